Source: an optimization exercise on an open RTL-to-GDS flow (aim: small area). Production flows keep margins and buffers that such runs may drop. Only simulation tests tie the RTL to the original design; equivalence was not proved. The runs stand in the order in which they began. Some may have run side by side, so a run need not build on the results above it, and the first need not be the original design. Some runs may be left out. An edit can pass the tests and still lose a function that they never use. No activity file was given, so power comes from the tool's default toggle rates.

**design/flow/config.mk**
```make
export PLATFORM = sky130hd
export DESIGN_NAME = reg_file_param
export DESIGN_NICKNAME = reg_file_param
export VERILOG_FILES = /design/flow/design.v
export SDC_FILE = /design/flow/constraint.sdc
export NUM_CORES = 8
export LEC_CHECK = 0
export CAP_MARGIN = 20
export CORE_MARGIN = 2
export CORE_UTILIZATION = 45
export SLEW_MARGIN = 20
```
**design/flow/constraint.sdc**
```tcl
create_clock -name core_clock -period 5.0 [get_ports {clk}]
set_input_delay 1.0000 -clock core_clock [delete_from_list [all_inputs] [get_ports {clk}]]
set_output_delay 1.0000 -clock core_clock [all_outputs]
set_load 0.01 [all_outputs]
```
**design/flow/design.v**
```verilog
module reg_file_param #(
  parameter int XLEN = 64,
  parameter int NREGS = 32,
  parameter int NRD = 2,
  parameter int ZERO_REG = 1,
  parameter int BYPASS = 1,
  localparam int AW = $clog2(NREGS)
) (
  input  logic                clk,
  input  logic                rst_n,
  input  logic [NRD-1:0]      rd_en,
  input  logic [NRD*AW-1:0]   rd_addr,
  output logic [NRD*XLEN-1:0] rd_data,
  output logic [NRD-1:0]      rd_busy,
  input  logic                wr_en,
  input  logic [AW-1:0]       wr_addr,
  input  logic [XLEN-1:0]     wr_data,
  input  logic                iss_en,
  input  logic [AW-1:0]       iss_addr
);
  logic [XLEN-1:0] regs [NREGS];
  logic [NREGS-1:0] pending, pendNext;
  logic [XLEN-1:0] dNext [NRD];
  logic [NRD-1:0] bNext;
  logic [AW-1:0] rdA [NRD];
  logic wrOk, issOk;
  logic [NRD-1:0] hit;
  function automatic logic usable(input logic [AW-1:0] a);
    usable = ((32'(a) < 32'(NREGS)) && (ZERO_REG == 0 || a != '0));
  endfunction
  always_comb begin
    wrOk = wr_en && usable(wr_addr);
    issOk = iss_en && usable(iss_addr);
    hit = '0;
    bNext = '0;
    for (int r = 0; r < NREGS; r++)
      pendNext[r] = (issOk && iss_addr == AW'(r)) ? 1'b1 : (wrOk && wr_addr == AW'(r)) ? 1'b0 : pending[r];
    for (int i = 0; i < NRD; i++) begin
      rdA[i] = rd_addr[i*AW +: AW];
      hit[i] = (BYPASS != 0) && wrOk && wr_addr == rdA[i];
      dNext[i] = !usable(rdA[i]) ? '0 : hit[i] ? wr_data : regs[rdA[i]];
      bNext[i] = !usable(rdA[i]) ? 1'b0 : hit[i] ? (issOk && iss_addr == rdA[i]) : pending[rdA[i]];
    end
  end
  always_ff @(posedge clk or negedge rst_n)
    if (!rst_n) begin
      for (int r = 0; r < NREGS; r++) regs[r] <= '0;
      pending <= '0;
      rd_data <= '0;
      rd_busy <= '0;
    end else begin
      if (wrOk) regs[wr_addr] <= wr_data;
      pending <= pendNext;
      for (int i = 0; i < NRD; i++)
        if (rd_en[i]) begin
          rd_data[i*XLEN +: XLEN] <= dNext[i];
          rd_busy[i] <= bNext[i];
        end
    end
endmodule
```
**design/flow/run.sh**
```bash
#!/bin/bash
# synth_recipe.tcl (not shown) runs the flow's synth.tcl, then flattens the netlist and writes it again
# the make line also repeats each setting of config.mk as NAME=value (left out here)
make -C /OpenROAD-flow-scripts/flow DESIGN_CONFIG=/design/flow/config.mk WORK_HOME=/design/flow/orfs CLKGATE_MAP_FILE= SYNTH_SCRIPT=/design/flow/synth_recipe.tcl finish
```
==> summary.md, run 1 <==
| Metric | Value |
|---|---|
| Status | no timing/DRC/antenna violations |
| Nets | 9,264 |
| Commonest non-fill, non-tap cell in the layout | dfrtp_1 |
| Global-route wire length before repair | 822,000 um |
| Leak | 56.1 nW |
| Clock-pin slew on the worst setup and hold paths | 0.06 ns |
| WP data arrival | 4.79 ns |
| Final clock skew | 0.0514 ns |
| Slew @ Worst Pin | 1.37 ns |
| Worst min-delay path class | in -> async |
| Clock Path Buffers | 3 |
| Top Metal Used | met5 |
| Met2 wire len | 235,000 um |
| DRT antenna net count | 0 |
| Final hold violations | 0 |
| Met1 Routed Length | 213,000 um |
| Met3 routed WL | 105,000 um |
| Final wirelength | 613,000 um |
| Fmax | 0.252 GHz |
| WL/cell | 48.4 um |
| P_sw | 0.0153 W |
| Part of the power in registers | 48.1% |
| Die area | 244,000 um^2 |
| Inserted Clock Buffers | 229 |
| DRT Pass-1 Iters | 11 |
| Max-Cap Viols | 0 |
| Int Power | 0.0352 W |
| Largest net degree at the start of global routing | 135 |
| Sequential-to-total area share from yosys stat | 49.7% |
| Slew Limit Fails | 0 |
| Non-Filler Instances | 12,700 |
| RSZ-0062 raised after global routing | no |
| CP startpoint kind | input port |
| Htree depth | 4 |
| Port bufs | 219 |
| Core ar. | 238,000 um^2 |
| Max VDD drop | 0.338 mV |
| Number of global-route vias before repair | 95,500 |
| FF+latch count, synth | 2,146 |
| CTS resizes | 0 |
| Most frequent cell on the critical path | buf_4 |
| Minimum clock period | 3.97 ns |
| Clock root cell | clkbuf_16 |
| TritonCTS clock tree | built |
| Hold_buf cts | 0 |
| Clock power frac | 36.7% |
| Worst-Skew Late Latency | 0.96 ns |
| PD cells | 405 nW/um^2 |
| Gpl congestion | 1.00 |
| Largest area contributor in the netlist | dfrtp_1 |
| Power Total | 0.0505 W |
| Finish-stage setup viols | 0 |
| Share of the synthesized area in the top cell type | 49.7% |
| Crit path kind | in -> reg |
| Area delta synth->final | 15.6% |
| Mean Syn Cell Area | 11.7 um^2 |
| Vias per inst | 8.18 |
| Post-DP HPWL | 350,000 um |
| Number of flops mapped to enable cells by yosys | 0 |
| Asr flop ratio synth | 100% |
| Gr ovfl total | 0 |
| Combinational share of power | 15.1% |
| Site Rows | 179 |
| Tot GR Track Use | 48.8% |
| CTS sink cnt | 2,146 |
| Num ports | 220 |
| DRT iter0 DRCs | 23,600 |
| # DRC | 0 |
| Share of cells above drive strength 1 | 33.3% |
| Die Wd | 494 um |
| Initial antenna violation count | 85 |
| Chip height | 494 um |
| Sw frac | 30.4% |
| Netlist Area Pre-Place | 108,000 um^2 |
| CP max stage delay | 1.18 ns |
| CP max FO | 28 |
| Total negative slack | 0 ns |
| Post-CTS Setup Repair Bufs | 0 |
| Final period util | 79.4% |
| Filler cell count | 20,700 |
| Area after DPL | 116,000 um^2 |
| Worst Path Required | 5.82 ns |
| Critical Path End Type | flop |
| Most frequent cells in the layout | dfrtp_1 (2,146), mux2_2 (1,986), a22oi_1 (1,232) |
| Starting Density | 45.3% |
| Ys Warns | 4 |
| Worst slew margin | 8.33% |
| Design area | 125,000 um^2 |
| Max stage delay cell, worst path | nor2_4 |
| Library cells used by synthesis | 71 |
| Largest cells by area after synthesis | dfrtp_1 (50%), mux2_2 (21%), a22oi_1 (8.6%) |
| Vias | 104,000 |
| Syn Inst Count | 9,207 |
| Placed Instances | 12,100 |
| Most used DFF post-synth | dfrtp_1 |
| Cell Chain, Critical Path | buf_2 -> nand3_2 -> nor2_4 -> buf_4 -> a22oi_1 -> nand3_1 -> nor4_1 -> buf_4 -> o221ai_1 |
## sequential cells by signal, indices dropped and copies added, names as in the netlist
name     count
rd_busy      2
rd_data    128
regs      1984
pending     32
## per-layer routing
layer | up-vias | global-route usage [%]
li1 | 35700 | -
met1 | 51500 | 60.7
met2 | 12100 | 64.0
met3 | 4133 | 24.5
met4 | 46 | 36.2
met5 | - | 0.724
## worst max-delay path: cells and delay by family
kind / cells / cell delay [ns]
compound gates: 2 / 0.30
buf+inv: 3 / 1.52
simple gates: 4 / 1.90
## cell usage after synthesis (all sizes together) (2+ instances only)
library cell and count:
nand3b 35, a21oi 104, a32o 28, inv 118, or3 10, o211ai 3
or4 6, a22o 38, nand2 112, nor4 128, mux2i 11, mux4 16
nor2b 16, or2 6, o21ai 64, o22ai 22, nand4b 5, clkbuf 660
mux2 1986, xnor2 12, a222oi 5, and2 2, or3b 8, buf 357
nand2b 15, nor3 26, a21boi 2, a221o 9, and3 799, a2bb2oi 5
and3b 11, a2111oi 267, xor2 8, a32oi 16, nand4 240, a221oi 63
o221ai 98, nor2 99, dfrtp 2146, nand3 383, a22oi 1232, a211oi 10
nor3b 14, a31oi 6
## power by group through the flow
stage | registers [W] | logic, W | clock network, W
2_1_floorplan | 0.0229 | 0.00440 | 0
3_3_place_gp | 0.0242 | 0.00713 | 0
3_5_place_dp | 0.0243 | 0.00734 | 0
4_1_cts | 0.0240 | 0.00737 | 0.0185
5_1_grt | 0.0245 | 0.00791 | 0.0192
6_report | 0.0243 | 0.00763 | 0.0186
## area by class of cell
| class | instances | area (um^2) | share of cell area (%) |
|---|---|---|---|
| sequential | 2146 | 53700 | 43.0 |
| inverter | 118 | 443 | 0.355 |
| clock inverter | 97 | 1420 | 1.14 |
| multi-input combinational | 5926 | 50200 | 40.2 |
| antenna | 123 | 308 | 0.247 |
| tap | 3167 | 3960 | 3.17 |
| clock buffer | 326 | 6680 | 5.35 |
| timing repair buffer | 753 | 8080 | 6.48 |
## cell families after synthesis
group | count (synthesis) | share of synthesized area (%)
AOI/OAI and AO/OA | 1975 | 14.1
xor gates and xnor gates | 20 | 0.162
buffers and inverters | 1135 | 4.49
DFF | 2146 | 49.7
muxes | 2013 | 21.1
and+or+nand+nor | 1918 | 10.4
## final timing paths
path                                          from                  endpoint  depth (start not counted)  slack [ns]
hold reg to reg             pending[0]$_DFFE_PN0P_    pending[0]$_DFFE_PN0P_                          0        0.41
max in group asynchronous                    rst_n   rd_data[82]$_DFFE_PN0P_                          2        3.35
hold / removal                               rst_n  regs[29][56]$_DFFE_PN0P_                          1       0.004
setup reg to reg           regs[8][46]$_DFFE_PN0P_   rd_data[46]$_DFFE_PN0P_                          6        2.25
min in group core_clock     pending[0]$_DFFE_PN0P_    pending[0]$_DFFE_PN0P_                          0        0.41
setup / recovery                        rd_addr[7]  rd_data[105]$_DFFE_PN0P_                          9        1.03
## per-stage QoR
| step | hold slack (ns) | util, % | worst slack (ns) |
|---|---|---|---|
| 2_1_floorplan | 0.441 | - | 2.24 |
| 3_3_place_gp | 0.386 | 48.8 | 0.536 |
| 3_5_place_dp | 0.393 | 48.9 | 0.491 |
| 4_1_cts | 0.0356 | 52.2 | 1.47 |
| 5_1_grt | 0.0506 | 52.3 | 1.19 |
| 6_report | 0.00363 | 52.4 | 1.03 |
==> run 2: changes to the inputs <==
==> design/flow/design.v (replaced) <==
module rf_aoi222 (
  input  logic a0, b0, a1, b1, a2, b2,
  output logic y
);
  assign y = ~((a0 & b0) | (a1 & b1) | (a2 & b2));
endmodule
module rf_sel_bit #(
  parameter int N = 33
) (
  input  logic [N-1:0] s,
  input  logic [N-1:0] d,
  output logic         y
);
  localparam int NG = (N + 2) / 3;
  logic [3*NG-1:0] sp, dp;
  logic [NG-1:0] g;
  assign sp = (3*NG)'(s);
  assign dp = (3*NG)'(d);
  for (genvar k = 0; k < NG; k++) begin : g_aoi
    rf_aoi222 u (.a0(sp[3*k]), .b0(dp[3*k]), .a1(sp[3*k+1]), .b1(dp[3*k+1]),
                 .a2(sp[3*k+2]), .b2(dp[3*k+2]), .y(g[k]));
  end
  assign y = ~&g;
endmodule
module reg_file_param #(
  parameter int XLEN = 64,
  parameter int NREGS = 32,
  parameter int NRD = 2,
  parameter int ZERO_REG = 1,
  parameter int BYPASS = 1,
  localparam int AW = $clog2(NREGS)
) (
  input  logic                clk,
  input  logic                rst_n,
  input  logic [NRD-1:0]      rd_en,
  input  logic [NRD*AW-1:0]   rd_addr,
  output logic [NRD*XLEN-1:0] rd_data,
  output logic [NRD-1:0]      rd_busy,
  input  logic                wr_en,
  input  logic [AW-1:0]       wr_addr,
  input  logic [XLEN-1:0]     wr_data,
  input  logic                iss_en,
  input  logic [AW-1:0]       iss_addr
);
  localparam int Z = (ZERO_REG != 0) ? 1 : 0;   
  localparam int NU = NREGS - Z;                
  localparam int NT = NU + 2;                   
  logic [XLEN-1:0] regs [NREGS];
  logic [NREGS-1:0] valid, pending;
  logic [NREGS-1:0] wsel, isel;
  logic wrOk, issOk;
  function automatic logic usable(input logic [AW-1:0] a);
    usable = ((32'(a) < 32'(NREGS)) && (ZERO_REG == 0 || a != '0));
  endfunction
  always_comb begin
    wrOk = wr_en && usable(wr_addr);
    issOk = iss_en && usable(iss_addr);
    for (int r = 0; r < NREGS; r++) begin
      wsel[r] = wrOk && wr_addr == AW'(r);
      isel[r] = issOk && iss_addr == AW'(r);
    end
  end
  always_ff @(posedge clk)
    for (int r = Z; r < NREGS; r++)
      if (wsel[r]) regs[r] <= wr_data;
  always_ff @(posedge clk or negedge rst_n)
    if (!rst_n) begin
      valid <= '0;
      pending <= '0;
    end else begin
      valid <= valid | wsel;
      pending <= isel | (pending & ~wsel);
    end
  for (genvar i = 0; i < NRD; i++) begin : g_rd
    logic [AW-1:0] a;
    logic hit;
    logic [NREGS-1:0] s;
    logic [NT-1:0] ds;
    logic [XLEN-1:0] dNext;
    logic bNext;
    always_comb begin
      a = rd_addr[i*AW +: AW];
      hit = (BYPASS != 0) && wrOk && wr_addr == a;
      for (int r = 0; r < NREGS; r++)
        s[r] = rd_en[i] && usable(AW'(r)) && a == AW'(r) && !hit;
      ds = {!rd_en[i], rd_en[i] && hit, s[NREGS-1:Z] & valid[NREGS-1:Z]};
      bNext = (!rd_en[i] && rd_busy[i]) || (rd_en[i] && hit && issOk && iss_addr == a) ||
              |(s & pending);
    end
    for (genvar b = 0; b < XLEN; b++) begin : g_bit
      logic [NT-1:0] dd;
      for (genvar r = Z; r < NREGS; r++) begin : g_t
        assign dd[r-Z] = regs[r][b];
      end
      assign dd[NU] = wr_data[b];
      assign dd[NU+1] = rd_data[i*XLEN + b];
      rf_sel_bit #(.N(NT)) u_sel (.s(ds), .d(dd), .y(dNext[b]));
    end
    always_ff @(posedge clk or negedge rst_n)
      if (!rst_n) begin
        rd_data[i*XLEN +: XLEN] <= '0;
        rd_busy[i] <= 1'b0;
      end else begin
        rd_data[i*XLEN +: XLEN] <= dNext;
        rd_busy[i] <= bNext;
      end
  end
endmodule
--- a/design/flow/config.mk
+++ b/design/flow/config.mk
@@ -9,3 +9,5 @@
 export CORE_MARGIN = 2
 export CORE_UTILIZATION = 45
 export SLEW_MARGIN = 20
+export SYNTH_HIERARCHICAL = 1
+export SYNTH_MINIMUM_KEEP_SIZE = 0
==> summary.md, run 2 <==
| Metric | Value |
|---|---|
| Final hold violations | 0 (unchanged) |
| Library cells used by synthesis | 59 (was 71) |
| Largest net degree at the start of global routing | 76 (was 135) |
| Final wirelength | 346,000 um (was 613,000 um) |
| Number of flops mapped to enable cells by yosys | 1,984 (was 0) |
| Synth cell count leaders | edfxtp_1 (1,984), a222oi_1 (1,408), nand4_1 (260), dfrtp_1 (192), nand3_1 (145) (was dfrtp_1 (2,146), mux2_2 (1,986), a22oi_1 (1,232), and3_1 (795), clkbuf_1 (658)) |
| # DRC | 0 (unchanged) |
| Finish-stage setup viols | 0 (unchanged) |
| Minimum clock period | 4.34 ns (was 3.97 ns) |
| Status | no timing/DRC/antenna violations (unchanged) |
| Total negative slack | 0 ns (unchanged) |
| Adder-cell share of the synthesized area | 0% (unchanged) |
| Asr flop ratio synth | 8.82% (was 100%) |
| Max FFs per register | 1,984 (unchanged) |
| Ys Warns | 8 (was 4) |
| Critical Path Source | wr_addr[0] (was rd_addr[7]) |
| Largest area contributor in the netlist | edfxtp_1 (was dfrtp_1) |
| Number of global-route vias before repair | 62,200 (was 95,500) |
| Post-CTS Setup Repair Bufs | 0 (unchanged) |
| Most used DFF post-synth | edfxtp_1 (was dfrtp_1) |
| Die Wd | 438 um (was 494 um) |
| Compound-Gate Fraction of Synth Area | 17.3% (was 14.1%) |
| Share of cells above drive strength 1 | 14.2% (was 33.3%) |
| Commonest non-fill, non-tap cell in the layout | edfxtp_1 (was dfrtp_1) |
| Inserted Clock Buffers | 217 (was 229) |
| Max VDD drop | 0.375 mV (was 0.338 mV) |
| Final clock skew | 0.0360 ns (was 0.0514 ns) |
| Simple-Gate Fraction of Synth Area | 5.35% (was 10.4%) |
| Share of the synthesized area in the top cell type | 70.4% (was 49.7%) |
| Crit path buf inv count | 3 (unchanged) |
| Final worst setup slack | 0.660 ns (was 1.03 ns) |
| Vias | 63,700 (was 104,000) |
| Die area | 192,000 um^2 (was 244,000 um^2) |
| Nets | 5,313 (was 9,264) |
| Largest cells by area after synthesis | edfxtp_1 (70%), a222oi_1 (17%), dfrtp_1 (5.7%) (was dfrtp_1 (50%), mux2_2 (21%), a22oi_1 (8.6%)) |
| Clock root cell | clkbuf_16 (unchanged) |
| Mean Syn Cell Area | 18.4 um^2 (was 11.7 um^2) |
| Core ar. | 187,000 um^2 (was 238,000 um^2) |
| Most frequent cells in the layout | edfxtp_1 (1,984), a222oi_1 (1,408), nand4_1 (260) (was dfrtp_1 (2,146), mux2_2 (1,986), a22oi_1 (1,232)) |
| Final core occ | 53.8% (was 52.4%) |
| TritonCTS clock tree | built (unchanged) |
| R2R depth | 5 (was 6) |
| Worst path top cell family by delay | simple AND/OR/NAND/NOR gates (unchanged) |
| Netlist Area Pre-Place | 84,700 um^2 (was 108,000 um^2) |
| CP max stage delay | 0.71 ns (was 1.18 ns) |
| Max-Cap Viols | 0 (unchanged) |
| Crit path kind | in -> reg (unchanged) |
| Register-to-Register Setup Slack | 2.50 ns (was 2.25 ns) |
| Clock-pin slew on the worst setup and hold paths | 0.06 ns (about the same) |
| Most frequent cell after synthesis | edfxtp_1 (was dfrtp_1) |
| Worst-Skew Late Latency | 0.87 ns (was 0.96 ns) |
| WP data arrival | 5.06 ns (was 4.79 ns) |
| FF+latch count, synth | 2,176 (was 2,146) |
| Tot GR Track Use | 35.0% (was 48.8%) |
| Num ports | 220 (unchanged) |
| Vias per inst | 8.05 (was 8.18) |
| Sequential-to-total area share from yosys stat | 76.0% (was 49.7%) |
| Gr ovfl total | 0 (unchanged) |
| CP startpoint kind | input port (unchanged) |
| Cell Chain, Critical Path | clkdlybuf4s50_1 -> xnor2_1 -> nand3_1 -> o311ai_1 -> buf_4 -> and2b_1 -> and3_4 -> buf_4 -> a222oi_1 -> nand3_1 -> or3_1 (was buf_2 -> nand3_2 -> nor2_4 -> buf_4 -> a22oi_1 -> nand3_1 -> nor4_1 -> buf_4 -> o221ai_1) |
| Site Rows | 159 (was 179) |
| Levels on crit path | 11 (was 9) |
| Largest family of logic cells by synthesized area | compound AO/OA/AOI/OAI gates (was multiplexers) |
| DRT iter0 DRCs | 17,200 (was 23,600) |
| Place WS | -0.0418 ns (was 0.491 ns) |
| Multi-input gate area | 20,000 um^2 (was 50,200 um^2) |
| Global-route wire length before repair | 474,000 um (was 822,000 um) |
| Gpl congestion | 0.900 (was 1.00) |
| Slew Limit Fails | 0 (unchanged) |
| Htree depth | 4 (unchanged) |
| Max stage delay cell, worst path | clkdlybuf4s50_1 (was nor2_4) |
| Filler cell count | 14,800 (was 20,700) |
| Top reg by flops | regs (unchanged) |
| RSZ-0062 raised after global routing | no (unchanged) |
| Starting Density | 45.2% (was 45.3%) |
| Post-DP HPWL | 195,000 um (was 350,000 um) |
| Syn Inst Count | 4,598 (was 9,207) |
| Hold_buf cts | 0 (unchanged) |
| Initial antenna violation count | 15 (was 85) |
| CTS resizes | 0 (unchanged) |
| Reg2reg end | rd_data[100]$_DFF_PN0_ (was rd_data[46]$_DFFE_PN0P_) |
| Critical Path End Type | flop (unchanged) |
| Leak | 32.3 nW (was 56.1 nW) |
| DRT antenna net count | 0 (unchanged) |
| DRT Pass-1 Iters | 13 (was 11) |
| Fmax | 0.230 GHz (was 0.252 GHz) |
| Critical Path End | rd_data[96]$_DFF_PN0_ (was rd_data[105]$_DFFE_PN0P_) |
| Worst Path Required | 5.72 ns (was 5.82 ns) |
| Clock Path Buffers | 3 (unchanged) |
| CP max FO | 32 (was 28) |
| Worst r2r src | valid[4]$_DFF_PN0_ (was regs[8][46]$_DFFE_PN0P_) |
| Worst slew margin | 22.1% (was 8.33%) |
| Chip height | 438 um (was 494 um) |
| WHS | 0.215 ns (was 0.00363 ns) |
| PD cells | 392 nW/um^2 (was 405 nW/um^2) |
| Final period util | 86.8% (was 79.4%) |
| Area delta synth->final | 19.0% (was 15.6%) |
| Worst min-delay path class | in -> async (unchanged) |
| Post-synthesis mux area share | 0.229% (was 21.1%) |
| CTS sink cnt | 2,176 (was 2,146) |
| Slew @ Worst Pin | 1.17 ns (was 1.37 ns) |
| Post-synthesis xor/xnor area fraction | 0.207% (was 0.162%) |
| WL/cell | 43.7 um (was 48.4 um) |
| Port bufs | 219 (unchanged) |
| FF/Latch Area | 64,400 um^2 (was 53,700 um^2) |
| Biggest regs | regs (1984), rd_data (128) (was regs (1984), rd_data (128), pending (32)) |
run 2: changes by cell type after synthesis, sizes merged, moves of 278 or more:
cell,previous run,this run
a222oi,5,1408
a22oi,1232,4
and3,799,45
buf,357,79
clkbuf,660,16
dfrtp,2146,192
edfxtp,0,1984
mux2,1986,9
run 2: logic make-up after synthesis:
logic type | Yosys count
flops | 2176
xor+xnor | 20
compound gates | 1490
simple gates | 779
mux | 17
buf+inv | 116
run 2: modules after synthesis (local to each module, per instance), a selection:
module          copies in the design  flops+latches  cells inside
rf_aoi222                       1408              0             1
reg_file_param                     1           2176          2678
run 2: worst min path at each step:
stage,startpoint,end,slack (ns),cells after the start
finish,rst_n,rd_data[39]$_DFF_PN0_,0.22,1
detailed placement,valid[2]$_DFF_PN0_,valid[2]$_DFF_PN0_,0.48,1
global route,rst_n,rd_data[39]$_DFF_PN0_,0.23,1
global placement,valid[18]$_DFF_PN0_,valid[18]$_DFF_PN0_,0.48,1
CTS,rst_n,rd_data[39]$_DFF_PN0_,0.22,1
floorplan,valid[20]$_DFF_PN0_,valid[20]$_DFF_PN0_,0.44,1
run 2: per-layer routing:
layer	track usage [%]	part of all wire (%)
met4	21.4	7.2
met3	8.89	15
met2	53.9	45
met1	44.6	33
met5	0	0.027
run 2: power breakdown:
group	switching (W)	internal, W	leakage [nW]
combinational	0.00135	0.000935	8.54
clock	0.00708	0.00927	3.48
sequential	0.000505	0.0204	20.3
run 2: final cells by class:
class | instances | area share, %
timing repair buffer | 501 | 5.89
sequential | 2176 | 63.9
tap | 2495 | 3.10
antenna | 4 | 0.00993
clock buffer | 316 | 6.14
multi-input combinational | 2306 | 19.9
clock inverter | 98 | 0.955
inverter | 21 | 0.118
run 2: per-stage QoR:
stage	instance area, um^2	power, W	std cells
5_1_grt	101000	0.0404	7914
2_1_floorplan	84700	0.0220	4598
3_3_place_gp	93700	0.0235	7495
4_1_cts	101000	0.0395	7909
6_report	101000	0.0395	7917
3_5_place_dp	93700	0.0235	7495
==> run 3: changes to the inputs <==
--- a/design/flow/config.mk
+++ b/design/flow/config.mk
@@ -7,7 +7,8 @@
 export LEC_CHECK = 0
 export CAP_MARGIN = 20
 export CORE_MARGIN = 2
-export CORE_UTILIZATION = 45
+export CORE_UTILIZATION = 65
+export CTS_BUF_LIST = sky130_fd_sc_hd__clkbuf_4 sky130_fd_sc_hd__clkbuf_8
 export SLEW_MARGIN = 20
 export SYNTH_HIERARCHICAL = 1
 export SYNTH_MINIMUM_KEEP_SIZE = 0
==> summary.md, run 3 <==
| Metric | Value |
|---|---|
| Status | no timing/DRC/antenna violations (unchanged) |
| CP max FO | 35 (was 32) |
| CP max stage delay | 0.82 ns (was 0.71 ns) |
| Number of flops mapped to enable cells by yosys | 1,984 (unchanged) |
| Global-route wire length before repair | 466,000 um (was 474,000 um) |
| Max FFs per register | 1,984 (unchanged) |
| WP data arrival | 4.91 ns (was 5.06 ns) |
| Most frequent cell on the critical path | nand3_1 |
| Crit path buf inv count | 2 (was 3) |
| Sequential-to-total area share from yosys stat | 76.0% (unchanged) |
| Area delta synth->final | 17.7% (was 19.0%) |
| Inserted Clock Buffers | 352 (was 217) |
| Mean Syn Cell Area | 18.4 um^2 (unchanged) |
| Slew @ Worst Pin | 1.15 ns (was 1.17 ns) |
| Leak | 32.7 nW (was 32.3 nW) |
| Total negative slack | 0 ns (unchanged) |
| Commonest non-fill, non-tap cell in the layout | edfxtp_1 (unchanged) |
| Site Rows | 132 (was 159) |
| Nets | 5,463 (was 5,313) |
| DRT antenna net count | 0 (unchanged) |
| # DRC | 0 (unchanged) |
| Number of global-route vias before repair | 64,400 (was 62,200) |
| Final wirelength | 339,000 um (was 346,000 um) |
| Clock power frac | 40.4% (was 41.4%) |
| Clock Path Buffers | 4 (was 3) |
| Worst slew margin | 23.2% (was 22.1%) |
| Finish-stage setup viols | 0 (unchanged) |
| Fmax | 0.252 GHz (was 0.230 GHz) |
| Core ar. | 129,000 um^2 (was 187,000 um^2) |
| Sw frac | 22.8% (was 22.6%) |
| Die Wd | 365 um (was 438 um) |
| Port bufs | 219 (unchanged) |
| Clock root cell | clkbuf_8 (was clkbuf_16) |
| Library cells used by synthesis | 59 (unchanged) |
| CP startpoint kind | input port (unchanged) |
| WL/cell | 45.9 um (was 43.7 um) |
| Share of cells above drive strength 1 | 18.6% (was 14.2%) |
| DRT Pass-1 Iters | 15 (was 13) |
| Worst Path Required | 5.93 ns (was 5.72 ns) |
| Critical Path End Type | flop (unchanged) |
| Asr flop ratio synth | 8.82% (unchanged) |
| Worst min-delay path class | in -> reg (was in -> async) |
| Die area | 133,000 um^2 (was 192,000 um^2) |
| Ys Warns | 8 (unchanged) |
| FF+latch count, synth | 2,176 (unchanged) |
| Clock-pin slew on the worst setup and hold paths | 0.07 ns (was 0.06 ns) |
| Initial antenna violation count | 12 (was 15) |
| Synth cell count leaders | edfxtp_1 (1,984), a222oi_1 (1,408), nand4_1 (260), dfrtp_1 (192), nand3_1 (145) (unchanged) |
| Max VDD drop | 0.318 mV (was 0.375 mV) |
| Netlist Area Pre-Place | 84,700 um^2 (unchanged) |
| Top reg by flops | regs (unchanged) |
| Chip height | 365 um (was 438 um) |
| Post-CTS Setup Repair Bufs | 0 (unchanged) |
| Num ports | 220 (unchanged) |
| DRT iter0 DRCs | 20,200 (was 17,200) |
| Largest area contributor in the netlist | edfxtp_1 (unchanged) |
| Gr ovfl total | 0 (unchanged) |
| Int Power | 0.0300 W (was 0.0306 W) |
| Gpl congestion | 0.960 (was 0.900) |
| CTS sink cnt | 2,176 (unchanged) |
| PD cells | 390 nW/um^2 (was 392 nW/um^2) |
| Largest cells by area after synthesis | edfxtp_1 (70%), a222oi_1 (17%), dfrtp_1 (5.7%) (unchanged) |
| Vias | 66,600 (was 63,700) |
| Starting Density | 65.5% (was 45.2%) |
| Htree depth | 5 (was 4) |
| Most frequent cell after synthesis | edfxtp_1 (unchanged) |
| RSZ-0062 raised after global routing | no (unchanged) |
| Worst path top cell family by delay | simple AND/OR/NAND/NOR gates (unchanged) |
| Hold_buf cts | 1 (was 0) |
| Worst-Skew Late Latency | 1.09 ns (was 0.87 ns) |
| Final clock skew | 0.0973 ns (was 0.0360 ns) |
| Most used DFF post-synth | edfxtp_1 (unchanged) |
| Slew Limit Fails | 0 (unchanged) |
| Final hold violations | 0 (unchanged) |
| Syn Inst Count | 4,598 (unchanged) |
| P_sw | 0.00886 W (was 0.00894 W) |
| Cell Chain, Critical Path | clkdlybuf4s50_1 -> xnor2_1 -> nand3_1 -> o311ai_1 -> buf_4 -> and2b_1 -> and3_4 -> a222oi_1 -> nand3_1 -> or3_1 (was clkdlybuf4s50_1 -> xnor2_1 -> nand3_1 -> o311ai_1 -> buf_4 -> and2b_1 -> and3_4 -> buf_4 -> a222oi_1 -> nand3_1 -> or3_1) |
| Max stage delay cell, worst path | a222oi_1 (was clkdlybuf4s50_1) |
| Power Total | 0.0389 W (was 0.0395 W) |
| Tot GR Track Use | 50.3% (was 35.0%) |
| Minimum clock period | 3.97 ns (was 4.34 ns) |
| Max-Cap Viols | 0 (unchanged) |
| Biggest regs | regs (1984), rd_data (128) (unchanged) |
| Part of the power in registers | 53.7% (was 52.9%) |
| Share of the synthesized area in the top cell type | 70.4% (unchanged) |
| Vias per inst | 9.02 (was 8.05) |
| Largest net degree at the start of global routing | 76 (unchanged) |
| Crit path kind | in -> reg (unchanged) |
| Most frequent cells in the layout | edfxtp_1 (1,984), a222oi_1 (1,408), clkbuf_8 (412) (was edfxtp_1 (1,984), a222oi_1 (1,408), nand4_1 (260)) |
| Post-DP HPWL | 189,000 um (was 195,000 um) |
| Combinational share of power | 5.9% (was 5.8%) |
| CTS resizes | 0 (unchanged) |
| Final period util | 79.4% (was 86.8%) |
| TritonCTS clock tree | built (unchanged) |
run 3: cell type report:
cell class                 instances  area [um^2]
fill                            7414        29700
timing repair buffer             516         5770
inverter                          21          119
clock buffer                     547         6680
multi-input combinational       2306        20000
tap                             1742         2180
antenna                           12         30.0
clock inverter                    69          450
sequential                      2176        64400
run 3: per-stage QoR:
step / setup slack (ns) / cell area (um^2) / utilization, % / instances / hold slack [ns]
after floorplan: 0.0462 / 84700 / - / 4598 / 0.440
after global placement: 0.331 / 92600 / 71.6 / 6758 / 0.476
after detailed placement: 0.271 / 92600 / 71.6 / 6758 / 0.483
after CTS: 1.36 / 99800 / 77.1 / 7375 / 0.497
after global routing: 1.01 / 99600 / 77.0 / 7380 / 0.446
final: 1.03 / 99600 / 77.1 / 7389 / 0.441
run 3: cells by family (layout without fill, tap and decap cells):
group                  Yosys count  in the layout  share of synthesized area (%)
AO/OA/AOI/OAI                 1490           1490                           17.3
XOR/XNOR                        20             20                          0.207
buffers and inverters          116           1153                          0.839
flip-flops                    2176           2176                           76.0
multiplexers                    17             17                          0.229
other                            0             12                              0
AND/OR/NAND/NOR                779            779                           5.35
run 3: worst paths after layout:
| kind | endpoint | slack [ns] | cells after the start | from |
|---|---|---|---|---|
| setup / recovery | rd_data[93]$_DFF_PN0_ | 1.03 | 10 | wr_addr[4] |
| hold / removal | regs[13][46]$_DFFE_PP_ | 0.44 | 1 | wr_data[46] |
| setup reg to reg | rd_data[3]$_DFF_PN0_ | 2.48 | 7 | valid[4]$_DFF_PN0_ |
| hold reg to reg | valid[3]$_DFF_PN0_ | 0.49 | 1 | valid[3]$_DFF_PN0_ |
| max in group asynchronous | rd_data[58]$_DFF_PN0_ | 3.19 | 3 | rst_n |
| min in group asynchronous | pending[19]$_DFF_PN0_ | 0.57 | 2 | rst_n |
run 3: metal layers:
| layer | global-route usage (%) | share of wire, % | vias up |
|---|---|---|---|
| met1 | 64.0 | 30 | 31900 |
| li1 | - | - | 24300 |
| met4 | 33.7 | 8.1 | 10 |
| met2 | 70.0 | 41 | 8613 |
| met3 | 22.3 | 21 | 1859 |
| met5 | 1.09 | 0.056 | - |
run 3: power by group through the flow:
stage	Sequential [W]	Combinational (W)	Clock, W
detailed placement	0.0212	0.00222	0
CTS	0.0209	0.00222	0.0156
floorplan	0.0210	0.000986	0
finish	0.0209	0.00229	0.0157
global route	0.0209	0.00238	0.0164
global placement	0.0212	0.00217	0
run 3: modules after synthesis, one instance, submodules excluded, a selection:
module / times used / flops+latches / area (um^2) / cells inside
reg_file_param: 1 / 2176 / 67500 / 2678
rf_aoi222: 1408 / 0 / 10.0 / 1
==> run 4: changes to the inputs <==
==> design/flow/flow/run.sh (new file) <==
#!/bin/bash
# Layout flow: the standard synthesis unchanged, then the standard ORFS
# steps with these changes to how the layout is made:
#  - placement repair may not use the largest buffers (buf_6 and up), so the
#    high-fanout select nets are driven by trees of smaller buffers;
#  - each port gets a buf_1 as its port buffer;
#  - clock tree: clkbuf_8 buffers, sink clusters of at most 15 flip-flops
#    within 60 um, no dummy loads.
# Each step's full log is in orfs/logs/; make's output is in synth.log and
# layout.log here.
set -uo pipefail
DU="$(tr '\n' ' ' < flow/dont_use.txt)"
bash standard.sh synth > synth.log 2>&1 || exit 1
bash standard.sh "DONT_USE_CELLS=$DU" \
  "BUFFER_PORTS_ARGS=-buffer_cell sky130_fd_sc_hd__buf_1" \
  "CTS_ARGS=-sink_clustering_enable -repair_clock_nets -dont_use_dummy_load -buf_list sky130_fd_sc_hd__clkbuf_8 -sink_clustering_size 15 -sink_clustering_max_diameter 60" \
  finish > layout.log 2>&1
==> design/flow/flow/dont_use.txt (new file) <==
sky130_fd_sc_hd__probe_p_8 sky130_fd_sc_hd__probec_p_8 sky130_fd_sc_hd__lpflow_bleeder_1 sky130_fd_sc_hd__lpflow_clkbufkapwr_1 sky130_fd_sc_hd__lpflow_clkbufkapwr_16 sky130_fd_sc_hd__lpflow_clkbufkapwr_2 sky130_fd_sc_hd__lpflow_clkbufkapwr_4 sky130_fd_sc_hd__lpflow_clkbufkapwr_8 sky130_fd_sc_hd__lpflow_clkinvkapwr_1 sky130_fd_sc_hd__lpflow_clkinvkapwr_16 sky130_fd_sc_hd__lpflow_clkinvkapwr_2 sky130_fd_sc_hd__lpflow_clkinvkapwr_4 sky130_fd_sc_hd__lpflow_clkinvkapwr_8 sky130_fd_sc_hd__lpflow_decapkapwr_12 sky130_fd_sc_hd__lpflow_decapkapwr_3 sky130_fd_sc_hd__lpflow_decapkapwr_4 sky130_fd_sc_hd__lpflow_decapkapwr_6 sky130_fd_sc_hd__lpflow_decapkapwr_8 sky130_fd_sc_hd__lpflow_inputiso0n_1 sky130_fd_sc_hd__lpflow_inputiso0p_1 sky130_fd_sc_hd__lpflow_inputiso1n_1 sky130_fd_sc_hd__lpflow_inputiso1p_1 sky130_fd_sc_hd__lpflow_inputisolatch_1 sky130_fd_sc_hd__lpflow_isobufsrc_1 sky130_fd_sc_hd__lpflow_isobufsrc_16 sky130_fd_sc_hd__lpflow_isobufsrc_2 sky130_fd_sc_hd__lpflow_isobufsrc_4 sky130_fd_sc_hd__lpflow_isobufsrc_8 sky130_fd_sc_hd__lpflow_isobufsrckapwr_16 sky130_fd_sc_hd__lpflow_lsbuf_lh_hl_isowell_tap_1 sky130_fd_sc_hd__lpflow_lsbuf_lh_hl_isowell_tap_2 sky130_fd_sc_hd__lpflow_lsbuf_lh_hl_isowell_tap_4 sky130_fd_sc_hd__lpflow_lsbuf_lh_isowell_4 sky130_fd_sc_hd__lpflow_lsbuf_lh_isowell_tap_1 sky130_fd_sc_hd__lpflow_lsbuf_lh_isowell_tap_2 sky130_fd_sc_hd__lpflow_lsbuf_lh_isowell_tap_4
sky130_fd_sc_hd__buf_6 sky130_fd_sc_hd__buf_8 sky130_fd_sc_hd__buf_12 sky130_fd_sc_hd__buf_16 sky130_fd_sc_hd__bufbuf_16 sky130_fd_sc_hd__bufinv_16
==> design/flow/standard.sh (new file) <==
#!/bin/bash
# synth_recipe.tcl (not shown) runs the flow's synth.tcl, then flattens the netlist and writes it again
# the make line also repeats each setting of config.mk as NAME=value (left out here)
make -C /OpenROAD-flow-scripts/flow DESIGN_CONFIG=/design/flow/config.mk WORK_HOME=/design/flow/orfs CLKGATE_MAP_FILE= SYNTH_SCRIPT=/design/flow/synth_recipe.tcl "${@:-finish}"
--- a/design/flow/config.mk
+++ b/design/flow/config.mk
@@ -7,8 +7,7 @@
 export LEC_CHECK = 0
 export CAP_MARGIN = 20
 export CORE_MARGIN = 2
-export CORE_UTILIZATION = 65
-export CTS_BUF_LIST = sky130_fd_sc_hd__clkbuf_4 sky130_fd_sc_hd__clkbuf_8
+export CORE_UTILIZATION = 50
 export SLEW_MARGIN = 20
 export SYNTH_HIERARCHICAL = 1
 export SYNTH_MINIMUM_KEEP_SIZE = 0
removed: design/flow/run.sh
==> summary.md, run 4 <==
| Metric | Value |
|---|---|
| Worst r2r src | valid[4]$_DFF_PN0_ (unchanged) |
| DRT iter0 DRCs | 16,600 (was 20,200) |
| Commonest non-fill, non-tap cell in the layout | edfxtp_1 (unchanged) |
| Share of cells above drive strength 1 | 14.2% (was 18.6%) |
| Gpl congestion | 0.914 (was 0.960) |
| Vias | 62,100 (was 66,600) |
| Max-Cap Viols | 0 (unchanged) |
| Clock Path Buffers | 3 (was 4) |
| CTS resizes | 0 (unchanged) |
| Int Power | 0.0241 W (was 0.0300 W) |
| Clock power frac | 27.5% (was 40.4%) |
| Clock-pin slew on the worst setup and hold paths | 0.10 ns (was 0.07 ns) |
| # DRC | 0 (unchanged) |
| FF/Latch Area | 64,400 um^2 (unchanged) |
| Worst Path Required | 5.91 ns (was 5.93 ns) |
| Number of flops mapped to enable cells by yosys | 1,984 (unchanged) |
| TritonCTS clock tree | built (unchanged) |
| Area delta synth->final | 10.9% (was 17.7%) |
| Port bufs | 219 (unchanged) |
| WP data arrival | 4.75 ns (was 4.91 ns) |
| Mean Syn Cell Area | 18.4 um^2 (unchanged) |
| Die Wd | 415 um (was 365 um) |
| Combinational share of power | 6.3% (was 5.9%) |
| Nets | 5,429 (was 5,463) |
| DRT Pass-1 Iters | 14 (was 15) |
| Critical Path End Type | flop (unchanged) |
| Non-Filler Instances | 7,560 (was 7,389) |
| Final core occ | 55.6% (was 77.1%) |
| Largest net degree at the start of global routing | 54 (was 76) |
| CP max FO | 40 (was 35) |
| Die area | 173,000 um^2 (was 133,000 um^2) |
| Slew @ Worst Pin | 1.14 ns (was 1.15 ns) |
| Gr ovfl total | 0 (unchanged) |
| Worst slew margin | 24.2% (was 23.2%) |
| WHS | 0.132 ns (was 0.441 ns) |
| Most frequent cell after synthesis | edfxtp_1 (unchanged) |
| Site Rows | 151 (was 132) |
| Minimum clock period | 3.83 ns (was 3.97 ns) |
| Global-route wire length before repair | 440,000 um (was 466,000 um) |
| Inserted Clock Buffers | 173 (was 352) |
| Syn Inst Count | 4,598 (unchanged) |
| Max VDD drop | 0.277 mV (was 0.318 mV) |
| Post-DP HPWL | 198,000 um (was 189,000 um) |
| Netlist Area Pre-Place | 84,700 um^2 (unchanged) |
| CTS sink cnt | 2,176 (unchanged) |
| Register-to-Register Setup Slack | 2.44 ns (was 2.48 ns) |
| Placed Instances | 7,382 (was 6,758) |
| CP max stage delay | 0.71 ns (was 0.82 ns) |
| Starting Density | 50.2% (was 65.5%) |
| Vias per inst | 8.22 (was 9.02) |
| WL/cell | 42.1 um (was 45.9 um) |
| Final period util | 76.6% (was 79.4%) |
| Fmax | 0.261 GHz (was 0.252 GHz) |
| Slew Limit Fails | 0 (unchanged) |
| Largest cells by area after synthesis | edfxtp_1 (70%), a222oi_1 (17%), dfrtp_1 (5.7%) (unchanged) |
| FF+latch count, synth | 2,176 (unchanged) |
| Top reg by flops | regs (unchanged) |
| Core ar. | 169,000 um^2 (was 129,000 um^2) |
| RSZ-0062 raised after global routing | no (unchanged) |
| Biggest regs | regs (1984), rd_data (128) (unchanged) |
| Number of global-route vias before repair | 59,800 (was 64,400) |
| Most used DFF post-synth | edfxtp_1 (unchanged) |
| Chip height | 415 um (was 365 um) |
| Final wirelength | 318,000 um (was 339,000 um) |
| Crit path kind | in -> reg (unchanged) |
| Leak | 30.0 nW (was 32.7 nW) |
| Synth cell count leaders | edfxtp_1 (1,984), a222oi_1 (1,408), nand4_1 (260), dfrtp_1 (192), nand3_1 (145) (unchanged) |
| Sw frac | 23.4% (was 22.8%) |
| P_sw | 0.00736 W (was 0.00886 W) |
| Ys Warns | 8 (unchanged) |
| Share of the synthesized area in the top cell type | 70.4% (unchanged) |
| Status | no timing/DRC/antenna violations (unchanged) |
| PD cells | 335 nW/um^2 (was 390 nW/um^2) |
| Final hold violations | 0 (unchanged) |
| Design area | 93,900 um^2 (was 99,600 um^2) |
| Finish-stage setup viols | 0 (unchanged) |
| Max FFs per register | 1,984 (unchanged) |
| Post-CTS Setup Repair Bufs | 0 (unchanged) |
| Sequential-to-total area share from yosys stat | 76.0% (unchanged) |
| Asr flop ratio synth | 8.82% (unchanged) |
| Most frequent cells in the layout | edfxtp_1 (1,984), a222oi_1 (1,408), buf_4 (442) (was edfxtp_1 (1,984), a222oi_1 (1,408), clkbuf_8 (412)) |
| Multi-input gate area | 20,000 um^2 (unchanged) |
| Num ports | 220 (unchanged) |
| R2R depth | 5 (was 7) |
| Filler cell count | 13,200 (was 7,414) |
| DRT antenna net count | 0 (unchanged) |
| Max stage delay cell, worst path | and3_4 (was a222oi_1) |
| Library cells used by synthesis | 59 (unchanged) |
| Area after DPL | 91,500 um^2 (was 92,600 um^2) |
| Initial antenna violation count | 10 (was 12) |
| Largest area contributor in the netlist | edfxtp_1 (unchanged) |
| Most frequent cell on the critical path | buf_4 (was nand3_1) |
| Worst min-delay path class | in -> async (was in -> reg) |
| Tot GR Track Use | 35.6% (was 50.3%) |
| Total negative slack | 0 ns (unchanged) |
| Final clock skew | 0.101 ns (was 0.0973 ns) |
| Worst-Skew Late Latency | 0.97 ns (was 1.09 ns) |
| Clock root cell | clkbuf_8 (unchanged) |
| CP startpoint kind | input port (unchanged) |
| Htree depth | 4 (was 5) |
| Hold_buf cts | 0 (was 1) |
| Part of the power in registers | 66.2% (was 53.7%) |
| Reg2reg end | rd_data[114]$_DFF_PN0_ (was rd_data[3]$_DFF_PN0_) |
| Cell Chain, Critical Path | buf_1 -> or4_4 -> o21ai_4 -> o311ai_1 -> buf_4 -> nor2_1 -> and3_4 -> buf_4 -> a222oi_1 -> nand4_1 -> or3_1 (was clkdlybuf4s50_1 -> xnor2_1 -> nand3_1 -> o311ai_1 -> buf_4 -> and2b_1 -> and3_4 -> a222oi_1 -> nand3_1 -> or3_1) |
[run 4: cell counts after synthesis]
Identical to the previous run, type by type.
[run 4: worst max-delay path, delay by kind of cell]
family,cells,cell delay [ns]
buffers and inverters,3,0.97
AOI/OAI and AO/OA,3,0.58
and+or+nand+nor,5,2.13
[run 4: cells by family after synthesis]
family                    after synthesis  share of synthesized area [%]
xor gates and xnor gates               20                          0.207
AOI/OAI and AO/OA                    1490                           17.3
DFF                                  2176                           76.0
buffers and inverters                 116                          0.839
muxes                                  17                          0.229
and+or+nand+nor                       779                           5.35
[run 4: per-stage QoR]
step	power (W)	setup slack [ns]
final	0.0314	1.17
after global routing	0.0322	1.23
after CTS	0.0314	1.43
after detailed placement	0.0232	0.398
after global placement	0.0231	0.454
after floorplan	0.0220	0.0462
[run 4: area by class of cell]
type,count,share of cell area [%]
clock buffer,173,2.54
multi-input combinational,2306,21.3
timing repair buffer,661,4.42
tap,2218,2.96
antenna,5,0.0133
inverter,21,0.128
sequential,2176,68.6
[run 4: worst max-delay path by stage]
stage	from	to	slack [ns]	cells past startpoint
2_1_floorplan	rd_en[1]	rd_data[100]$_DFF_PN0_	0.05	5
3_3_place_gp	wr_addr[4]	rd_data[107]$_DFF_PN0_	0.45	11
3_5_place_dp	wr_addr[4]	rd_data[121]$_DFF_PN0_	0.40	11
4_1_cts	wr_addr[4]	rd_data[93]$_DFF_PN0_	1.43	11
5_1_grt	wr_addr[4]	rd_data[92]$_DFF_PN0_	1.23	11
6_report	wr_addr[4]	rd_data[111]$_DFF_PN0_	1.17	11
[run 4: power groups by stage]
stage | logic (W) | registers (W) | clock network, W
final | 0.00197 | 0.0208 | 0.00865
after detailed placement | 0.00193 | 0.0212 | 0
after global routing | 0.00208 | 0.0209 | 0.00930
after CTS | 0.00193 | 0.0208 | 0.00868
after global placement | 0.00190 | 0.0212 | 0
after floorplan | 0.000986 | 0.0210 | 0
[run 4: per-module statistics from Yosys, one instance, submodules excluded, excerpt]
module / cells inside / times used
rf_aoi222: 1 / 1408
reg_file_param: 2678 / 1
[run 4: layer usage]
| metal | global-route usage [%] | vias up | share of wire (%) |
|---|---|---|---|
| met5 | 0 | - | 0.0038 |
| met4 | 16.3 | 2 | 5.1 |
| met3 | 9.54 | 918 | 15 |
| met2 | 54.4 | 5878 | 45 |
| met1 | 48.0 | 31400 | 35 |
| li1 | - | 23900 | - |
==> run 5: changes to the inputs <==
--- a/design/flow/flow/run.sh
+++ b/design/flow/flow/run.sh
@@ -1,7 +1,7 @@
 #!/bin/bash
 # Layout flow: the standard synthesis unchanged, then the standard ORFS
 # steps with these changes to how the layout is made:
-#  - placement repair may not use the largest buffers (buf_6 and up), so the
+#  - placement repair may not use the largest buffers (buf_6 and up, bufbuf_8), so the
 #    high-fanout select nets are driven by trees of smaller buffers;
 #  - each port gets a buf_1 as its port buffer;
 #  - clock tree: clkbuf_8 buffers, sink clusters of at most 15 flip-flops
==> design/flow/flow/dont_use.txt (replaced) <==
sky130_fd_sc_hd__probe_p_8 sky130_fd_sc_hd__probec_p_8 sky130_fd_sc_hd__lpflow_bleeder_1 sky130_fd_sc_hd__lpflow_clkbufkapwr_1 sky130_fd_sc_hd__lpflow_clkbufkapwr_16 sky130_fd_sc_hd__lpflow_clkbufkapwr_2 sky130_fd_sc_hd__lpflow_clkbufkapwr_4 sky130_fd_sc_hd__lpflow_clkbufkapwr_8 sky130_fd_sc_hd__lpflow_clkinvkapwr_1 sky130_fd_sc_hd__lpflow_clkinvkapwr_16 sky130_fd_sc_hd__lpflow_clkinvkapwr_2 sky130_fd_sc_hd__lpflow_clkinvkapwr_4 sky130_fd_sc_hd__lpflow_clkinvkapwr_8 sky130_fd_sc_hd__lpflow_decapkapwr_12 sky130_fd_sc_hd__lpflow_decapkapwr_3 sky130_fd_sc_hd__lpflow_decapkapwr_4 sky130_fd_sc_hd__lpflow_decapkapwr_6 sky130_fd_sc_hd__lpflow_decapkapwr_8 sky130_fd_sc_hd__lpflow_inputiso0n_1 sky130_fd_sc_hd__lpflow_inputiso0p_1 sky130_fd_sc_hd__lpflow_inputiso1n_1 sky130_fd_sc_hd__lpflow_inputiso1p_1 sky130_fd_sc_hd__lpflow_inputisolatch_1 sky130_fd_sc_hd__lpflow_isobufsrc_1 sky130_fd_sc_hd__lpflow_isobufsrc_16 sky130_fd_sc_hd__lpflow_isobufsrc_2 sky130_fd_sc_hd__lpflow_isobufsrc_4 sky130_fd_sc_hd__lpflow_isobufsrc_8 sky130_fd_sc_hd__lpflow_isobufsrckapwr_16 sky130_fd_sc_hd__lpflow_lsbuf_lh_hl_isowell_tap_1 sky130_fd_sc_hd__lpflow_lsbuf_lh_hl_isowell_tap_2 sky130_fd_sc_hd__lpflow_lsbuf_lh_hl_isowell_tap_4 sky130_fd_sc_hd__lpflow_lsbuf_lh_isowell_4 sky130_fd_sc_hd__lpflow_lsbuf_lh_isowell_tap_1 sky130_fd_sc_hd__lpflow_lsbuf_lh_isowell_tap_2 sky130_fd_sc_hd__lpflow_lsbuf_lh_isowell_tap_4
sky130_fd_sc_hd__buf_6 sky130_fd_sc_hd__buf_8 sky130_fd_sc_hd__buf_12 sky130_fd_sc_hd__buf_16 sky130_fd_sc_hd__bufbuf_16 sky130_fd_sc_hd__bufinv_16
 sky130_fd_sc_hd__bufbuf_8
--- a/design/flow/config.mk
+++ b/design/flow/config.mk
@@ -7,7 +7,8 @@
 export LEC_CHECK = 0
 export CAP_MARGIN = 20
 export CORE_MARGIN = 2
-export CORE_UTILIZATION = 50
+export CORE_UTILIZATION = 70
+export GPL_TIMING_DRIVEN = 0
 export SLEW_MARGIN = 20
 export SYNTH_HIERARCHICAL = 1
 export SYNTH_MINIMUM_KEEP_SIZE = 0
==> summary.md, run 5 <==
| Metric | Value |
|---|---|
| Gpl congestion | 0.947 (was 0.914) |
| Worst Path Required | 5.79 ns (was 5.91 ns) |
| Most frequent cell after synthesis | edfxtp_1 (unchanged) |
| WHS | 0.504 ns (was 0.132 ns) |
| Met3 Use GR | 24.4% (was 9.54%) |
| Max FFs per register | 1,984 (unchanged) |
| Num ports | 220 (unchanged) |
| P_sw | 0.00714 W (was 0.00736 W) |
| Commonest non-fill, non-tap cell in the layout | edfxtp_1 (unchanged) |
| CTS sink cnt | 2,176 (unchanged) |
| Area delta synth->final | 8.72% (was 10.9%) |
| Hold path cells | 1 |
| Worst slew margin | 25.8% (was 24.2%) |
| Largest net degree at the start of global routing | 43 (was 54) |
| Int Power | 0.0241 W (about the same) |
| WL/cell | 47.6 um (was 42.1 um) |
| Final clock skew | 0.0607 ns (was 0.101 ns) |
| Chip height | 352 um (was 415 um) |
| FF+latch count, synth | 2,176 (unchanged) |
| Crit path kind | in -> reg (unchanged) |
| CP max FO | 35 (was 40) |
| Non-Filler Instances | 6,819 (was 7,560) |
| Post-DP HPWL | 188,000 um (was 198,000 um) |
| Initial antenna violation count | 17 (was 10) |
| Asr flop ratio synth | 8.82% (unchanged) |
| Worst r2r src | valid[6]$_DFF_PN0_ (was valid[4]$_DFF_PN0_) |
| Post-CTS Setup Repair Bufs | 0 (unchanged) |
| Die area | 124,000 um^2 (was 173,000 um^2) |
| Max VDD drop | 0.295 mV (was 0.277 mV) |
| Final hold violations | 0 (unchanged) |
| Site Rows | 127 (was 151) |
| Mean Syn Cell Area | 18.4 um^2 (unchanged) |
| Netlist Area Pre-Place | 84,700 um^2 (unchanged) |
| Met2 usage | 72.5% (was 54.4%) |
| Share of the synthesized area in the top cell type | 70.4% (unchanged) |
| Sw frac | 22.9% (was 23.4%) |
| Max-Cap Viols | 0 (unchanged) |
| Finish-stage setup viols | 0 (unchanged) |
| Clock-pin slew on the worst setup and hold paths | 0.09 ns (was 0.10 ns) |
| Inserted Clock Buffers | 166 (was 173) |
| Clock root cell | clkbuf_8 (unchanged) |
| Number of flops mapped to enable cells by yosys | 1,984 (unchanged) |
| Top reg by flops | regs (unchanged) |
| Part of the power in registers | 66.5% (was 66.2%) |
| Worst-Skew Late Latency | 0.98 ns (was 0.97 ns) |
| CP startpoint kind | input port (unchanged) |
| Combinational share of power | 6.6% (was 6.3%) |
| Clock power frac | 26.9% (was 27.5%) |
| Register-to-Register Setup Slack | 2.21 ns (was 2.44 ns) |
| GR Layer Usage met1 | 64.3% (was 48.0%) |
| PD cells | 339 nW/um^2 (was 335 nW/um^2) |
| Clock Path Buffers | 3 (unchanged) |
| CTS resizes | 0 (unchanged) |
| Nets | 5,278 (was 5,429) |
| Largest cells by area after synthesis | edfxtp_1 (70%), a222oi_1 (17%), dfrtp_1 (5.7%) (unchanged) |
| Leak | 29.3 nW (was 30.0 nW) |
| Worst Hold Path EP | valid[26]$_DFF_PN0_ |
| Most Crowded Layer GR | met2 (unchanged) |
| Slew @ Worst Pin | 1.11 ns (was 1.14 ns) |
| Biggest regs | regs (1984), rd_data (128) (unchanged) |
| Minimum clock period | 4.38 ns (was 3.83 ns) |
| Final wirelength | 325,000 um (was 318,000 um) |
| Starting Density | 70.6% (was 50.2%) |
| Hold path startpoint | valid[26]$_DFF_PN0_ |
| Most frequent cells in the layout | edfxtp_1 (1,984), a222oi_1 (1,408), buf_4 (282) (was edfxtp_1 (1,984), a222oi_1 (1,408), buf_4 (442)) |
| Largest area contributor in the netlist | edfxtp_1 (unchanged) |
| Most used DFF post-synth | edfxtp_1 (unchanged) |
| Port bufs | 206 (was 219) |
| Gr ovfl total | 0 (unchanged) |
| Htree depth | 4 (unchanged) |
| Status | no timing/DRC/antenna violations (unchanged) |
| Vias per inst | 9.66 (was 8.22) |
| Placed Instances | 6,631 (was 7,382) |
| Slew Limit Fails | 0 (unchanged) |
| Ys Warns | 8 (unchanged) |
| Tot GR Track Use | 52.0% (was 35.6%) |
| R2R depth | 7 (was 5) |
| Worst min-delay path class | reg -> reg (was in -> async) |
| Share of cells above drive strength 1 | 12.7% (was 14.2%) |
| # DRC | 0 (unchanged) |
| RSZ-0062 raised after global routing | no (unchanged) |
| Number of global-route vias before repair | 63,300 (was 59,800) |
| Critical Path End Type | flop (unchanged) |
| Sequential-to-total area share from yosys stat | 76.0% (unchanged) |
| Global-route wire length before repair | 447,000 um (was 440,000 um) |
| DRT iter0 DRCs | 20,500 (was 16,600) |
| DRT antenna net count | 0 (unchanged) |
| DRT Pass-1 Iters | 17 (was 14) |
| Reg2reg end | rd_data[10]$_DFF_PN0_ (was rd_data[114]$_DFF_PN0_) |
| Library cells used by synthesis | 59 (unchanged) |
| Syn Inst Count | 4,598 (unchanged) |
| TritonCTS clock tree | built (unchanged) |
| Die Wd | 352 um (was 415 um) |
| Fmax | 0.228 GHz (was 0.261 GHz) |
| Final period util | 87.7% (was 76.6%) |
| Vias | 65,900 (was 62,100) |
| Synth cell count leaders | edfxtp_1 (1,984), a222oi_1 (1,408), nand4_1 (260), dfrtp_1 (192), nand3_1 (145) (unchanged) |
| WP data arrival | 5.18 ns (was 4.75 ns) |
| Core ar. | 120,000 um^2 (was 169,000 um^2) |
## run 5: cell counts after synthesis
No cell type changed its count.
## run 5: layout make-up
| type | instances | area [um^2] |
|---|---|---|
| clock buffers | 166 | 2280 |
| well taps | 1612 | 2020 |
| plain buffers | 95 | 632 |
| flip-flops and latches | 2176 | 64400 |
| repair buffers | 422 | 2480 |
| multi-input cells | 2306 | 20000 |
| fillers | 6917 | 27900 |
| diodes | 21 | 52.6 |
| inverters | 21 | 164 |
## run 5: logic make-up (layout without fill, tap and decap cells)
family / after synthesis / in the layout / share of synthesized area (%)
xor gates and xnor gates: 20 / 20 / 0.207
muxes: 17 / 17 / 0.229
and+or+nand+nor: 779 / 779 / 5.35
buffers and inverters: 116 / 704 / 0.839
DFF: 2176 / 2176 / 76.0
AOI/OAI and AO/OA: 1490 / 1490 / 17.3
other: 0 / 21 / 0
## run 5: worst max path at each step
stage | from | to | cells past startpoint | slack [ns]
2_1_floorplan | rd_en[1] | rd_data[100]$_DFF_PN0_ | 5 | 0.05
3_3_place_gp | rst_n | rd_data[17]$_DFF_PN0_ | 1 | -8.41
3_5_place_dp | wr_addr[2] | rd_data[114]$_DFF_PN0_ | 10 | 0.06
4_1_cts | wr_addr[2] | rd_data[86]$_DFF_PN0_ | 10 | 1.03
5_1_grt | wr_addr[2] | rd_data[122]$_DFF_PN0_ | 10 | 0.72
6_report | wr_addr[2] | rd_data[86]$_DFF_PN0_ | 10 | 0.62
## run 5: through the flow
| step | power [W] | utilization [%] | cell area [um^2] | TNS, ns | setup WS, ns |
|---|---|---|---|---|---|
| 4_1_cts | 0.0309 | 76.6 | 91900 | 0 | 1.03 |
| 2_1_floorplan | 0.0220 | - | 84700 | 0 | 0.0462 |
| 5_1_grt | 0.0318 | 76.7 | 92000 | 0 | 0.719 |
| 3_3_place_gp | 0.0230 | 72.9 | 87500 | -7960.04 | -8.41 |
| 6_report | 0.0312 | 76.7 | 92000 | 0 | 0.616 |
| 3_5_place_dp | 0.0231 | 74.7 | 89600 | 0 | 0.0600 |
## run 5: repair_timing
item / CTS / global route
hold endpoints to repair: 5 / 0
endpoints found under the setup margin: 0 / 0
hold buffers: 1 / 0
## run 5: critical path: stages
cell	delay [ns]
buf_1	0.34
xnor2_1	0.17
nand3_1	0.21
o311ai_1	0.88
nor2_1	0.30
and3_4	0.48
buf_4	0.47
a222oi_1	0.50
nand4_1	0.28
or3_1	0.46
## run 5: power by group through the flow
stage / sequential (W) / combinational [W] / clock, W
2_1_floorplan: 0.0210 / 0.000986 / 0
3_3_place_gp: 0.0211 / 0.00188 / 0
3_5_place_dp: 0.0211 / 0.00196 / 0
4_1_cts: 0.0207 / 0.00197 / 0.00826
5_1_grt: 0.0208 / 0.00216 / 0.00886
6_report: 0.0207 / 0.00206 / 0.00839
## run 5: per-module statistics from Yosys, one instance, submodules excluded, a selection
module	times used	area [um^2]	flops+latches
reg_file_param	1	67500	2176
rf_aoi222	1408	10.0	0
## run 5: routing by layer
layer / wire length [um] / vias to the layer above
li1: - / 23600
met1: 91300 / 31100
met2: 133000 / 8808
met3: 69500 / 2345
met4: 30500 / 10
met5: 134 / -
==> run 6: changes to the inputs <==
--- a/design/flow/design.v
+++ b/design/flow/design.v
@@ -1,3 +1,15 @@
+module rf_and2 (
+  input  logic a, b,
+  output logic y
+);
+  assign y = a & b;
+endmodule
+module rf_not (
+  input  logic a,
+  output logic y
+);
+  assign y = ~a;
+endmodule
 module rf_aoi222 (
   input  logic a0, b0, a1, b1, a2, b2,
   output logic y
@@ -47,17 +59,26 @@
   localparam int NT = NU + 2;                   
   logic [XLEN-1:0] regs [NREGS];
   logic [NREGS-1:0] valid, pending;
-  logic [NREGS-1:0] wsel, isel;
+  wire  [NREGS-1:0] wsel;
+  logic [NREGS-1:0] isel;
   logic wrOk, issOk;
   function automatic logic usable(input logic [AW-1:0] a);
     usable = ((32'(a) < 32'(NREGS)) && (ZERO_REG == 0 || a != '0));
   endfunction
+  logic [NREGS-1:0] wdec, idec, ok;
   always_comb begin
     wrOk = wr_en && usable(wr_addr);
     issOk = iss_en && usable(iss_addr);
     for (int r = 0; r < NREGS; r++) begin
-      wsel[r] = wrOk && wr_addr == AW'(r);
+      wdec[r] = wr_addr == AW'(r);
       isel[r] = issOk && iss_addr == AW'(r);
+    end
+  end
+  for (genvar r = 0; r < NREGS; r++) begin : g_we
+    if (r < Z) begin : g_none
+      assign wsel[r] = 1'b0;
+    end else begin : g_and
+      rf_and2 u_we (.a(wrOk), .b(wdec[r]), .y(wsel[r]));
     end
   end
   always_ff @(posedge clk)
@@ -71,22 +92,32 @@
       valid <= valid | wsel;
       pending <= isel | (pending & ~wsel);
     end
+  logic [NREGS-1:0] wnow;
+  assign wnow = {NREGS{wrOk}} & wdec;
+  assign ok = (BYPASS != 0) ? valid & ~wnow : valid;
   for (genvar i = 0; i < NRD; i++) begin : g_rd
     logic [AW-1:0] a;
-    logic hit;
-    logic [NREGS-1:0] s;
+    logic hit, hitSel, holdSel;
+    logic [NREGS-1:0] dec;
     logic [NT-1:0] ds;
     logic [XLEN-1:0] dNext;
     logic bNext;
     always_comb begin
       a = rd_addr[i*AW +: AW];
       hit = (BYPASS != 0) && wrOk && wr_addr == a;
-      for (int r = 0; r < NREGS; r++)
-        s[r] = rd_en[i] && usable(AW'(r)) && a == AW'(r) && !hit;
-      ds = {!rd_en[i], rd_en[i] && hit, s[NREGS-1:Z] & valid[NREGS-1:Z]};
-      bNext = (!rd_en[i] && rd_busy[i]) || (rd_en[i] && hit && issOk && iss_addr == a) ||
-              |(s & pending);
+      bNext = (!rd_en[i] && rd_busy[i]) || (rd_en[i] && hit && issOk && iss_addr == a);
+      for (int r = 0; r < NREGS; r++) begin
+        dec[r] = rd_en[i] && a == AW'(r);
+        if (r >= Z && dec[r] && (BYPASS == 0 || !wnow[r]) && pending[r]) bNext = 1'b1;
+      end
     end
+    for (genvar r = Z; r < NREGS; r++) begin : g_sel
+      rf_and2 u_sel (.a(dec[r]), .b(ok[r]), .y(ds[r-Z]));
+    end
+    rf_and2 u_hit (.a(rd_en[i]), .b(hit), .y(hitSel));
+    rf_not u_hold (.a(rd_en[i]), .y(holdSel));
+    assign ds[NU] = hitSel;
+    assign ds[NU+1] = holdSel;
     for (genvar b = 0; b < XLEN; b++) begin : g_bit
       logic [NT-1:0] dd;
       for (genvar r = Z; r < NREGS; r++) begin : g_t
--- a/design/flow/flow/run.sh
+++ b/design/flow/flow/run.sh
@@ -3,6 +3,8 @@
 # steps with these changes to how the layout is made:
 #  - placement repair may not use the largest buffers (buf_6 and up, bufbuf_8), so the
 #    high-fanout select nets are driven by trees of smaller buffers;
+#  - the buffers from synthesis are removed at floorplan (placement repair
+#    buffers what needs it);
 #  - each port gets a buf_1 as its port buffer;
 #  - clock tree: clkbuf_8 buffers, sink clusters of at most 15 flip-flops
 #    within 60 um, no dummy loads.
@@ -11,7 +13,7 @@
 set -uo pipefail
 DU="$(tr '\n' ' ' < flow/dont_use.txt)"
 bash standard.sh synth > synth.log 2>&1 || exit 1
-bash standard.sh "DONT_USE_CELLS=$DU" \
+bash standard.sh "DONT_USE_CELLS=$DU" REMOVE_ABC_BUFFERS=1 \
   "BUFFER_PORTS_ARGS=-buffer_cell sky130_fd_sc_hd__buf_1" \
   "CTS_ARGS=-sink_clustering_enable -repair_clock_nets -dont_use_dummy_load -buf_list sky130_fd_sc_hd__clkbuf_8 -sink_clustering_size 15 -sink_clustering_max_diameter 60" \
   finish > layout.log 2>&1
--- a/design/flow/config.mk
+++ b/design/flow/config.mk
@@ -9,6 +9,7 @@
 export CORE_MARGIN = 2
 export CORE_UTILIZATION = 70
 export GPL_TIMING_DRIVEN = 0
+export SETUP_SLACK_MARGIN = 0.3
 export SLEW_MARGIN = 20
 export SYNTH_HIERARCHICAL = 1
 export SYNTH_MINIMUM_KEEP_SIZE = 0
==> summary.md, run 6 <==
| Metric | Value |
|---|---|
| WP data arrival | 4.97 ns (was 5.18 ns) |
| Starting Density | 70.4% (was 70.6%) |
| Max VDD drop | 0.348 mV (was 0.295 mV) |
| Combinational share of power | 6.3% (was 6.6%) |
| Initial antenna violation count | 14 (was 17) |
| Inserted Clock Buffers | 167 (was 166) |
| Place WS | -0.489 ns (was 0.0600 ns) |
| Mean Syn Cell Area | 18.0 um^2 (was 18.4 um^2) |
| Slew @ Worst Pin | 1.21 ns (was 1.11 ns) |
| Global-route wire length before repair | 455,000 um (was 447,000 um) |
| Nets | 5,276 (was 5,278) |
| Sw frac | 23.0% (was 22.9%) |
| CP startpoint kind | input port (unchanged) |
| WL/cell | 48.4 um (was 47.6 um) |
| Htree depth | 4 (unchanged) |
| Final worst setup slack | 0.609 ns (was 0.616 ns) |
| Die area | 125,000 um^2 (was 124,000 um^2) |
| Netlist Area Pre-Place | 85,400 um^2 (was 84,700 um^2) |
| PD cells | 340 nW/um^2 (was 339 nW/um^2) |
| Share of cells above drive strength 1 | 10.5% (was 12.7%) |
| Library cells used by synthesis | 45 (was 59) |
| DRT antenna net count | 0 (unchanged) |
| Multi-input gate area | 20,500 um^2 (was 20,000 um^2) |
| Die Wd | 353 um (was 352 um) |
| Most used DFF post-synth | edfxtp_1 (unchanged) |
| Hold path cells | 1 (unchanged) |
| Port bufs | 219 (was 206) |
| Num ports | 220 (unchanged) |
| Minimum clock period | 4.39 ns (was 4.38 ns) |
| Most frequent cell after synthesis | edfxtp_1 (unchanged) |
| Ys Warns | 8 (unchanged) |
| Final hold violations | 0 (unchanged) |
| P_sw | 0.00717 W (was 0.00714 W) |
| WHS | 0.472 ns (was 0.504 ns) |
| Clock root cell | clkbuf_8 (unchanged) |
| R2R depth | 7 (unchanged) |
| Site Rows | 128 (was 127) |
| Share of the synthesized area in the top cell type | 69.7% (was 70.4%) |
| Worst-Skew Late Latency | 0.99 ns (was 0.98 ns) |
| FF+latch count, synth | 2,176 (unchanged) |
| DRT iter0 DRCs | 21,900 (was 20,500) |
| TritonCTS clock tree | built (unchanged) |
| Syn Inst Count | 4,738 (was 4,598) |
| RSZ-0062 raised after global routing | no (unchanged) |
| FF/Latch Area | 64,400 um^2 (unchanged) |
| Critical Path End Type | flop (unchanged) |
| Area delta synth->final | 7.21% (was 8.72%) |
| Biggest regs | regs (1984), rd_data (128) (unchanged) |
| Synth cell count leaders | edfxtp_1 (1,984), a222oi_1 (1,408), nand4_1 (264), dfrtp_1 (192), nand3_1 (137) (was edfxtp_1 (1,984), a222oi_1 (1,408), nand4_1 (260), dfrtp_1 (192), nand3_1 (145)) |
| Post-CTS Setup Repair Bufs | 0 (unchanged) |
| Top reg by flops | regs (unchanged) |
| Leak | 29.0 nW (was 29.3 nW) |
| Fmax | 0.228 GHz (about the same) |
| Vias | 66,300 (was 65,900) |
| Commonest non-fill, non-tap cell in the layout | edfxtp_1 (unchanged) |
| Largest area contributor in the netlist | edfxtp_1 (unchanged) |
| Worst slew margin | 19.5% (was 25.8%) |
| Int Power | 0.0240 W (was 0.0241 W) |
| Max-Cap Viols | 0 (unchanged) |
| CP max FO | 31 (was 35) |
| Clock-pin slew on the worst setup and hold paths | 0.08 ns (was 0.09 ns) |
| Worst Path Required | 5.58 ns (was 5.79 ns) |
| Gpl congestion | 0.917 (was 0.947) |
| Slew Limit Fails | 0 (unchanged) |
| Filler cell count | 7,296 (was 6,917) |
| Largest cells by area after synthesis | edfxtp_1 (70%), a222oi_1 (16%), dfrtp_1 (5.6%) (was edfxtp_1 (70%), a222oi_1 (17%), dfrtp_1 (5.7%)) |
| Total negative slack | 0 ns (unchanged) |
| DRT Pass-1 Iters | 22 (was 17) |
| Asr flop ratio synth | 8.82% (unchanged) |
| Final period util | 87.8% (was 87.7%) |
| Gr ovfl total | 0 (unchanged) |
| Core ar. | 121,000 um^2 (was 120,000 um^2) |
| Clock Path Buffers | 3 (unchanged) |
| Post-DP HPWL | 190,000 um (was 188,000 um) |
| # DRC | 0 (unchanged) |
| Number of global-route vias before repair | 64,600 (was 63,300) |
| Number of flops mapped to enable cells by yosys | 1,984 (unchanged) |
| Final wirelength | 330,000 um (was 325,000 um) |
| Most frequent cells in the layout | edfxtp_1 (1,984), a222oi_1 (1,408), nand4_1 (264) (was edfxtp_1 (1,984), a222oi_1 (1,408), buf_4 (282)) |
| Clock power frac | 27.1% (was 26.9%) |
| Chip height | 353 um (was 352 um) |
| Sequential-to-total area share from yosys stat | 75.3% (was 76.0%) |
| Worst min-delay path class | reg -> reg (unchanged) |
| Largest net degree at the start of global routing | 42 (was 43) |
| Vias per inst | 9.72 (was 9.66) |
| Crit path kind | in -> reg (unchanged) |
| Tot GR Track Use | 52.0% (about the same) |
| Max FFs per register | 1,984 (unchanged) |
| Status | no timing/DRC/antenna violations (unchanged) |
| Finish-stage setup viols | 0 (unchanged) |
| Final clock skew | 0.0935 ns (was 0.0607 ns) |
| Part of the power in registers | 66.6% (was 66.5%) |
| CTS sink cnt | 2,176 (unchanged) |
==> run 6: power by group through the flow <==
stage / sequential [W] / combinational, W / clock [W]
global route: 0.0208 / 0.00202 / 0.00892
global placement: 0.0211 / 0.00176 / 0
floorplan: 0.0211 / 0.000800 / 0
detailed placement: 0.0211 / 0.00184 / 0
finish: 0.0207 / 0.00195 / 0.00844
CTS: 0.0207 / 0.00185 / 0.00830
==> run 6: kinds of logic (layout without fill, tap and decap cells) <==
family | count (synthesis) | count (layout) | share of synthesized area, %
DFF | 2176 | 2176 | 75.3
AOI/OAI and AO/OA | 1541 | 1541 | 17.7
and+or+nand+nor | 844 | 844 | 5.78
buffers and inverters | 155 | 601 | 0.981
xor gates and xnor gates | 20 | 20 | 0.205
muxes | 2 | 2 | 0.0234
other | 0 | 18 | 0
==> run 6: per-stage QoR <==
stage               cell area (um^2)  cells  total power [W]  utilization (%)
CTS                            91500   6809           0.0309             75.4
global route                   91600   6813           0.0317             75.4
finish                         91600   6827           0.0311             75.5
detailed placement             89200   6641           0.0230             73.5
floorplan                      84800   4623           0.0219                -
global placement               87600   6467           0.0229             72.2
==> run 6: per-module statistics from Yosys (local to each module, per instance), excerpt <==
module | cells inside | copies in the design | cell area, um^2
reg_file_param | 2721 | 1 | 67700
rf_aoi222 | 1 | 1408 | 10.0
rf_not | 1 | 2 | 3.75
rf_and2 | 1 | 95 | 6.26
==> run 6: worst paths after layout <==
kind                                     start                endpoint  slack, ns
max                                 wr_addr[3]  regs[31][24]$_DFFE_PP_       0.61
min                        valid[10]$_DFF_PN0_     valid[10]$_DFF_PN0_       0.47
max reg2reg                valid[28]$_DFF_PN0_   rd_data[84]$_DFF_PN0_       2.09
min reg2reg                valid[10]$_DFF_PN0_     valid[10]$_DFF_PN0_       0.47
max in group asynchronous                rst_n   rd_data[29]$_DFF_PN0_       3.15
min in group asynchronous                rst_n   pending[24]$_DFF_PN0_       0.51
==> run 6: critical path, cell delays in order <==
cell     delay (ns)
buf_1          0.26
or2_2          0.61
o21ai_0        0.33
inv_1          0.77
and2_4         0.53
buf_4          0.81
buf_4          0.59
==> run 6: layout make-up <==
type | instances | area share [%]
Timing Repair Buffer | 394 | 2.42
Antenna cell | 18 | 0.0492
Sequential cell | 2176 | 70.3
Inverter | 40 | 0.175
Clock buffer | 167 | 2.51
Tap cell | 1625 | 2.22
Multi-Input combinational cell | 2407 | 22.3
==> run 6: per-layer routing <==
metal,GRT usage [%],wire length [um],vias to the layer above
met5,0.717,162,-
met4,32.8,28500,12
met3,24.3,70800,2212
li1,-,-,23800
met1,66.5,95900,31500
met2,72.2,135000,8773
==> run 6: what timing repair did <==
| action | CTS | global route |
|---|---|---|
| endpoints found under the setup margin | 0 | 439 |
| endpoints found under the hold margin | 13 | 0 |
| resized for setup | 0 | 1 |
| hold buffers | 1 | 0 |
==> run 7: changes to the inputs <==
--- a/design/flow/config.mk
+++ b/design/flow/config.mk
@@ -7,7 +7,7 @@
 export LEC_CHECK = 0
 export CAP_MARGIN = 20
 export CORE_MARGIN = 2
-export CORE_UTILIZATION = 70
+export CORE_UTILIZATION = 60
 export GPL_TIMING_DRIVEN = 0
 export SETUP_SLACK_MARGIN = 0.3
 export SLEW_MARGIN = 20
==> summary.md, run 7 <==
| Metric | Value |
|---|---|
| Num ports | 220 (unchanged) |
| Asr flop ratio synth | 8.82% (unchanged) |
| Slew @ Worst Pin | 1.02 ns (was 1.21 ns) |
| DRT iter0 DRCs | 19,300 (was 21,900) |
| # DRC | 0 (unchanged) |
| Share of the synthesized area in the top cell type | 69.7% (unchanged) |
| Max-Cap Viols | 0 (unchanged) |
| Largest area contributor in the netlist | edfxtp_1 (unchanged) |
| Adder-cell share of the synthesized area | 0% (unchanged) |
| Non-Filler Instances | 7,085 (was 6,827) |
| Die Wd | 381 um (was 353 um) |
| Inserted Clock Buffers | 169 (was 167) |
| Part of the power in registers | 66.4% (was 66.6%) |
| Gpl congestion | 0.917 (about the same) |
| Netlist Area Pre-Place | 85,400 um^2 (unchanged) |
| Max VDD drop | 0.283 mV (was 0.348 mV) |
| Critical Path End Type | flop (unchanged) |
| Worst min-delay path class | in -> async (was reg -> reg) |
| TritonCTS clock tree | built (unchanged) |
| WL/cell | 47.9 um (was 48.4 um) |
| Worst slew margin | 31.8% (was 19.5%) |
| Library cells used by synthesis | 45 (unchanged) |
| PD cells | 340 nW/um^2 (about the same) |
| Placed Instances | 6,902 (was 6,641) |
| CP max FO | 27 (was 31) |
| CP startpoint kind | input port (unchanged) |
| P_sw | 0.00723 W (was 0.00717 W) |
| Worst Path Required | 5.82 ns (was 5.58 ns) |
| RSZ-0062 raised after global routing | no (unchanged) |
| Status | no timing/DRC/antenna violations (unchanged) |
| Post-synthesis mux area share | 0.0234% (unchanged) |
| Core ar. | 141,000 um^2 (was 121,000 um^2) |
| Gr ovfl total | 0 (unchanged) |
| Post-CTS Setup Repair Bufs | 0 (unchanged) |
| Global-route wire length before repair | 465,000 um (was 455,000 um) |
| DRT Pass-1 Iters | 13 (was 22) |
| Starting Density | 60.4% (was 70.4%) |
| Final period util | 91.3% (was 87.8%) |
| Crit path kind | in -> reg (unchanged) |
| Int Power | 0.0240 W (about the same) |
| Most frequent cells in the layout | edfxtp_1 (1,984), a222oi_1 (1,408), nand4_1 (264) (unchanged) |
| Syn Inst Count | 4,738 (unchanged) |
| Number of global-route vias before repair | 63,100 (was 64,600) |
| Clock root cell | clkbuf_8 (unchanged) |
| Chip height | 381 um (was 353 um) |
| Final hold violations | 0 (unchanged) |
| Sequential-to-total area share from yosys stat | 75.3% (unchanged) |
| Final core occ | 65.0% (was 75.5%) |
| DRT antenna net count | 0 (unchanged) |
| Port bufs | 219 (unchanged) |
| Area delta synth->final | 7.58% (was 7.21%) |
| Ys Warns | 8 (unchanged) |
| Commonest non-fill, non-tap cell in the layout | edfxtp_1 (unchanged) |
| Largest family of logic cells by synthesized area | compound AO/OA/AOI/OAI gates (unchanged) |
| Clock power frac | 27.3% (was 27.1%) |
| Site Rows | 138 (was 128) |
| FF+latch count, synth | 2,176 (unchanged) |
| Sw frac | 23.2% (was 23.0%) |
| Largest net degree at the start of global routing | 38 (was 42) |
| Worst-Skew Late Latency | 0.96 ns (was 0.99 ns) |
| Minimum clock period | 4.56 ns (was 4.39 ns) |
| Largest cells by area after synthesis | edfxtp_1 (70%), a222oi_1 (16%), dfrtp_1 (5.6%) (unchanged) |
| Final clock skew | 0.0872 ns (was 0.0935 ns) |
| Vias per inst | 9.14 (was 9.72) |
| Share of cells above drive strength 1 | 10.4% (was 10.5%) |
| Post-DP HPWL | 195,000 um (was 190,000 um) |
| Mean Syn Cell Area | 18.0 um^2 (unchanged) |
| Post-synthesis xor/xnor area fraction | 0.205% (unchanged) |
| Fmax | 0.219 GHz (was 0.228 GHz) |
| Initial antenna violation count | 14 (unchanged) |
| Filler cell count | 9,925 (was 7,296) |
| CTS sink cnt | 2,176 (unchanged) |
| Simple-Gate Fraction of Synth Area | 5.78% (unchanged) |
| Die area | 145,000 um^2 (was 125,000 um^2) |
| Biggest regs | regs (1984), rd_data (128) (unchanged) |
| Leak | 29.0 nW (about the same) |
| Slew Limit Fails | 0 (unchanged) |
| Most used DFF post-synth | edfxtp_1 (unchanged) |
| Synth cell count leaders | edfxtp_1 (1,984), a222oi_1 (1,408), nand4_1 (264), dfrtp_1 (192), nand3_1 (137) (unchanged) |
| Number of flops mapped to enable cells by yosys | 1,984 (unchanged) |
| Compound-Gate Fraction of Synth Area | 17.7% (unchanged) |
| Max FFs per register | 1,984 (unchanged) |
| Finish-stage setup viols | 0 (unchanged) |
| Final wirelength | 339,000 um (was 330,000 um) |
| Clock Path Buffers | 3 (unchanged) |
| Combinational share of power | 6.3% (about the same) |
| Nets | 5,275 (was 5,276) |
| Clock-pin slew on the worst setup and hold paths | 0.10 ns (was 0.08 ns) |
| Top reg by flops | regs (unchanged) |
| Most frequent cell after synthesis | edfxtp_1 (unchanged) |
| Vias | 64,700 (was 66,300) |
| Tot GR Track Use | 45.5% (was 52.0%) |
| WP data arrival | 5.39 ns (was 4.97 ns) |
| Htree depth | 4 (unchanged) |
[run 7: cell counts after synthesis]
Identical to the previous run, type by type.
[run 7: path summary, 6_finish.rpt]
path | end | cells past startpoint | slack [ns] | from
max reg2reg | rd_data[32]$_DFF_PN0_ | 7 | 2.10 | valid[22]$_DFF_PN0_
min | pending[11]$_DFF_PN0_ | 2 | 0.46 | rst_n
min reg2reg | valid[8]$_DFF_PN0_ | 1 | 0.47 | valid[8]$_DFF_PN0_
min in group core_clock | valid[8]$_DFF_PN0_ | 1 | 0.47 | valid[8]$_DFF_PN0_
max | rd_data[32]$_DFF_PN0_ | 9 | 0.44 | wr_addr[1]
max in group asynchronous | rd_data[10]$_DFF_PN0_ | 5 | 2.93 | rst_n
[run 7: layout make-up]
type | instances | area [um^2] | area share [%]
sequential | 2176 | 64400 | 70.0
multi-input combinational | 2407 | 20500 | 22.3
tap | 1890 | 2360 | 2.57
clock buffer | 169 | 2330 | 2.53
timing repair buffer | 391 | 2190 | 2.39
inverter | 40 | 160 | 0.174
antenna | 12 | 30.0 | 0.0327
[run 7: per-stage QoR]
| step | hold slack [ns] | total power (W) | TNS [ns] | cell area, um^2 | setup slack (ns) |
|---|---|---|---|---|---|
| finish | 0.460 | 0.0312 | 0 | 91900 | 0.436 |
| global route | 0.458 | 0.0319 | 0 | 91900 | 0.503 |
| CTS | 0.413 | 0.0311 | 0 | 91800 | 0.445 |
| detailed placement | 0.451 | 0.0230 | -242.35 | 89500 | -0.571 |
| global placement | 0.451 | 0.0229 | -7483.68 | 87900 | -9.09 |
| floorplan | 0.437 | 0.0219 | 0 | 84800 | 0.873 |
[run 7: routing by layer]
metal	global-route usage, %	wire, um	up-vias
met5	1.09	300	-
met4	25.7	22900	23
met3	17.0	63100	1626
met2	65.0	143000	7374
met1	60.5	110000	31900
li1	-	-	23800
[run 7: cells by family (layout without fill, tap and decap cells)]
family / count (synthesis) / after routing
DFF: 2176 / 2176
AOI/OAI and AO/OA: 1541 / 1541
and+or+nand+nor: 844 / 844
buffers and inverters: 155 / 600
xor gates and xnor gates: 20 / 20
muxes: 2 / 2
other: 0 / 12
[run 7: worst max-delay path, stage by stage]
cell and delay [ns]:
buf_1 0.68, nand4b_1 0.93, o21a_1 0.47, and2_4 0.25, buf_4 0.37, buf_4 0.41
a222oi_1 0.53, nand4_1 0.25, or3_1 0.42
[run 7: power by group through the flow]
stage          sequential, W  clock [W]  combinational (W)
2_1_floorplan         0.0211          0           0.000800
3_3_place_gp          0.0211          0            0.00181
3_5_place_dp          0.0211          0            0.00188
4_1_cts               0.0207    0.00850            0.00188
5_1_grt               0.0208    0.00912            0.00205
6_report              0.0207    0.00853            0.00196
[run 7: repair_timing]
item,in CTS,in global routing
setup endpoints to repair,0,438
hold buffers,1,0
gates resized for setup,0,1
hold endpoints to repair,3,0
[run 7: per-module statistics from Yosys (local to each module, per instance), excerpt]
| module | cell area, um^2 | cells | copies in the design |
|---|---|---|---|
| rf_aoi222 | 10.0 | 1 | 1408 |
| reg_file_param | 67700 | 2721 | 1 |
| rf_not | 3.75 | 1 | 2 |
| rf_and2 | 6.26 | 1 | 95 |

-- separate check: timing with driven ports --
No port has a modelled driver above. Below, the same layouts with a new extraction and two added sets of constraints. Step 1 assumes that a clkbuf_16 drives the clock port and a buf_2 every other input. Step 2 adds t to the input delays and takes it off the output delays; t is the mean of the earliest and latest rising clock arrival at the registers after step 1. Input paths then give back, and output paths get back, about the clock's delay inside the block. Slacks: ideal / step 1 / step 2; pairs: ideal / step 1.
| run | shift t [ns] | setup WS [ns] | hold WS [ns] | worst data-port slew with drivers (ns) |
|---|---|---|---|---|
| run 1 | 1.032 | 1.029 / 0.959 / -0.073 | 0.004 / -0.008 / 0.412 | 0.33 |
| run 2 | 0.948 | 0.660 / 0.721 / -0.227 | 0.215 / 0.171 / 0.501 | 0.19 |
| run 3 | 1.130 | 1.029 / 1.083 / -0.047 | 0.441 / 0.377 / 0.495 | 0.27 |
| run 4 | 1.002 | 1.168 / 1.219 / 0.216 | 0.132 / 0.076 / 0.493 | 0.07 |
| run 5 | 1.026 | 0.616 / 0.675 / -0.351 | 0.504 / 0.460 / 0.504 | 0.18 |
| run 6 | 1.022 | 0.609 / 0.668 / -0.354 | 0.472 / 0.455 / 0.472 | 0.17 |
| run 7 | 0.991 | 0.436 / 0.488 / -0.503 | 0.460 / 0.401 / 0.472 | 0.19 |
Met with ideal ports but missed after step 2: setup timing in 6 of these runs. For run 1, which loses most, drivers alone change the setup slack by -0.070 ns; drivers and shift together by -1.102 ns.
